This design comes from an exercise in tuning for small area on the open sky130 flow, not from production work. Only simulation tests tie the RTL to the original design; equivalence was not proved. Runs are listed by start time; runs that overlapped did not see each other's results, and the first one shown may already differ from the original design. The series may have gaps, and a smaller design here may also do less where the tests do not look. The flow treats the clock pin as an ideal source, which a real chip does not have. Power is estimated from default activity; no workload was simulated.

===== design.v =====
module fir_tap_sequencer #(
    parameter int unsigned NTAPS     = 32,
    parameter int unsigned MAC_LAT   = 3,
    parameter int unsigned COEF_FRAC = 17
) (
    input  logic                     clk,
    input  logic                     rst,
    input  logic [23:0]              in_data,
    input  logic                     in_valid,
    output logic                     in_ready,
    input  logic                     coef_we,
    input  logic [$clog2(NTAPS)-1:0] coef_addr,
    input  logic [17:0]              coef_data,
    output logic [24:0]              mac_a,
    output logic [17:0]              mac_b,
    output logic [47:0]              mac_c,
    input  logic [47:0]              mac_out,
    input  logic                     mac_valid,
    output logic [23:0]              out_data,
    output logic                     out_valid,
    output logic                     err
);
    localparam int unsigned AW    = $clog2(NTAPS);
    localparam int unsigned DEPTH = 1 << AW;
    localparam int unsigned CW    = $clog2(NTAPS + MAC_LAT) + 1;
    typedef enum logic [1:0] {
        StIdle,
        StRun,
        StDrain,
        StOut
    } state_e;
    state_e               state_q, state_d;
    logic [CW-1:0]        cnt_q, cnt_d;
    logic [AW-1:0]        wr_ptr_q, wr_ptr_d;
    logic [AW-1:0]        newest_q, newest_d;
    logic [47:0]          acc_q, acc_d;
    logic [23:0]          out_data_q, out_data_d;
    logic                 out_valid_q, out_valid_d;
    logic                 err_q, err_d;
    logic [MAC_LAT-1:0]   pipe_q, pipe_d;
    logic [3:0]           ign_q, ign_d;
    logic [23:0]          dline_q [DEPTH];
    logic [17:0]          coef_q  [DEPTH];
    logic                 dl_we;
    logic                 coef_wr;
    logic [AW-1:0]        tap_k;
    logic [AW-1:0]        rd_idx;
    logic [47:0]          acc_sum;
    logic [23:0]          fmt_data;
    logic                 issue;
    assign tap_k   = cnt_q[AW-1:0];
    assign acc_sum = acc_q + mac_out;
    assign issue   = (state_q == StRun);
    always_comb begin
        if (newest_q >= tap_k) begin
            rd_idx = newest_q - tap_k;
        end else begin
            rd_idx = AW'({1'b0, newest_q} + (AW+1)'(NTAPS) - {1'b0, tap_k});
        end
    end
    logic signed [48:0] rnd_full;
    logic signed [48:0] rnd_shift;
    always_comb begin
        rnd_full  = $signed({acc_sum[47], acc_sum}) + (49'sd1 <<< (COEF_FRAC - 1));
        rnd_shift = rnd_full >>> COEF_FRAC;
        if (rnd_shift > 49'sd8388607) begin
            fmt_data = 24'h7fffff;
        end else if (rnd_shift < -49'sd8388608) begin
            fmt_data = 24'h800000;
        end else begin
            fmt_data = rnd_shift[23:0];
        end
    end
    always_comb begin
        mac_a = '0;
        mac_b = '0;
        mac_c = '0;
        if (state_q == StRun) begin
            mac_a = {dline_q[rd_idx][23], dline_q[rd_idx]};
            mac_b = coef_q[tap_k];
            if (cnt_q >= CW'(MAC_LAT)) begin
                mac_c = mac_out;
            end
        end
    end
    always_comb begin
        state_d     = state_q;
        cnt_d       = cnt_q;
        wr_ptr_d    = wr_ptr_q;
        newest_d    = newest_q;
        acc_d       = acc_q;
        out_data_d  = out_data_q;
        out_valid_d = 1'b0;
        dl_we       = 1'b0;
        coef_wr     = 1'b0;
        unique case (state_q)
            StIdle: begin
                coef_wr = coef_we;
                if (in_valid) begin
                    dl_we    = 1'b1;
                    newest_d = wr_ptr_q;
                    wr_ptr_d = (wr_ptr_q == AW'(NTAPS - 1)) ? '0 : wr_ptr_q + 1'b1;
                    acc_d    = '0;
                    cnt_d    = '0;
                    state_d  = StRun;
                end
            end
            StRun: begin
                if (cnt_q == CW'(NTAPS - 1)) begin
                    cnt_d   = '0;
                    state_d = StDrain;
                end else begin
                    cnt_d = cnt_q + 1'b1;
                end
            end
            StDrain: begin
                acc_d = acc_sum;
                if (cnt_q == CW'(MAC_LAT - 1)) begin
                    out_data_d  = fmt_data;
                    out_valid_d = 1'b1;
                    state_d     = StOut;
                end else begin
                    cnt_d = cnt_q + 1'b1;
                end
            end
            StOut: begin
                state_d = StIdle;
            end
            default: begin
                state_d = StIdle;
            end
        endcase
    end
    always_comb begin
        pipe_d = MAC_LAT'({pipe_q, issue});
        ign_d  = (ign_q != '0) ? ign_q - 1'b1 : '0;
        err_d  = err_q | ((ign_q == '0) && (mac_valid != pipe_q[MAC_LAT-1]));
    end
    always_ff @(posedge clk) begin
        if (rst) begin
            state_q     <= StIdle;
            cnt_q       <= '0;
            wr_ptr_q    <= '0;
            newest_q    <= '0;
            acc_q       <= '0;
            out_data_q  <= '0;
            out_valid_q <= 1'b0;
            err_q       <= 1'b0;
            pipe_q      <= '0;
            ign_q       <= 4'(MAC_LAT);
            for (int i = 0; i < DEPTH; i++) begin
                dline_q[i] <= '0;
            end
        end else begin
            state_q     <= state_d;
            cnt_q       <= cnt_d;
            wr_ptr_q    <= wr_ptr_d;
            newest_q    <= newest_d;
            acc_q       <= acc_d;
            out_data_q  <= out_data_d;
            out_valid_q <= out_valid_d;
            err_q       <= err_d;
            pipe_q      <= pipe_d;
            ign_q       <= ign_d;
            if (dl_we) begin
                dline_q[wr_ptr_q] <= in_data;
            end
        end
    end
    always_ff @(posedge clk) begin
        if (coef_wr) begin
            coef_q[coef_addr] <= coef_data;
        end
    end
    assign in_ready  = (state_q == StIdle);
    assign out_data  = out_data_q;
    assign out_valid = out_valid_q;
    assign err       = err_q;
endmodule

===== run.sh =====
#!/bin/bash
# synth_recipe.tcl (not shown) runs the flow's synth.tcl, then flattens the netlist and writes it again
# the make line also repeats each setting of config.mk as NAME=value (left out here)
make -C /OpenROAD-flow-scripts/flow DESIGN_CONFIG=/design/flow/config.mk WORK_HOME=/design/flow/orfs CLKGATE_MAP_FILE= SYNTH_SCRIPT=/design/flow/synth_recipe.tcl finish

===== config.mk =====
export PLATFORM = sky130hd
export DESIGN_NAME = fir_tap_sequencer
export DESIGN_NICKNAME = fir_tap_sequencer
export VERILOG_FILES = /design/flow/design.v
export SDC_FILE = /design/flow/constraint.sdc
export NUM_CORES = 4
export LEC_CHECK = 0
export CAP_MARGIN = 20
export CORE_MARGIN = 2
export CORE_UTILIZATION = 40
export SLEW_MARGIN = 20

===== constraint.sdc =====
create_clock -name core_clock -period 10.0 [get_ports {clk}]
set_input_delay 2.0000 -clock core_clock [delete_from_list [all_inputs] [get_ports {clk}]]
set_output_delay 2.0000 -clock core_clock [all_outputs]
set_load 0.01 [all_outputs]

==> summary.txt, run 1 <==
Share of cells above drive strength 1 = 0.2027
Final ANT Viol Nets = 0
Die Y = 409.1 um
Synth Cell Area = 65630 um2
Number of hold buffers added after cts = 0
Hold Path Stages = 1
First-pass GRT wire length = 254.9 mm
Max incr delay on CP = 1.17 ns
Seq/Total Area, Yosys = 0.6470
Core area = 162800 um2
Sw frac = 0.3070
Crit share post-route = 0.7759
Power Dens Cells = 239.4 nW/um2
Via density = 5.536
Least-Margin Pin Slew = 1.082 ns
CTS tree = done
Most frequent cells in the layout = edfxtp_1, and2_1, mux4_2
Worst path bufs/invs = 3
Cell repeated most along the worst path = mux4_2
IO Count = 218
Final setup TNS = 0 ns
Most common cell after layout, fill and taps aside = edfxtp_1
# placed instances = 6276
DRC = 0
Worst Setup End Kind = output port
Post-synth EDFFs = 1344
Clock buffer depth = 3
FFs w/ async S/R, synth = 0
Critical path depth = 9
R2R depth = 19
WL per Instance = 26.34 um
Minimum clock period = 7.759 ns
M1 GR Usage = 0.2903
Port-buffer cells = 217
Std-Cell Rows = 148
Via count = 36284
GP Congestion = 0.8736
Worst R2R Start = acc_q[0]
Top Family by Delay on Critical Path = multiplexers
Layout Cells excl Fill = 6554
Clk pwr share = 0.306
Max VDD drop = 0.1921 mV
Final Max Tran Viols = 0
Layout net count = 4423
First drt pass iteration count = 7
Setup CP Type = flop to output port
Max Cap Violations = 0
Total grt overflow = 0
GRT Total Usage = 0.2060
CP max FO = 25
Library cells used by synthesis = 98
Synthesized flop and latch total = 1449
Clk slew on worst S/H paths = 0.06 ns
Crit path cell chain = ha_4, inv_1, fa_4, buf_4, mux4_2, mux4_2, mux2i_1, nor2_1, clkdlybuf4s50_1
RSZ-0062 raised after global routing = false
Antenna violations before repair = 15
Worst hold-check path type = flop to flop
Die width = 409.1 um
CTS root buffer = clkbuf_16
Largest net degree at the start of global routing = 96
M3 GR Usage = 0.03506
CP max-delay cell = fa_4
Clock skew = 0.03952 ns
Initial core utilization = 0.4032
DP Wirelength = 103.3 mm
Setup Buffers After CTS = 0
Crit path from = cnt_q[0]
LEAKAGE = 25.18 nW
H-tree depth = 4
Vias in the first global route = 36989
WP data arrival = 5.76 ns
Final hold vios = 0
# setup viols final = 0
Syn. warnings = 1
Internal power consumption = 12.42 mW
Area Growth Syn to Fin = 14.05%
Synth Instances = 4121
Die Footprint = 167300 um2
Worst hold start = pipe_q[0]
Final wirelength = 172.7 mm
Status = finished clean
Most Crowded Layer GR = met2
Prevailing post-synth register cell = edfxtp_1
CTS sink count = 1449
Share of power burned in registers = 0.387
Gates resized, CTS repair = 0
WP data required = 8.00 ns
Comb pwr share = 0.307
Filler instances = 13906
Syn_area_per_cell = 15.93 um2
Critical Path Source Type = flop
Met2 usage = 0.3332
Worst-Skew Late Latency = 0.79 ns
Net Switching = 5.503 mW
Worst slew margin = 0.2790
Drt initial violations = 3149
Peak Freq = 128.9 MHz
CTS Buf Count = 153
## final timing paths
path	endpoint	slack [ns]
hold reg to reg	pipe_q[1]	0.45
setup reg to reg	out_data_q[19]	4.80
setup / recovery	mac_a[19]	2.24
hold / removal	pipe_q[1]	0.45
## cell families (layout without fill, tap and decap cells)
kind of cell | after synthesis | after routing | share of synthesized area
xor+xnor | 60 | 60 | 0.008122
mux | 472 | 472 | 0.1521
compound gates | 335 | 335 | 0.03786
flops | 1449 | 1449 | 0.6470
fa+ha+maj | 66 | 66 | 0.01281
buf+inv | 338 | 592 | 0.02051
simple gates | 1401 | 1401 | 0.1216
other cells | 0 | 4 | 0
## cell type report
cell class,count,area [um2],area share
Sequential cell,1449,42470,0.5674
Multi-Input combinational cell,2334,22100,0.2952
Clock buffer,201,4061,0.05426
Tap cell,2175,2721,0.03636
Timing Repair Buffer,291,2668,0.03564
Clock inverter,72,716.9,0.009578
Inverter,28,105.1,0.001404
Antenna cell,4,10.01,0.0001337
## synth_stat cells, types with 8 or more instances
cell type | number | area share
edfxtp_1 | 1344 | 0.61
and2_1 | 830 | 0.079
mux4_2 | 420 | 0.14
nor2_1 | 274 | 0.016
clkbuf_1 | 246 | 0.014
dfxtp_1 | 105 | 0.032
nand2_1 | 96 | 0.0055
a21oi_1 | 84 | 0.0064
ha_1 | 64 | 0.012
mux2i_1 | 51 | 0.0078
a22oi_1 | 48 | 0.0055
o21ai_0 | 43 | 0.0033
xnor2_1 | 38 | 0.0051
buf_1 | 37 | 0.0021
or2_2 | 32 | 0.0031
nand4_1 | 31 | 0.0030
inv_1 | 27 | 0.0015
a21o_1 | 25 | 0.0029
nand3_1 | 23 | 0.0018
nor3_1 | 23 | 0.0018
a211oi_2 | 22 | 0.0042
xor2_1 | 21 | 0.0028
buf_2 | 17 | 0.0013
or3_1 | 16 | 0.0015
a211oi_1 | 11 | 0.0013
a31oi_1 | 11 | 0.0010
and3_1 | 10 | 0.00095
o21a_1 | 9 | 0.0010
o21ai_1 | 9 | 0.00069
and4_1 | 8 | 0.0011
nand3b_1 | 8 | 0.00092
nor2b_1 | 8 | 0.00076
## state kept, by name, summed over array words and instances, names as in the netlist, named ones only
name and cells:
wr_ptr_q 5, acc_q 48, cnt_q 7, state_q 2, out_valid_q 1, newest_q 5, dline_q 768, out_data_q 24
pipe_q 3, ign_q 4, err_q 1, coef_q 576
## through the flow
step                power (mW)  hold WS [ns]  utilization  setup slack [ns]  area [um2]
floorplan                10.68        0.4138            -             3.926       65630
global placement         12.59        0.4312       0.4309             2.434       70140
detailed placement       12.61        0.4339       0.4312             2.341       70190
CTS                      18.08        0.4468       0.4606             2.223       74970
global route             18.58        0.4649       0.4598             1.925       74850
finish                   17.92        0.4475       0.4599             2.241       74850
## power by group through the flow
stage	logic, mW	registers (mW)	clock network, mW
final	5.50	6.94	5.48
after global routing	5.81	6.96	5.81
after CTS	5.55	6.94	5.58
after detailed placement	5.54	7.07	0
after global placement	5.52	7.06	0
after floorplan	3.68	7.00	0
## worst reg2reg max path, stage by stage, from the launching register on
cell and delay, ns:
dfxtp_1 0.33, ha_1 0.21, inv_1 0.07, fa_1 0.39, and2b_1 0.25, o2111ai_2 0.19, a21o_2 0.35, a21oi_2 0.25
or3_1 0.17, and2_1 0.16, ha_1 0.17, nor4b_4 0.27, nand4_1 0.24, nor4_4 0.40, nand3_2 0.16, nor3_2 0.23
xnor2_1 0.13, o41ai_2 0.38, nand2b_2 0.41, a311oi_1 0.34
## routing by layer
layer / part of all wire / vias up
met2: 0.48 / 1065
met5: 0.00016 / -
li1: - / 15994
met3: 0.058 / 223
met4: 0.020 / 4
met1: 0.44 / 18998
==> inputs of run 2 (changes only) <==
==> design.v (replaced) <==
module fir_tap_sequencer #(
    parameter int unsigned NTAPS     = 32,
    parameter int unsigned MAC_LAT   = 3,
    parameter int unsigned COEF_FRAC = 17
) (
    input  logic                     clk,
    input  logic                     rst,
    input  logic [23:0]              in_data,
    input  logic                     in_valid,
    output logic                     in_ready,
    input  logic                     coef_we,
    input  logic [$clog2(NTAPS)-1:0] coef_addr,
    input  logic [17:0]              coef_data,
    output logic [24:0]              mac_a,
    output logic [17:0]              mac_b,
    output logic [47:0]              mac_c,
    input  logic [47:0]              mac_out,
    input  logic                     mac_valid,
    output logic [23:0]              out_data,
    output logic                     out_valid,
    output logic                     err
);
    localparam int unsigned AW = $clog2(NTAPS);
    typedef enum logic [1:0] {
        StIdle,
        StRun,
        StDrain,
        StOut
    } state_e;
    state_e             state_q;
    logic [AW-1:0]      cnt_q;
    logic [AW:0]        fill_q;        
    logic [47:0]        acc_q;
    logic [23:0]        out_data_q;
    logic               out_valid_q;
    logic               err_q;
    logic [MAC_LAT-1:0] pipe_q;
    logic [1:0]         ign_q;
    logic [23:0]        ring_q [NTAPS];
    logic [17:0]        coef_q [NTAPS];
    logic               idle, run, drain;
    logic               accept;
    logic               rotate;
    logic               last_tap;
    logic [47:0]        acc_sum;
    logic [23:0]        fmt_data;
    assign idle     = (state_q == StIdle);
    assign run      = (state_q == StRun);
    assign drain    = (state_q == StDrain);
    assign accept   = idle & in_valid;
    assign last_tap = (cnt_q == AW'(NTAPS - 1));
    assign rotate   = run & ~last_tap;
    assign acc_sum  = acc_q + mac_out;
    always_comb begin
        if (acc_sum[47:40] == 8'h00 || acc_sum[47:40] == 8'hff) begin
            fmt_data = acc_sum[40:17];
        end else if (!acc_sum[47] || acc_sum[46:16] == '0) begin
            fmt_data = 24'h7fffff;
        end else begin
            fmt_data = 24'h800000;
        end
    end
    always_comb begin
        mac_a = '0;
        mac_c = '0;
        if (run) begin
            if (fill_q[AW] || (cnt_q < fill_q[AW-1:0])) begin
                mac_a = {ring_q[0][23], ring_q[0]};
            end
            if (cnt_q >= AW'(MAC_LAT)) begin
                mac_c = mac_out;
            end
        end
    end
    logic [NTAPS-1:0] tap_sel;
    always_comb begin
        tap_sel = '0;
        tap_sel[cnt_q] = run;
    end
    always_comb begin
        mac_b = '0;
        for (int i = 0; i < NTAPS; i++) begin
            mac_b = mac_b | ({18{tap_sel[i]}} & coef_q[i]);
        end
    end
    always_ff @(posedge clk) begin
        if (rst) begin
            state_q <= StIdle;
        end else begin
            unique case (state_q)
                StIdle:  if (in_valid) state_q <= StRun;
                StRun:   if (last_tap) state_q <= StDrain;
                StDrain: if (cnt_q == AW'(MAC_LAT - 1)) state_q <= StOut;
                default: state_q <= StIdle;
            endcase
        end
    end
    always_ff @(posedge clk) begin
        if (idle || (run && last_tap)) begin
            cnt_q <= '0;
        end else begin
            cnt_q <= cnt_q + 1'b1;
        end
    end
    always_ff @(posedge clk) begin
        if (rst) begin
            fill_q <= '0;
        end else if (accept && !fill_q[AW]) begin
            fill_q <= fill_q + 1'b1;
        end
    end
    always_ff @(posedge clk) begin
        if (drain) begin
            acc_q <= acc_sum;
        end else begin
            acc_q <= 48'(1) << (COEF_FRAC - 1);
        end
    end
    always_ff @(posedge clk) begin
        if (rst) begin
            out_data_q  <= '0;
            out_valid_q <= 1'b0;
        end else begin
            out_valid_q <= 1'b0;
            if (drain && cnt_q == AW'(MAC_LAT - 1)) begin
                out_data_q  <= fmt_data;
                out_valid_q <= 1'b1;
            end
        end
    end
    always_ff @(posedge clk) begin
        pipe_q <= {pipe_q[MAC_LAT-2:0], run};
    end
    always_ff @(posedge clk) begin
        if (rst) begin
            ign_q <= 2'(MAC_LAT);
            err_q <= 1'b0;
        end else begin
            if (ign_q != '0) begin
                ign_q <= ign_q - 1'b1;
            end
            if (ign_q == '0 && mac_valid != pipe_q[MAC_LAT-1]) begin
                err_q <= 1'b1;
            end
        end
    end
    always_ff @(posedge clk) begin
        if (accept) begin
            ring_q[0] <= in_data;
        end else if (rotate) begin
            ring_q[0] <= ring_q[1];
        end
    end
    for (genvar i = 1; i < NTAPS; i++) begin : g_ring
        always_ff @(posedge clk) begin
            if (rotate) begin
                ring_q[i] <= ring_q[(i + 1) % NTAPS];
            end
        end
    end
    always_ff @(posedge clk) begin
        if (idle && coef_we) begin
            coef_q[coef_addr] <= coef_data;
        end
    end
    assign in_ready  = idle;
    assign out_data  = out_data_q;
    assign out_valid = out_valid_q;
    assign err       = err_q;
endmodule
==> run 2 against run 1 <==
Compared with the run above: non-clock buffer count rose by 5; worst setup slack gained 0.61 ns; clock skew is 0.0098 ns higher; clock power down 4.0%; sequential cell count shrank 13; critical path depth increased by 4; core utilization increased by 1.6 points; routed wire length decreased by 34%; sequential share of layout area grew 13 points; highest routed layer unchanged; power down 13%; largest power group unchanged.
==> summary.txt, run 2 <==
Status = finished clean
Final ANT Viol Nets = 0
Final hold vios = 0
Top sig layer = met5
Vias in the first global route = 25253
Peak Freq = 139.9 MHz
Worst-Skew Late Latency = 0.78 ns
H-tree depth = 4
Area fraction of the dominant cell type after synthesis = 0.7886
Setup CP Type = flop to output port
Post-synth EDFFs = 1344
GP Congestion = 0.8535
CTS sink count = 1436
Layout Cells excl Fill = 4933
Worst hold-check path type = flop to flop
Crit share post-route = 0.7148
CTS tree = done
Power Dens Cells = 259.1 nW/um2
CP max-delay cell = a31oi_1
Initial core utilization = 0.4024
Synth Instances = 2800
Total grt overflow = 0
Worst Setup End Kind = output port
CTS root buffer = clkbuf_16
# placed instances = 4668
RSZ-0062 raised after global routing = false
Synth area leaders = edfxtp_1, dfxtp_1, a22oi_1
Port-buffer cells = 217
Final wirelength = 114.4 mm
WL per Instance = 23.20 um
Top Family by Delay on Critical Path = compound AO/OA/AOI/OAI gates
Prevailing post-synth register cell = edfxtp_1
Layout net count = 3320
Area Growth Syn to Fin = 18.17%
Least-Margin Pin Slew = 1.108 ns
# setup viols final = 0
Largest register by flop count = ring_q
Largest regs = ring_q: 768 flops, coef_q: 576 flops, acc_q: 48 flops
Crit path cell chain = inv_1, ha_1, nand3b_1, a21oi_1, a31oi_1, nor2_2, buf_4, a22o_1, a221oi_1, nand3_1, nor2_1, nand4_1, clkdlybuf4s50_1
Setup Buffers After CTS = 0
Total Power = 15.67 mW
First-pass GRT wire length = 166.2 mm
Antenna violations before repair = 3
Library cells used by synthesis = 84
Met3 routed WL = 7.283 mm
Seq/Total Area, Yosys = 0.8246
Final setup TNS = 0 ns
Syn. warnings = 2
Die width = 361.7 um
First drt pass iteration count = 5
M1 wire length = 53.19 mm
LEAKAGE = 19.60 nW
GRT Total Usage = 0.1715
Core area = 127200 um2
Std-Cell Rows = 131
Synthesized flop and latch total = 1436
Final Max Tran Viols = 0
CP max FO = 13
Most common cell after layout, fill and taps aside = edfxtp_1
Die Y = 361.7 um
Most frequent cells in the layout = edfxtp_1, clkdlybuf4s50_1, nor2_1
Count leader, synth = edfxtp_1
Minimum clock period = 7.148 ns
DP Wirelength = 65.54 mm
Die Footprint = 130800 um2
Clock buffer depth = 3
Drt initial violations = 2949
Critical Path Source Type = flop
Syn_area_per_cell = 18.28 um2
CTS Buf Count = 148
Clock skew = 0.04928 ns
Synth top cells by count = edfxtp_1, nor2_1, a22oi_1, dfxtp_1, and2_1
Gates resized, CTS repair = 0
Share of cells above drive strength 1 = 0.1183
FFs w/ async S/R, synth = 0
WP data arrival = 5.15 ns
WL met2 = 50.92 mm
Worst path bufs/invs = 3
Max VDD drop = 0.1843 mV
Largest net degree at the start of global routing = 185
Via count = 26601
Via density = 5.392
Largest register FFs = 768
Max Cap Violations = 0
Worst slew margin = 0.2614
DRC = 0
IO Count = 218
Max incr delay on CP = 0.82 ns
Synth Cell Area = 51180 um2
Clk slew on worst S/H paths = 0.06 ns
Number of hold buffers added after cts = 0
WP data required = 8.00 ns
Leading area contributor after synthesis = edfxtp_1
[run 2: cell count changes in the layout (fill, tap and decap cells not counted), moves of 42 or more]
| cell | previous run | this run |
|---|---|---|
| a221oi_1 | 2 | 44 |
| mux4_2 | 420 | 0 |
| nor2_1 | 226 | 182 |
| nand4_1 | 31 | 74 |
| and2_1 | 830 | 84 |
| mux2i_1 | 51 | 8 |
| a22oi_1 | 48 | 173 |
[run 2: routing by layer]
layer / vias up / global-route usage
li1: 11974 / -
met1: 13559 / 0.2534
met2: 869 / 0.2561
met3: 197 / 0.03114
met4: 2 / 0.05874
met5: - / 0
[run 2: cell families (layout without fill, tap and decap cells)]
logic type | Yosys count | in the layout | synth area share
adders and majority gates | 62 | 62 | 0.01530
xor gates and xnor gates | 38 | 38 | 0.006503
muxes | 35 | 35 | 0.007506
other | 0 | 1 | 0
and+or+nand+nor | 588 | 588 | 0.05753
buffers and inverters | 121 | 591 | 0.009755
DFF | 1436 | 1436 | 0.8246
AOI/OAI and AO/OA | 520 | 520 | 0.07880
[run 2: layout make-up]
class	count	area (um2)
clock buffer	186	3889
sequential	1436	42200
tap	1662	2079
inverter	33	123.9
timing repair buffer	296	2780
clock inverter	76	783.3
multi-input combinational	1243	8613
antenna	1	2.502
fill	10589	66720
[run 2: power by group]
part / internal, mW / switching (mW)
clock network: 2.97 / 2.29
logic: 0.563 / 1.37
registers: 8.13 / 0.339
total: 11.7 / 4.00
[run 2: metrics by stage]
stage                     area [um2]  hold WS, ns  utilization  worst slack [ns]
final                          60480       0.3112       0.4755             2.852
after global routing           60470       0.3197       0.4754             2.568
after CTS                      60470       0.3141       0.4754             2.702
after detailed placement       55800       0.3150       0.4387             3.131
after global placement         55780       0.3179       0.4386             3.189
after floorplan                51230       0.3096            -            -2.996
[run 2: final timing paths]
kind	startpoint	to	slack (ns)	depth (start not counted)
max	cnt_q[0]	mac_b[0]	2.85	13
min	pipe_q[0]	pipe_q[1]	0.31	0
max reg2reg	acc_q[3]	out_data_q[2]	5.22	12
min reg2reg	pipe_q[0]	pipe_q[1]	0.31	0
==> inputs of run 3 (changes only) <==
--- a/design.v
+++ b/design.v
@@ -1 +1,13 @@
+module fir_ao222n (
+    input  logic a0, b0, a1, b1, a2, b2,
+    output logic y
+);
+    assign y = ~((a0 & b0) | (a1 & b1) | (a2 & b2));
+endmodule
+module fir_ao22n (
+    input  logic a0, b0, a1, b1,
+    output logic y
+);
+    assign y = ~((a0 & b0) | (a1 & b1));
+endmodule
 module fir_tap_sequencer #(
@@ -23,2 +35,3 @@
     localparam int unsigned AW = $clog2(NTAPS);
+    localparam int unsigned NG = NTAPS / 3;       
     typedef enum logic [1:0] {
@@ -34,5 +47,3 @@
     logic [23:0]        out_data_q;
-    logic               out_valid_q;
     logic               err_q;
-    logic [MAC_LAT-1:0] pipe_q;
     logic [1:0]         ign_q;
@@ -44,2 +55,4 @@
     logic               last_tap;
+    logic               mac_live;
+    logic               valid_pred;
     logic [47:0]        acc_sum;
@@ -52,2 +65,3 @@
     assign rotate   = run & ~last_tap;
+    assign mac_live = run & (cnt_q >= AW'(MAC_LAT));
     assign acc_sum  = acc_q + mac_out;
@@ -69,5 +83,5 @@
             end
-            if (cnt_q >= AW'(MAC_LAT)) begin
-                mac_c = mac_out;
-            end
+        end
+        if (mac_live) begin
+            mac_c = mac_out;
         end
@@ -79,7 +93,18 @@
     end
-    always_comb begin
-        mac_b = '0;
-        for (int i = 0; i < NTAPS; i++) begin
-            mac_b = mac_b | ({18{tap_sel[i]}} & coef_q[i]);
+    for (genvar b = 0; b < 18; b++) begin : g_rd
+        logic [NG:0] grp_n;
+        for (genvar j = 0; j < NG; j++) begin : g_grp
+            fir_ao222n u_ao (
+                .a0(tap_sel[3*j]),   .b0(coef_q[3*j][b]),
+                .a1(tap_sel[3*j+1]), .b1(coef_q[3*j+1][b]),
+                .a2(tap_sel[3*j+2]), .b2(coef_q[3*j+2][b]),
+                .y (grp_n[j])
+            );
         end
+        fir_ao22n u_ao_last (
+            .a0(tap_sel[3*NG]),   .b0(coef_q[3*NG][b]),
+            .a1(tap_sel[3*NG+1]), .b1(coef_q[3*NG+1][b]),
+            .y (grp_n[NG])
+        );
+        assign mac_b[b] = ~&grp_n;
     end
@@ -120,15 +145,8 @@
         if (rst) begin
-            out_data_q  <= '0;
-            out_valid_q <= 1'b0;
-        end else begin
-            out_valid_q <= 1'b0;
-            if (drain && cnt_q == AW'(MAC_LAT - 1)) begin
-                out_data_q  <= fmt_data;
-                out_valid_q <= 1'b1;
-            end
+            out_data_q <= '0;
+        end else if (drain && cnt_q == AW'(MAC_LAT - 1)) begin
+            out_data_q <= fmt_data;
         end
     end
-    always_ff @(posedge clk) begin
-        pipe_q <= {pipe_q[MAC_LAT-2:0], run};
-    end
+    assign valid_pred = mac_live | drain;
     always_ff @(posedge clk) begin
@@ -141,3 +159,3 @@
             end
-            if (ign_q == '0 && mac_valid != pipe_q[MAC_LAT-1]) begin
+            if (ign_q == '0 && mac_valid != valid_pred) begin
                 err_q <= 1'b1;
@@ -167,3 +185,3 @@
     assign out_data  = out_data_q;
-    assign out_valid = out_valid_q;
+    assign out_valid = (state_q == StOut);
     assign err       = err_q;
==> flow/run.sh (new file) <==
#!/bin/bash
# The standard layout (standard synthesis unchanged), with two changes after synthesis:
#  * port buffers are sky130_fd_sc_hd__buf_1 instead of the resizer's default choice;
#  * CTS clusters about 16 sinks under each clkbuf_8 leaf and inserts no dummy loads.
# The make output goes to standard_flow.log; ORFS writes each step's log under orfs/logs/.
set -euo pipefail
cd "$(dirname "$0")/.."
bash standard.sh \
  "CTS_ARGS=-sink_clustering_enable -repair_clock_nets -dont_use_dummy_load -sink_clustering_size 16 -sink_clustering_max_diameter 60 -buf_list sky130_fd_sc_hd__clkbuf_8" \
  "BUFFER_PORTS_ARGS=-buffer_cell sky130_fd_sc_hd__buf_1" \
  finish > standard_flow.log 2>&1
==> standard.sh (new file) <==
#!/bin/bash
# synth_recipe.tcl (not shown) runs the flow's synth.tcl, then flattens the netlist and writes it again
# the make line also repeats each setting of config.mk as NAME=value (left out here)
make -C /OpenROAD-flow-scripts/flow DESIGN_CONFIG=/design/flow/config.mk WORK_HOME=/design/flow/orfs CLKGATE_MAP_FILE= SYNTH_SCRIPT=/design/flow/synth_recipe.tcl "${@:-finish}"
--- a/config.mk
+++ b/config.mk
@@ -9,3 +9,5 @@
 export CORE_MARGIN = 2
-export CORE_UTILIZATION = 40
+export CORE_UTILIZATION = 70
+export PLACE_DENSITY = 0.75
 export SLEW_MARGIN = 20
+export SYNTH_HIERARCHICAL = 1
removed: run.sh
==> run 3 against run 2 <==
Compared with the run above: final area shrank 9.9%; combinational power shrank 6%; clock-buffer cell count shrank 82; worst setup slack better by 0.033 ns; final cell count decreased by 20%; highest routed layer is now met4.
==> summary.txt, run 3 <==
Largest net degree at the start of global routing = 203
Die Footprint = 74450 um2
Worst slew margin = 0.2140
CTS Buf Count = 104
Library cells used by synthesis = 74
Max Cap Violations = 0
Worst Setup End Kind = output port
Worst hold-check path type = flop to flop
IO Count = 218
Worst reg-to-reg setup slack = 5.12 ns
Syn. warnings = 9
Initial core utilization = 0.7078
Drt initial violations = 3995
Layout net count = 3162
FFs w/ async S/R, synth = 0
Clk slew on worst S/H paths = 0.09 ns
Area Growth Syn to Fin = 7.673%
LEAKAGE = 17.24 nW
Synth Cell Area = 50600 um2
Max VDD drop = 0.2439 mV
Die Y = 272.9 um
Status = finished clean
Total grt overflow = 0
Filler instances = 3817
Post-layout util = 0.7621
Most frequent cells in the layout = edfxtp_1, buf_1, nor2_1
GRT Total Usage = 0.2836
WL per Instance = 26.83 um
Core area = 71490 um2
Worst hold start = ring_q[27][11]
Die width = 272.9 um
Worst R2R Start = acc_q[0]
Vias in the first global route = 24896
Syn_area_per_cell = 18.94 um2
Std-Cell Rows = 98
Leading area contributor after synthesis = edfxtp_1
Hold worst-path end = ring_q[26][11]
R2R Path End = out_data_q[2]
CP max FO = 18
Post-synth EDFFs = 1344
Area fraction of the dominant cell type after synthesis = 0.7976
Final hold vios = 0
Via count = 26195
Number of hold buffers added after cts = 0
DRC = 0
Hold Path Stages = 0
Crit path from = cnt_q[0]
Count leader, synth = edfxtp_1
Seq/Total Area, Yosys = 0.8325
Port-buffer cells = 217
Final ANT Viol Nets = 0
H-tree depth = 3
First-pass GRT wire length = 154.8 mm
Crit share post-route = 0.7115
Via density = 6.628
Share of cells above drive strength 1 = 0.09907
Synth top cells by count = edfxtp_1, nor2_1, a222oi_1, dfxtp_1, nand4_1
GP Congestion = 0.9113
First drt pass iteration count = 8
Gates resized, CTS repair = 0
CTS root buffer = clkbuf_8
Final Max Tran Viols = 0
Least-Margin Pin Slew = 1.178 ns
Multi-input gate area = 8248 um2
Synthesized flop and latch total = 1432
Place WS = 3.058 ns
Largest regs = ring_q: 768 flops, coef_q: 576 flops, acc_q: 48 flops
Worst-Skew Late Latency = 0.73 ns
Clock skew = 0.1017 ns
Synth Instances = 2672
Clock buffer depth = 3
Critical Path Source Type = flop
Synth area leaders = edfxtp_1, a222oi_1, dfxtp_1
CTS tree = done
Setup CP Type = flop to output port
WP data arrival = 5.11 ns
Power Dens Cells = 236.2 nW/um2
CTS sink count = 1432
Final worst setup slack = 2.885 ns
Final wirelength = 106.0 mm
CP max-delay cell = a31oi_1
DP Wirelength = 67.14 mm
# setup viols final = 0
Minimum clock period = 7.115 ns
Register area = 42120 um2
Setup Buffers After CTS = 0
R2R depth = 13
Largest register by flop count = ring_q
Most common cell after layout, fill and taps aside = edfxtp_1
Antenna violations before repair = 5
Largest register FFs = 768
Prevailing post-synth register cell = edfxtp_1
Peak Freq = 140.6 MHz
Max incr delay on CP = 0.74 ns
Final setup TNS = 0 ns
WP data required = 8.00 ns
RSZ-0062 raised after global routing = false
Crit path cell chain = inv_1, ha_1, nor3b_1, o22ai_1, a21oi_1, a31oi_1, nor2_1, buf_4, a222oi_1, nand4_1, nor2_1, nand4_1, buf_1
-- run 3: layer usage --
metal,up-vias,GRT usage,part of all wire
met2,1485,0.4501,0.48
met3,179,0.04385,0.098
met1,13069,0.4215,0.40
met5,-,0,0
li1,11462,-,-
met4,0,0.07808,0.026
-- run 3: stage by stage --
| stage | hold WS, ns | power [mW] | instance area (um2) | std cells |
|---|---|---|---|---|
| final | 0.3563 | 12.87 | 54480 | 3952 |
| after global routing | 0.3616 | 13.35 | 54480 | 3951 |
| after CTS | 0.3476 | 12.93 | 54420 | 3946 |
| after detailed placement | 0.4045 | 10.41 | 52990 | 3842 |
| after global placement | 0.4010 | 10.28 | 52980 | 3842 |
| after floorplan | 0.4003 | 9.953 | 50670 | 2672 |
-- run 3: final cells by class --
class	count	share of cell area
Sequential cell	1432	0.7732
Multi-Input combinational cell	1149	0.1514
Clock buffer	104	0.02627
Timing Repair Buffer	287	0.02535
Tap cell	950	0.02182
Inverter	26	0.001791
Antenna cell	4	0.0001837
-- run 3: how the worst max path moves through the flow --
| stage | depth (start not counted) | end | slack (ns) |
|---|---|---|---|
| 4_1_cts | 13 | mac_b[11] | 3.02 |
| 3_3_place_gp | 14 | out_data_q[2] | 3.35 |
| 5_1_grt | 13 | mac_b[15] | 2.74 |
| 6_report | 13 | mac_b[15] | 2.89 |
| 3_5_place_dp | 14 | out_data_q[2] | 3.06 |
| 2_1_floorplan | 7 | state_q[0] | -2.81 |
-- run 3: where the power goes --
group	leakage, nW	switching, mW	internal [mW]
clock network	0.748	1.63	0.928
registers	13.1	0.385	8.10
logic	3.43	1.37	0.450
-- run 3: per-module statistics from Yosys, one instance, submodules excluded --
module             cells inside  cell area (um2)  copies in the design  flip-flops and latches
fir_ao222n                    1            10.01                   180                       0
fir_ao22n                     1            12.51                    18                       0
fir_tap_sequencer          2474            48570                     1                    1432
-- run 3: cells by family after synthesis --
kind of cell / Yosys count / synth area share
xor+xnor: 52 / 0.009001
flops: 1432 / 0.8325
buf+inv: 91 / 0.007517
simple gates: 569 / 0.05586
fa+ha+maj: 62 / 0.01548
mux: 30 / 0.006528
compound gates: 436 / 0.07315
-- run 3: worst max-delay path, delay by kind of cell (launching register included) --
kind            cells  cell delay, ns
fa+ha+maj           1            0.37
simple gates        5            1.23
buf+inv             3            0.70
compound gates      4            1.57
flops               1            0.58
==> inputs of run 4 (changes only) <==
--- a/design.v
+++ b/design.v
@@ -5,2 +5,16 @@
     assign y = ~((a0 & b0) | (a1 & b1) | (a2 & b2));
+endmodule
+module fir_fa (
+    input  logic a, b, c,
+    output logic s, co
+);
+    assign s  = a ^ b ^ c;
+    assign co = (a & b) | (a & c) | (b & c);
+endmodule
+module fir_ha (
+    input  logic a, b,
+    output logic s, co
+);
+    assign s  = a ^ b;
+    assign co = a & b;
 endmodule
@@ -44,3 +58,3 @@
     logic [AW-1:0]      cnt_q;
-    logic [AW:0]        fill_q;        
+    logic               first_q;       
     logic [47:0]        acc_q;
@@ -66,3 +80,27 @@
     assign mac_live = run & (cnt_q >= AW'(MAC_LAT));
-    assign acc_sum  = acc_q + mac_out;
+    localparam logic [48:0] ACC_BLK_START = {1'b1, 48'h0101_0101_0101};
+    logic [47:0] add_s0;       
+    logic [48:0] add_rc;       
+    logic [47:0] add_inc;      
+    logic [48:0] add_ones;     
+    logic [48:0] add_bc;       
+    assign add_bc[0] = 1'b0;
+    for (genvar i = 0; i < 48; i++) begin : g_add
+        if (ACC_BLK_START[i]) begin : g_start
+            fir_ha u_ha (.a(acc_q[i]), .b(mac_out[i]), .s(add_s0[i]), .co(add_rc[i+1]));
+            assign add_ones[i+1] = add_s0[i];
+            assign add_inc[i]    = add_bc[i];
+        end else begin : g_mid
+            fir_fa u_fa (.a(acc_q[i]), .b(mac_out[i]), .c(add_rc[i]), .s(add_s0[i]),
+                         .co(add_rc[i+1]));
+            assign add_ones[i+1] = add_ones[i] & add_s0[i];
+        end
+        if (ACC_BLK_START[i+1]) begin : g_end
+            assign add_bc[i+1] = add_rc[i+1] | (add_ones[i+1] & add_bc[i]);
+            assign acc_sum[i]  = add_s0[i] ^ add_inc[i];
+        end else begin : g_in
+            assign add_bc[i+1] = add_bc[i];
+            fir_ha u_inc (.a(add_s0[i]), .b(add_inc[i]), .s(acc_sum[i]), .co(add_inc[i+1]));
+        end
+    end
     always_comb begin
@@ -79,6 +117,4 @@
         mac_c = '0;
-        if (run) begin
-            if (fill_q[AW] || (cnt_q < fill_q[AW-1:0])) begin
-                mac_a = {ring_q[0][23], ring_q[0]};
-            end
+        if (run && !(first_q && cnt_q != '0)) begin
+            mac_a = {ring_q[0][23], ring_q[0]};
         end
@@ -131,5 +167,5 @@
         if (rst) begin
-            fill_q <= '0;
-        end else if (accept && !fill_q[AW]) begin
-            fill_q <= fill_q + 1'b1;
+            first_q <= 1'b1;
+        end else if (run && last_tap) begin
+            first_q <= 1'b0;
         end
@@ -174,3 +210,3 @@
             if (rotate) begin
-                ring_q[i] <= ring_q[(i + 1) % NTAPS];
+                ring_q[i] <= (i == NTAPS - 1) ? mac_a[23:0] : ring_q[i + 1];
             end
==> flow/run.sh (replaced) <==
#!/bin/bash
# The standard layout (standard synthesis unchanged), with these changes after synthesis:
#  * port buffers are sky130_fd_sc_hd__buf_1 instead of the resizer's default choice;
#  * CTS clusters about 16 sinks under each clkbuf_8 leaf and inserts no dummy loads;
#  * after CTS, flow/post_cts.tcl upsizes any clock buffer whose loads see a slow edge.
# The make output goes to standard_flow.log; ORFS writes each step's log under orfs/logs/.
set -euo pipefail
cd "$(dirname "$0")/.."
bash standard.sh \
  "CTS_ARGS=-sink_clustering_enable -repair_clock_nets -dont_use_dummy_load -sink_clustering_size 16 -sink_clustering_max_diameter 60 -buf_list sky130_fd_sc_hd__clkbuf_8" \
  "BUFFER_PORTS_ARGS=-buffer_cell sky130_fd_sc_hd__buf_1" \
  "POST_CTS_TCL=$PWD/flow/post_cts.tcl" \
  finish > standard_flow.log 2>&1
==> flow/post_cts.tcl (new file) <==
proc clk_net_worst_slew { net } {
  set w 0.0
  foreach p [get_pins -of_objects $net -filter "direction==input"] {
    foreach e {rise fall} {
      set s [get_property $p slew_max_$e]
      if {$s > $w} { set w $s }
    }
  }
  return $w
}
proc clk_upsize_pass { nets target } {
  set next_size {
    sky130_fd_sc_hd__clkbuf_1 sky130_fd_sc_hd__clkbuf_2
    sky130_fd_sc_hd__clkbuf_2 sky130_fd_sc_hd__clkbuf_4
    sky130_fd_sc_hd__clkbuf_4 sky130_fd_sc_hd__clkbuf_8
    sky130_fd_sc_hd__clkbuf_8 sky130_fd_sc_hd__clkbuf_16
  }
  set n 0
  foreach net $nets {
    set w [clk_net_worst_slew $net]
    if {$w <= $target} continue
    set inst [get_cells -of_objects [get_pins -of_objects $net -filter "direction==output"]]
    set master [get_property $inst ref_name]
    if {![dict exists $next_size $master]} {
      puts "post_cts: [get_full_name $net] slew [format %.3f $w], driver $master kept"
      continue
    }
    replace_cell $inst [dict get $next_size $master]
    incr n
    puts "post_cts: [get_full_name $net] slew [format %.3f $w]: $master -> [dict get $next_size $master]"
  }
  estimate_parasitics -placement
  return $n
}
set leaf_target [expr {[info exists ::env(CLK_LEAF_SLEW_TARGET)] ? $::env(CLK_LEAF_SLEW_TARGET) : 0.110}]
set trunk_target [expr {[info exists ::env(CLK_TRUNK_SLEW_TARGET)] ? $::env(CLK_TRUNK_SLEW_TARGET) : 0.200}]
estimate_parasitics -placement
set trunk {}
set leaves {}
foreach net [get_nets clknet_*] {
  if {[string match clknet_leaf_* [get_full_name $net]]} { lappend leaves $net } else { lappend trunk $net }
}
set upsized [clk_upsize_pass $trunk $trunk_target]
incr upsized [clk_upsize_pass $leaves $leaf_target]
if {$upsized > 0} {
  detailed_placement
  check_placement -verbose
  estimate_parasitics -placement
}
set worst 0.0
foreach net $leaves {
  set w [clk_net_worst_slew $net]
  if {$w > $worst} { set worst $w }
}
puts "post_cts: upsized $upsized clock buffers; worst leaf-net load slew [format %.3f $worst]"
==> run 4 against run 3 <==
Compared with the run above: sequential share of layout area up 2.3 points; highest routed layer is now met5; synthesized cell count shrank 16%; critical endpoint is now out_data_q[12]; core utilization grew 0.48 points; via count decreased by 14%.
==> summary.txt, run 4 <==
Post-synth EDFFs = 1344
GRT Total Usage = 0.2526
WP data required = 10.51 ns
Critical path depth = 25
Prevailing post-synth register cell = edfxtp_1
Port-buffer cells = 217
Worst Setup End Kind = flop
Critical Path Source Type = input port
Std-Cell Rows = 96
CTS sink count = 1427
Area fraction of the dominant cell type after synthesis = 0.8266
Core area = 68830 um2
Peak Freq = 114.5 MHz
First-pass GRT wire length = 132.8 mm
First drt pass iteration count = 6
Min Hold Slack = 0.3828 ns
Final Max Tran Viols = 0
Area Growth Syn to Fin = 8.116%
Most common cell after layout, fill and taps aside = edfxtp_1
Via density = 6.379
Worst path bufs/invs = 2
Synth Cell Area = 48820 um2
GP Congestion = 0.8630
Final wirelength = 90.44 mm
CTS tree = done
Vias in the first global route = 22242
Clk slew on worst S/H paths = 0.10 ns
Die Footprint = 71870 um2
Layout net count = 2804
Count leader, synth = edfxtp_1
Multi-input gate area = 6694 um2
# setup viols final = 0
Top Family by Delay on Critical Path = adder cells
Seq/Total Area, Yosys = 0.8607
Filler instances = 3676
Share of cells above drive strength 1 = 0.1084
Initial core utilization = 0.7094
Largest register FFs = 768
Final setup TNS = 0 ns
Total grt overflow = 0
Worst slew margin = 0.2066
Minimum clock period = 8.737 ns
R2R depth = 24
WL per Instance = 25.58 um
Syn_area_per_cell = 21.75 um2
Largest regs = ring_q: 768 flops, coef_q: 576 flops, acc_q: 48 flops
Worst-Skew Late Latency = 0.67 ns
Hold Path Stages = 0
Status = finished clean
LEAKAGE = 16.83 nW
Leading area contributor after synthesis = edfxtp_1
CP max-delay cell = or4_1
Final hold vios = 0
Register area = 42020 um2
Max Cap Violations = 0
Synth area leaders = edfxtp_1, a222oi_1, dfxtp_1
Most frequent cells in the layout = edfxtp_1, buf_1, a222oi_1
Clock skew = 0.07647 ns
Power Dens Cells = 237.1 nW/um2
IO Count = 218
Cell repeated most along the worst path = ha_1
WP data arrival = 9.25 ns
Crit share post-route = 0.8737
Largest net degree at the start of global routing = 222
Synthesized flop and latch total = 1427
Least-Margin Pin Slew = 1.189 ns
Final ANT Viol Nets = 0
Max VDD drop = 0.2196 mV
Syn. warnings = 9
FFs w/ async S/R, synth = 0
RSZ-0062 raised after global routing = false
Max incr delay on CP = 0.67 ns
Drt initial violations = 3014
DRC = 0
Via count = 22550
Setup CP Type = input port to flop
Post-layout util = 0.7669
Synth Instances = 2245
Synth top cells by count = edfxtp_1, a222oi_1, nor2_1, and2_1, dfxtp_1
DP Wirelength = 51.47 mm
Die Y = 268.1 um
CP max FO = 15
Die width = 268.1 um
Antenna violations before repair = 4
Library cells used by synthesis = 52
Worst hold-check path type = flop to flop
Largest register by flop count = ring_q
[run 4: modules after synthesis, one instance, submodules excluded]
module,copies in the design,cell area (um2),flip-flops and latches,cells inside
fir_ao222n,180,10.01,0,1
fir_ha,48,12.51,0,1
fir_ao22n,18,12.51,0,1
fir_fa,42,20.02,0,1
fir_tap_sequencer,1,45350,1427,1957
[run 4: logic make-up (layout without fill, tap and decap cells)]
logic type | count (synthesis) | count (layout) | synth area share
flip-flops | 1427 | 1427 | 0.8607
AND/OR/NAND/NOR | 389 | 389 | 0.04285
AO/OA/AOI/OAI | 240 | 240 | 0.05108
adder cells (fa/ha/maj) | 100 | 100 | 0.03209
buffers and inverters | 47 | 404 | 0.004587
multiplexers | 27 | 27 | 0.006151
XOR/XNOR | 14 | 14 | 0.002512
other | 1 | 3 | 0.00007681
[run 4: per-layer routing]
layer	wire length [um]	track usage	vias up
met5	13	0	-
met4	2859	0.09512	2
met3	8262	0.04728	168
met2	43090	0.3930	1044
met1	36220	0.3662	11426
li1	-	-	9910
[run 4: metrics by stage]
stage | power [mW] | worst slack [ns] | std cells | area, um2
3_5_place_dp | 10.08 | 0.6572 | 3432 | 51330
6_report | 12.51 | 1.263 | 3535 | 52790
2_1_floorplan | 9.746 | -2.669 | 2245 | 48880
3_3_place_gp | 10.02 | 0.8054 | 3432 | 51330
5_1_grt | 13.02 | 0.8626 | 3535 | 52790
[run 4: area by class of cell]
class                   count  area share
inverters                  10   0.0007111
well taps                 931     0.02207
flip-flops and latches   1427      0.7961
multi-input cells         771      0.1268
repair buffers            294     0.02726
diodes                      2  0.00009481
clock buffers             100     0.02693
[run 4: path summary, 6_finish.rpt]
| path | from | endpoint | slack [ns] |
|---|---|---|---|
| min | ring_q[17][3] | ring_q[16][3] | 0.38 |
| max reg2reg | acc_q[8] | out_data_q[12] | 2.41 |
| min reg2reg | ring_q[17][3] | ring_q[16][3] | 0.38 |
| max | mac_out[8] | out_data_q[12] | 1.26 |
[run 4: worst reg2reg max path: cells and delay by family (launching register included)]
kind                       cells  cell delay (ns)
adders and majority gates     15             4.46
and+or+nand+nor                5             1.68
AOI/OAI and AO/OA              3             0.68
buffers and inverters          1             0.33
DFF                            1             0.31
[run 4: report_power, final]
| group | internal, mW | switching, mW |
|---|---|---|
| combinational | 0.399 | 1.17 |
| sequential | 8.07 | 0.330 |
| clock | 0.936 | 1.61 |
| total | 9.41 | 3.11 |
==> inputs of run 5 (changes only) <==
--- a/flow/run.sh
+++ b/flow/run.sh
@@ -4,3 +4,5 @@
 #  * CTS clusters about 16 sinks under each clkbuf_8 leaf and inserts no dummy loads;
-#  * after CTS, flow/post_cts.tcl upsizes any clock buffer whose loads see a slow edge.
+#  * after CTS (flow/post_cts.tcl) and after global routing (flow/post_grt.tcl), any clock
+#    buffer whose loads see a slow edge is upsized;
+#  * the global-route step downsizes gates off the critical paths (RECOVER_POWER).
 # The make output goes to standard_flow.log; ORFS writes each step's log under orfs/logs/.
@@ -12,2 +14,4 @@
   "POST_CTS_TCL=$PWD/flow/post_cts.tcl" \
+  "POST_GLOBAL_ROUTE_TCL=$PWD/flow/post_grt.tcl" \
+  "RECOVER_POWER=100" \
   finish > standard_flow.log 2>&1
--- a/flow/post_cts.tcl
+++ b/flow/post_cts.tcl
@@ -34,5 +34,4 @@
 }
-set leaf_target [expr {[info exists ::env(CLK_LEAF_SLEW_TARGET)] ? $::env(CLK_LEAF_SLEW_TARGET) : 0.110}]
+set leaf_target [expr {[info exists ::env(CLK_LEAF_SLEW_TARGET)] ? $::env(CLK_LEAF_SLEW_TARGET) : 0.105}]
 set trunk_target [expr {[info exists ::env(CLK_TRUNK_SLEW_TARGET)] ? $::env(CLK_TRUNK_SLEW_TARGET) : 0.200}]
-estimate_parasitics -placement
 set trunk {}
@@ -42,9 +41,12 @@
 }
-set upsized [clk_upsize_pass $trunk $trunk_target]
-incr upsized [clk_upsize_pass $leaves $leaf_target]
-if {$upsized > 0} {
+# Legalizing after an upsize moves cells, so measure again after each legalization.
+for {set pass 0} {$pass < 4} {incr pass} {
+  estimate_parasitics -placement
+  set upsized [clk_upsize_pass $trunk $trunk_target]
+  incr upsized [clk_upsize_pass $leaves $leaf_target]
+  if {$upsized == 0} break
   detailed_placement
   check_placement -verbose
-  estimate_parasitics -placement
 }
+estimate_parasitics -placement
 set worst 0.0
@@ -54,2 +56,2 @@
 }
-puts "post_cts: upsized $upsized clock buffers; worst leaf-net load slew [format %.3f $worst]"
+puts "post_cts: worst leaf-net load slew [format %.3f $worst]"
==> flow/post_grt.tcl (new file) <==
# Runs at the end of ORFS's global route step (POST_GLOBAL_ROUTE_TCL). The repairs and
# legalizations of that step can move flip-flops away from their clock buffer, so measure the
# clock nets again with global-route parasitics, upsize each clock buffer whose loads see a
# slow edge, and legalize and reroute the changed nets incrementally.
proc grt_clk_net_worst_slew { net } {
  set w 0.0
  foreach p [get_pins -of_objects $net -filter "direction==input"] {
    foreach e {rise fall} {
      set s [get_property $p slew_max_$e]
      if {$s > $w} { set w $s }
    }
  }
  return $w
}
set grt_next_size {
  sky130_fd_sc_hd__clkbuf_1 sky130_fd_sc_hd__clkbuf_2
  sky130_fd_sc_hd__clkbuf_2 sky130_fd_sc_hd__clkbuf_4
  sky130_fd_sc_hd__clkbuf_4 sky130_fd_sc_hd__clkbuf_8
  sky130_fd_sc_hd__clkbuf_8 sky130_fd_sc_hd__clkbuf_16
}
set grt_leaf_target 0.110
set grt_trunk_target 0.200
for {set pass 0} {$pass < 4} {incr pass} {
  estimate_parasitics -global_routing
  set upsized 0
  foreach net [get_nets clknet_*] {
    set target [expr {[string match clknet_leaf_* [get_full_name $net]] ? $grt_leaf_target : $grt_trunk_target}]
    set w [grt_clk_net_worst_slew $net]
    if {$w <= $target} continue
    set inst [get_cells -of_objects [get_pins -of_objects $net -filter "direction==output"]]
    set master [get_property $inst ref_name]
    if {![dict exists $grt_next_size $master]} {
      puts "post_grt: [get_full_name $net] slew [format %.3f $w], driver $master kept"
      continue
    }
    replace_cell $inst [dict get $grt_next_size $master]
    incr upsized
    puts "post_grt: [get_full_name $net] slew [format %.3f $w]: $master -> [dict get $grt_next_size $master]"
  }
  if {$upsized == 0} break
  global_route -start_incremental
  detailed_placement
  global_route -end_incremental
}
estimate_parasitics -global_routing
set worst 0.0
foreach net [get_nets clknet_leaf_*] {
  set w [grt_clk_net_worst_slew $net]
  if {$w > $worst} { set worst $w }
}
puts "post_grt: worst leaf-net load slew [format %.3f $worst]"
==> run 5 against run 4 <==
Compared with the run above: now fails the layout checks on max-capacitance violations, max-slew violations; die area unchanged; core utilization down 0.37 points; non-clock buffer count unchanged; clock skew down 0.0027 ns; sequential share of layout area up 0.39 points; via count about the same; final area down 0.48%; routed wire length about the same; sequential cell count unchanged; first-iteration DRC count up 2.8%; synthesized cell count unchanged; largest cell class unchanged; largest power group unchanged.
==> summary.txt, run 5 <==
CP max-delay cell = or4_1
# placed instances = 3432
Final setup TNS = 0 ns
Mux contribution to synthesized area = 0.006151
Prevailing post-synth register cell = edfxtp_1
Leading area contributor after synthesis = edfxtp_1
Clock skew = 0.07382 ns
Post-synthesis compound-gate area fraction = 0.05108
CTS tree = done
CTS sink count = 1427
Worst path bufs/invs = 2
Adder-cell share of the synthesized area = 0.03209
Minimum clock period = 9.119 ns
DRC = 0
Worst-Skew Late Latency = 0.66 ns
WP data arrival = 9.62 ns
Worst slew margin = -2.074
Largest register FFs = 768
Syn. warnings = 9
Area fraction of the dominant cell type after synthesis = 0.8266
Seq/Total Area, Yosys = 0.8607
FFs w/ async S/R, synth = 0
Final Instance Area = 52530 um2
Xor and xnor area share after synthesis = 0.002511
Final ANT Viol Nets = 0
Power Dens Cells = 240.8 nW/um2
SO Viols = max-capacitance violations, max-slew violations
Clk slew on worst S/H paths = 0.10 ns
Antenna violations before repair = 4
Initial core utilization = 0.7094
GRT Total Usage = 0.2525
WL per Instance = 25.59 um
Die width = 268.1 um
Count leader, synth = edfxtp_1
Layout Cells excl Fill = 3536
Via density = 6.376
Critical path depth = 25
Core area = 68830 um2
# setup viols final = 0
R2R depth = 6
Peak Freq = 109.7 MHz
Post-synth EDFFs = 1344
Library cells used by synthesis = 52
WP data required = 10.50 ns
Setup CP Type = input port to flop
GP Congestion = 0.8630
DP Wirelength = 51.47 mm
Cell repeated most along the worst path = ha_1
Max incr delay on CP = 0.64 ns
Drt initial violations = 3099
Crit share post-route = 0.9119
Simple-gate portion of the synthesized area = 0.04285
Min Hold Slack = 0.3887 ns
CP max FO = 15
Filler instances = 3742
Worst R2R Start = cnt_q[0]
Most frequent cells in the layout = edfxtp_1, buf_1, a222oi_1
Vias in the first global route = 22229
Largest regs = ring_q: 768 flops, coef_q: 576 flops, acc_q: 48 flops
Dpl cell area = 51330 um2
Share of cells above drive strength 1 = 0.08109
Synth top cells by count = edfxtp_1, a222oi_1, nor2_1, and2_1, dfxtp_1
Die Footprint = 71870 um2
IO Count = 218
Top Family by Delay on Critical Path = adder cells
Largest register by flop count = ring_q
Worst hold-check path type = flop to flop
Final Max Tran Viols = 1215
Via count = 22547
Port-buffer cells = 217
Final wirelength = 90.48 mm
Largest family of logic cells by synthesized area = compound AO/OA/AOI/OAI gates
Synth Instances = 2245
LEAKAGE = 16.57 nW
Synth Cell Area = 48820 um2
Status = finished with violations
Worst Setup End Kind = flop
Least-Margin Pin Slew = 4.612 ns
Crit path from = mac_out[8]
Critical Path Source Type = input port
Setup crit end = out_data_q[11]
Total grt overflow = 0
R2R Path End = ring_q[2][11]
Max Cap Violations = 22
Die Y = 268.1 um
Most common cell after layout, fill and taps aside = edfxtp_1
Synthesized flop and latch total = 1427
Area Growth Syn to Fin = 7.593%
Layout net count = 2804
Largest net degree at the start of global routing = 222
Final hold vios = 0
Synth area leaders = edfxtp_1, a222oi_1, dfxtp_1
First-pass GRT wire length = 132.7 mm
Std-Cell Rows = 96
Worst reg-to-reg setup slack = 1.56 ns
Max VDD drop = 0.1831 mV
First drt pass iteration count = 6
Syn_area_per_cell = 21.75 um2
-- run 5: cell count changes in the layout (fill, tap and decap cells not counted), moves of 4 or more --
| cell | previous run | this run |
|---|---|---|
| clkbuf_1 | 0 | 54 |
| clkbuf_8 | 96 | 88 |
| clkbuf_16 | 4 | 12 |
| and2_0 | 0 | 80 |
| and2_1 | 118 | 38 |
| a311oi_1 | 3 | 8 |
| nor2_1 | 98 | 104 |
| nor2_2 | 19 | 15 |
| a311oi_2 | 20 | 15 |
| buf_4 | 72 | 22 |
-- run 5: per-module statistics from Yosys (local to each module, per instance) --
module             cell area (um2)  flops+latches
fir_tap_sequencer            45350           1427
fir_fa                       20.02              0
fir_ao22n                    12.51              0
fir_ha                       12.51              0
fir_ao222n                   10.01              0
-- run 5: per-stage QoR --
step                setup slack, ns  total power, mW  utilization
global placement             0.8054            10.02       0.7458
finish                       0.8810            12.65       0.7632
detailed placement           0.6572            10.08       0.7458
floorplan                    -2.669            9.746            -
-- run 5: per-layer routing --
metal | share of wire | global-route usage
met2 | 0.48 | 0.3930
met4 | 0.032 | 0.09543
met5 | 0.00014 | 0
met1 | 0.40 | 0.3664
met3 | 0.090 | 0.04682
-- run 5: area by class of cell --
cell class              count  area, um2  area share
diodes                      3      7.507   0.0001429
clock buffers             100       1511     0.02877
inverters                  10      37.54   0.0007146
multi-input cells         771       6589      0.1254
flip-flops and latches   1427      42020      0.8000
well taps                 931       1165     0.02218
repair buffers            294       1196     0.02277
-- run 5: where the power goes --
group	total (mW)	switching [mW]	leakage [nW]	internal (mW)
combinational	1.53	1.16	2.75	0.366
sequential	8.50	0.329	13.0	8.17
clock	2.62	1.61	0.781	1.01
-- run 5: worst min path at each step --
| stage | start | to | cells past startpoint |
|---|---|---|---|
| final | ring_q[17][3] | ring_q[16][3] | 0 |
| after detailed placement | ring_q[11][2] | ring_q[10][2] | 0 |
| after global placement | ring_q[14][19] | ring_q[13][19] | 0 |
| after floorplan | ring_q[11][0] | ring_q[10][0] | 0 |
-- run 5: worst register-to-register path: stages, from the launching register on --
cell	delay [ns]
dfxtp_1	0.43
ha_1	0.27
and3_1	0.20
ha_1	0.21
nor2b_1	0.66
clkbuf_2	3.27
clkbuf_4	2.51
-- run 5: cells by family (layout without fill, tap and decap cells) --
group	Yosys count	after routing
multiplexers	27	27
AO/OA/AOI/OAI	240	240
other	1	4
XOR/XNOR	14	14
AND/OR/NAND/NOR	389	389
flip-flops	1427	1427
buffers and inverters	47	404
adder cells (fa/ha/maj)	100	100
==> inputs of run 6 (changes only) <==
--- a/design.v
+++ b/design.v
@@ -20,3 +20,3 @@
 endmodule
-module fir_ao22n (
+module fir_ao22 (
     input  logic a0, b0, a1, b1,
@@ -24,3 +24,9 @@
 );
-    assign y = ~((a0 & b0) | (a1 & b1));
+    assign y = (a0 & b0) | (a1 & b1);
+endmodule
+module fir_ao21 (
+    input  logic a, b, c,
+    output logic y
+);
+    assign y = (a & b) | c;
 endmodule
@@ -80,3 +86,3 @@
     assign mac_live = run & (cnt_q >= AW'(MAC_LAT));
-    localparam logic [48:0] ACC_BLK_START = {1'b1, 48'h0101_0101_0101};
+    localparam logic [48:0] ACC_BLK_START = {1'b1, 48'h1101_0101_0101};
     logic [47:0] add_s0;       
@@ -105,10 +111,15 @@
     end
-    always_comb begin
-        if (acc_sum[47:40] == 8'h00 || acc_sum[47:40] == 8'hff) begin
-            fmt_data = acc_sum[40:17];
-        end else if (!acc_sum[47] || acc_sum[46:16] == '0) begin
-            fmt_data = 24'h7fffff;
-        end else begin
-            fmt_data = 24'h800000;
-        end
+    logic fmt_fit;         
+    logic fmt_pos;         
+    logic fmt_sat_lo;      
+    logic fmt_sat_hi;      
+    assign fmt_fit    = (acc_sum[47:40] == 8'h00) || (acc_sum[47:40] == 8'hff);
+    assign fmt_pos    = !acc_sum[47] || (acc_sum[46:16] == '0);
+    assign fmt_sat_lo = !fmt_fit && fmt_pos;
+    assign fmt_sat_hi = !fmt_fit && !fmt_pos;
+    for (genvar i = 0; i < 24; i++) begin : g_fmt
+        fir_ao21 u_fmt (
+            .a(fmt_fit), .b(acc_sum[17+i]), .c((i == 23) ? fmt_sat_hi : fmt_sat_lo),
+            .y(fmt_data[i])
+        );
     end
@@ -139,5 +150,6 @@
         end
-        fir_ao22n u_ao_last (
+        fir_ao222n u_ao_last (
             .a0(tap_sel[3*NG]),   .b0(coef_q[3*NG][b]),
             .a1(tap_sel[3*NG+1]), .b1(coef_q[3*NG+1][b]),
+            .a2(1'b0),            .b2(1'b0),
             .y (grp_n[NG])
@@ -179,8 +191,14 @@
     end
-    always_ff @(posedge clk) begin
-        if (rst) begin
-            out_data_q <= '0;
-        end else if (drain && cnt_q == AW'(MAC_LAT - 1)) begin
-            out_data_q <= fmt_data;
-        end
+    logic       out_load, out_keep;
+    logic [23:0] out_data_d;
+    assign out_load = !rst && drain && (cnt_q == AW'(MAC_LAT - 1));
+    assign out_keep = !rst && !(drain && (cnt_q == AW'(MAC_LAT - 1)));
+    for (genvar i = 0; i < 24; i++) begin : g_out
+        fir_ao22 u_out (
+            .a0(out_load), .b0(fmt_data[i]), .a1(out_keep), .b1(out_data_q[i]),
+            .y (out_data_d[i])
+        );
+    end
+    always_ff @(posedge clk) begin
+        out_data_q <= out_data_d;
     end
@@ -200,7 +218,12 @@
     end
-    always_ff @(posedge clk) begin
-        if (accept) begin
-            ring_q[0] <= in_data;
-        end else if (rotate) begin
-            ring_q[0] <= ring_q[1];
+    logic [23:0] ring0_d;
+    for (genvar i = 0; i < 24; i++) begin : g_ring0
+        fir_ao22 u_r0 (
+            .a0(accept), .b0(in_data[i]), .a1(!accept), .b1(ring_q[1][i]),
+            .y (ring0_d[i])
+        );
+    end
+    always_ff @(posedge clk) begin
+        if (accept || rotate) begin
+            ring_q[0] <= ring0_d;
         end
--- a/flow/run.sh
+++ b/flow/run.sh
@@ -5,4 +5,3 @@
 #  * after CTS (flow/post_cts.tcl) and after global routing (flow/post_grt.tcl), any clock
-#    buffer whose loads see a slow edge is upsized;
-#  * the global-route step downsizes gates off the critical paths (RECOVER_POWER).
+#    buffer whose loads see a slow edge is upsized.
 # The make output goes to standard_flow.log; ORFS writes each step's log under orfs/logs/.
@@ -15,3 +14,2 @@
   "POST_GLOBAL_ROUTE_TCL=$PWD/flow/post_grt.tcl" \
-  "RECOVER_POWER=100" \
   finish > standard_flow.log 2>&1
==> run 6 against run 5 <==
Compared with the run above: the run now finishes clean; die area shrank 0.58%; combinational power grew 3%; global-route usage up 0.23 points; synthesized area decreased by 0.59%; fmax is 5.5% higher; core utilization grew 0.69 points; largest power group unchanged.
==> summary.txt, run 6 <==
WP data arrival = 9.16 ns
Most common cell after layout, fill and taps aside = edfxtp_1
Setup crit end = out_data_q[19]
Peak Freq = 115.7 MHz
First-pass GRT wire length = 133.5 mm
Worst-Skew Late Latency = 0.67 ns
IO Count = 218
Area Growth Syn to Fin = 8.835%
Prevailing post-synth register cell = edfxtp_1
Max incr delay on CP = 0.70 ns
Power Dens Cells = 237.0 nW/um2
Die Footprint = 71460 um2
Largest net degree at the start of global routing = 92
Worst hold-check path type = flop to flop
DP Wirelength = 54.69 mm
Synthesized flop and latch total = 1427
Synth top cells by count = edfxtp_1, a222oi_1, and2_1, nor2_1, dfxtp_1
Share of cells above drive strength 1 = 0.08463
WL per Instance = 25.46 um
Filler instances = 3604
Area fraction of the dominant cell type after synthesis = 0.8316
Layout net count = 2836
R2R Path End = out_data_q[19]
CP max-delay cell = o311ai_0
Largest register by flop count = ring_q
Crit share post-route = 0.8640
LEAKAGE = 17.20 nW
Die Y = 267.3 um
Worst reg-to-reg setup slack = 2.50 ns
Final ANT Viol Nets = 0
Least-Margin Pin Slew = 1.135 ns
Core area = 68590 um2
Post-layout util = 0.7702
Clock skew = 0.09966 ns
CTS tree = done
R2R depth = 26
Syn_area_per_cell = 21.91 um2
Largest regs = ring_q: 768 flops, coef_q: 576 flops, acc_q: 48 flops
Synth Cell Area = 48530 um2
Count leader, synth = edfxtp_1
Cell repeated most along the worst path = ha_1
Syn. warnings = 9
Minimum clock period = 8.640 ns
Largest register FFs = 768
Total grt overflow = 0
Port-buffer cells = 217
Seq/Total Area, Yosys = 0.8658
Status = finished clean
Clk slew on worst S/H paths = 0.09 ns
# setup viols final = 0
Die width = 267.3 um
Most frequent cells in the layout = edfxtp_1, buf_1, a222oi_1
Initial core utilization = 0.7076
Max VDD drop = 0.1532 mV
Synth Instances = 2215
DRC = 0
Critical Path Source Type = input port
Leading area contributor after synthesis = edfxtp_1
Worst slew margin = 0.2426
Std-Cell Rows = 96
Crit path from = mac_out[0]
Max Cap Violations = 0
Worst Setup End Kind = flop
Via count = 22822
FFs w/ async S/R, synth = 0
Final Max Tran Viols = 0
GRT Total Usage = 0.2548
Place WS = 0.8640 ns
Via density = 6.398
Setup CP Type = input port to flop
Final hold vios = 0
CTS sink count = 1427
Vias in the first global route = 22089
Post-synth EDFFs = 1344
GP Congestion = 0.8966
First drt pass iteration count = 6
Drt initial violations = 3248
Final worst setup slack = 1.360 ns
Synth area leaders = edfxtp_1, a222oi_1, dfxtp_1
Antenna violations before repair = 5
Final wirelength = 90.81 mm
WP data required = 10.52 ns
CP max FO = 23
Worst R2R Start = acc_q[0]
Library cells used by synthesis = 45
[run 6: power by group]
part | leakage (nW) | switching, mW | total (mW) | internal (mW)
clock network | 0.762 | 1.59 | 2.56 | 0.969
registers | 13.0 | 0.327 | 8.39 | 8.06
logic | 3.40 | 1.15 | 1.57 | 0.421
total | 17.2 | 3.06 | 12.5 | 9.45
[run 6: layer usage]
layer	global-route usage	vias to the layer above	routed length [um]
met3	0.04248	181	7904
met4	0.08640	4	2985
li1	-	9983	-
met5	0	-	18
met1	0.3711	11575	36510
met2	0.4032	1079	43390
[run 6: cell type report]
cell class	instances	area, um2	area share
inverter	12	45.04	0.0008527
multi-input combinational	789	6601	0.1250
antenna	1	2.502	0.00004737
tap	931	1165	0.02205
sequential	1427	42020	0.7956
clock buffer	101	1469	0.02781
timing repair buffer	306	1515	0.02869
[run 6: kinds of logic after synthesis]
| kind of cell | count (synthesis) | share of synthesized area |
|---|---|---|
| and+or+nand+nor | 344 | 0.03931 |
| adders and majority gates | 99 | 0.03186 |
| AOI/OAI and AO/OA | 291 | 0.05656 |
| other | 1 | 0.00007727 |
| muxes | 4 | 0.0008250 |
| DFF | 1427 | 0.8658 |
| buffers and inverters | 35 | 0.003042 |
| xor gates and xnor gates | 14 | 0.002526 |
[run 6: worst max-delay path: cells and delay by family]
| family | cells | cell delay [ns] |
|---|---|---|
| adders and majority gates | 15 | 4.46 |
| AOI/OAI and AO/OA | 4 | 1.23 |
| and+or+nand+nor | 4 | 0.79 |
| buffers and inverters | 3 | 0.49 |
| muxes | 1 | 0.15 |
[run 6: worst min-delay path by stage]
stage | start | end | slack, ns | cells after the start
2_1_floorplan | ring_q[11][0] | ring_q[10][0] | 0.40 | 0
3_3_place_gp | ring_q[7][7] | ring_q[6][7] | 0.40 | 0
3_5_place_dp | ring_q[14][12] | ring_q[13][12] | 0.40 | 0
6_report | ring_q[18][22] | ring_q[17][22] | 0.36 | 0
[run 6: modules after synthesis (local to each module, per instance)]
module / copies in the design / cells / area (um2) / flops+latches
fir_tap_sequencer: 1 / 1856 / 44530 / 1427
fir_ha: 48 / 1 / 12.51 / 0
fir_fa: 41 / 1 / 20.02 / 0
fir_ao21: 24 / 1 / 7.507 / 0
fir_ao22: 48 / 1 / 8.758 / 0
fir_ao222n: 198 / 1 / 10.01 / 0
[run 6: metrics by stage]
stage	TNS (ns)	hold slack [ns]	cells	area, um2	total power [mW]
2_1_floorplan	-1772.24	0.4003	2251	48720	9.747
3_3_place_gp	0	0.4014	3464	51320	9.983
3_5_place_dp	0	0.4045	3464	51320	10.07
6_report	0	0.3635	3567	52820	12.52
==> inputs of run 7 (changes only) <==
--- a/design.v
+++ b/design.v
@@ -19,2 +19,8 @@
     assign co = a & b;
+endmodule
+module fir_ao22n (
+    input  logic a0, b0, a1, b1,
+    output logic y
+);
+    assign y = ~((a0 & b0) | (a1 & b1));
 endmodule
@@ -87,2 +93,3 @@
     localparam logic [48:0] ACC_BLK_START = {1'b1, 48'h1101_0101_0101};
+    localparam int unsigned ACC_BLK0      = 8;    
     logic [47:0] add_s0;       
@@ -92,3 +99,2 @@
     logic [48:0] add_bc;       
-    assign add_bc[0] = 1'b0;
     for (genvar i = 0; i < 48; i++) begin : g_add
@@ -103,3 +109,6 @@
         end
-        if (ACC_BLK_START[i+1]) begin : g_end
+        if (i < ACC_BLK0) begin : g_blk0
+            assign add_bc[i+1] = (i == ACC_BLK0 - 1) ? add_rc[i+1] : 1'b0;
+            assign acc_sum[i]  = add_s0[i];
+        end else if (ACC_BLK_START[i+1]) begin : g_end
             assign add_bc[i+1] = add_rc[i+1] | (add_ones[i+1] & add_bc[i]);
@@ -150,6 +159,5 @@
         end
-        fir_ao222n u_ao_last (
+        fir_ao22n u_ao_last (
             .a0(tap_sel[3*NG]),   .b0(coef_q[3*NG][b]),
             .a1(tap_sel[3*NG+1]), .b1(coef_q[3*NG+1][b]),
-            .a2(1'b0),            .b2(1'b0),
             .y (grp_n[NG])
==> run 7 against run 6 <==
Compared with the run above: worst setup slack gained 0.0094 ns; final cell count shrank 1.3%; worst hold slack is essentially flat; still clean on timing, DRC and antenna; clock power grew 2%; sequential power is essentially flat; power grew 0.47%; largest power group unchanged; clock-buffer cell count is the same; clock skew shrank 0.023 ns; die area shrank 0.10%.
==> summary.txt, run 7 <==
CP max FO = 23
Total Power = 12.58 mW
Die Y = 267.2 um
Crit share post-route = 0.8631
Xor and xnor area share after synthesis = 0.002348
Synth area leaders = edfxtp_1, a222oi_1, dfxtp_1
Layout Cells excl Fill = 3522
Die width = 267.2 um
Syn_area_per_cell = 21.98 um2
Post-synthesis compound-gate area fraction = 0.05755
Antenna violations before repair = 3
WP data arrival = 9.17 ns
Worst slew margin = 0.2431
DP Wirelength = 51.88 mm
Final wirelength = 89.97 mm
Layout net count = 2782
GRT Total Usage = 0.2533
DRC = 0
First drt pass iteration count = 9
Vias in the first global route = 22145
Dpl cell area = 51150 um2
Count leader, synth = edfxtp_1
Setup CP Type = input port to flop
Via count = 22470
Seq/Total Area, Yosys = 0.8667
# placed instances = 3417
Std-Cell Rows = 96
Clk slew on worst S/H paths = 0.09 ns
CP max-delay cell = o311ai_0
Worst-Skew Late Latency = 0.67 ns
Peak Freq = 115.9 MHz
Max VDD drop = 0.2794 mV
WP data required = 10.54 ns
Drt initial violations = 3114
Total grt overflow = 0
Final worst setup slack = 1.369 ns
Least-Margin Pin Slew = 1.134 ns
IO Count = 218
Library cells used by synthesis = 46
Syn. warnings = 9
Leading area contributor after synthesis = edfxtp_1
Simple-gate portion of the synthesized area = 0.03938
Port-buffer cells = 217
Die Footprint = 71390 um2
WL per Instance = 25.54 um
CTS tree = done
Min Hold Slack = 0.3632 ns
FFs w/ async S/R, synth = 0
Mux contribution to synthesized area = 0.0008258
LEAKAGE = 17.05 nW
Post-synth EDFFs = 1344
# setup viols final = 0
Most common cell after layout, fill and taps aside = edfxtp_1
First-pass GRT wire length = 132.3 mm
Largest net degree at the start of global routing = 209
Top Family by Delay on Critical Path = adder cells
Worst hold-check path type = flop to flop
Max Cap Violations = 0
CTS sink count = 1427
Final Max Tran Viols = 0
Area Growth Syn to Fin = 8.674%
Initial core utilization = 0.7069
Final ANT Viol Nets = 0
Critical Path Source Type = input port
Final hold vios = 0
Worst Setup End Kind = flop
Area fraction of the dominant cell type after synthesis = 0.8324
Power Dens Cells = 238.7 nW/um2
Share of cells above drive strength 1 = 0.09274
Synth Instances = 2206
Core area = 68590 um2
Cell repeated most along the worst path = ha_1
Prevailing post-synth register cell = edfxtp_1
Max incr delay on CP = 0.75 ns
Largest regs = ring_q: 768 flops, coef_q: 576 flops, acc_q: 48 flops
Adder-cell share of the synthesized area = 0.03009
Largest register by flop count = ring_q
Worst path bufs/invs = 3
GP Congestion = 0.8413
Via density = 6.380
Largest family of logic cells by synthesized area = compound AO/OA/AOI/OAI gates
Final Instance Area = 52690 um2
Synthesized flop and latch total = 1427
Minimum clock period = 8.631 ns
Synth top cells by count = edfxtp_1, a222oi_1, and2_1, nor2_1, dfxtp_1
Place WS = 0.8027 ns
Status = finished clean
Clock skew = 0.07678 ns
Worst reg-to-reg setup slack = 2.47 ns
Synth Cell Area = 48480 um2
Largest register FFs = 768
Most frequent cells in the layout = edfxtp_1, buf_1, a222oi_1
==> run 7: per-layer routing <==
metal / global-route usage / vias to the layer above / routed length [um]
li1: - / 9876 / -
met1: 0.3628 / 11342 / 36310
met2: 0.3938 / 1038 / 42460
met3: 0.03963 / 214 / 7255
met4: 0.1184 / 0 / 3936
met5: 0 / - / 0
==> run 7: cells by family (layout without fill, tap and decap cells) <==
group,count (synthesis),after routing
other cells,0,3
mux,4,4
compound gates,291,291
simple gates,343,343
xor+xnor,13,13
flops,1427,1427
fa+ha+maj,92,92
buf+inv,36,418
==> run 7: where the power goes <==
part / switching (mW) / internal [mW]
registers: 0.340 / 8.07
logic: 1.15 / 0.417
clock network: 1.62 / 0.985
total: 3.11 / 9.47
==> run 7: final cells by class <==
cell class	count	area (um2)
sequential	1427	42020
fill	3665	15900
multi-input combinational	743	6421
timing repair buffer	305	1535
clock buffer	101	1491
tap	931	1165
inverter	12	45.04
antenna	3	7.507
==> run 7: per-stage QoR <==
step / TNS (ns) / util
global placement: 0 / 0.7454
finish: 0 / 0.7682
floorplan: -1772.24 / -
detailed placement: 0 / 0.7458
==> run 7: worst reg2reg max path: cells and delay by family, from the launching register on <==
family	cells	cell delay (ns)
multiplexers	1	0.17
buffers and inverters	2	0.42
AND/OR/NAND/NOR	4	0.70
AO/OA/AOI/OAI	4	1.33
flip-flops	1	0.31
adder cells (fa/ha/maj)	15	4.48
==> run 7: Yosys stat by module, one instance, submodules excluded <==
module | cells | flops+latches | area [um2]
fir_ao21 | 1 | 0 | 7.507
fir_ao22 | 1 | 0 | 8.758
fir_ao222n | 1 | 0 | 10.01
fir_ao22n | 1 | 0 | 12.51
fir_fa | 1 | 0 | 20.02
fir_ha | 1 | 0 | 12.51
fir_tap_sequencer | 1854 | 1427 | 44520
==> run 7: worst paths after layout <==
check,start,endpoint,cells after the start
worst max-delay path,mac_out[8],out_data_q[5],27
worst min-delay path,ring_q[21][4],ring_q[20][4],0
worst max register to register,acc_q[8],out_data_q[5],26
worst min register to register,ring_q[21][4],ring_q[20][4],0

-- port drivers added, routing unchanged --
No port has a modelled driver above. Below, the same layouts with a new extraction and two added sets of constraints. Step 1 sets driving cells, clkbuf_16 on the clock port and buf_2 on the other inputs (assumed; they add their load-dependent delay and slew). Step 2 moves the port delays by t, midway between the first and last clock arrival at a register: inputs arrive t later, outputs are due t later. That takes back most of the time a late clock gives input paths. Three values: ideal, step 1, step 2; two values: the first two.
| run | shift t [ns] | setup WS [ns] | worst setup path at the end |
|---|---|---|---|
| run 1 | 0.849 | 2.241 / 2.170 / 2.413 | input to register |
| run 2 | 0.826 | 2.852 / 2.776 / 3.034 | input to register |
| run 3 | 0.760 | 2.885 / 2.823 / 3.275 | input to register |
| run 4 | 0.692 | 1.263 / 1.302 / 0.610 | input to register |
| run 5 | 0.688 | 0.881 / 0.918 / 0.231 | input to register |
| run 6 | 0.686 | 1.360 / 1.402 / 0.716 | input to register |
| run 7 | 0.695 | 1.369 / 1.411 / 0.717 | input to register |
For run 4, which loses most, drivers alone change the setup slack by +0.039 ns; drivers and shift together by -0.653 ns.
